Context: an optimization exercise on an open-source flow, tuned for small area and a short achievable clock period. The choices shown serve that exercise and are no tape-out recipe. At most, simulation tests tie the RTL to the original design; equivalence was not proved. Runs are listed by start time; runs that overlapped did not see each other's results, and the first one shown may already differ from the original design. The series may have gaps, and a smaller design here may also do less where the tests do not look. Only the layout flow was run in runs 2 to 4; the RTL was not checked for function there. Power figures rest on the tool's default switching activity, not on a simulated workload.

## design.v

```verilog
module instr_mem_sync #(
  parameter  int                XLEN      = 32,
  parameter  int                DEPTH     = 64,
  localparam int                ADDR_W    = $clog2(DEPTH),
  parameter  logic [XLEN-1:0]   FILL_WORD = 32'h00000013
) (
  input  logic              clk,
  input  logic              reset,
  input  logic              fetch_req,
  input  logic [XLEN-1:0]   fetch_addr,
  output logic              fetch_ready,
  output logic              fetch_valid,
  output logic [XLEN-1:0]   fetch_instr,
  output logic              fetch_fault,
  input  logic              prog_we,
  input  logic [ADDR_W-1:0] prog_addr,
  input  logic [XLEN-1:0]   prog_data,
  output logic              busy
);
  typedef enum logic {CLEAR, READY} state_e;
  state_e            state_q, state_d;
  logic [ADDR_W-1:0] clr_idx_q, clr_idx_d;
  logic              fetch_valid_q, fetch_fault_q;
  logic [XLEN-1:0]   fetch_instr_q;
  logic [XLEN-1:0]   mem [DEPTH];
  logic              accept, misaligned, out_of_range, fault;
  logic [ADDR_W-1:0] rd_idx;
  logic              wr_en;
  logic [ADDR_W-1:0] wr_idx;
  logic [XLEN-1:0]   wr_data;
  assign fetch_ready  = (state_q == READY);
  assign busy         = (state_q == CLEAR);
  assign accept       = fetch_req & fetch_ready;
  assign rd_idx       = fetch_addr[ADDR_W+1:2];
  assign misaligned   = |fetch_addr[1:0];
  assign out_of_range = |(fetch_addr >> (ADDR_W + 2));
  assign fault        = misaligned | out_of_range;
  always_comb begin
    state_d   = state_q;
    clr_idx_d = clr_idx_q;
    wr_en     = 1'b0;
    wr_idx    = prog_addr;
    wr_data   = prog_data;
    case (state_q)
      CLEAR: begin
        wr_en     = 1'b1;
        wr_idx    = clr_idx_q;
        wr_data   = FILL_WORD;
        clr_idx_d = clr_idx_q + 1'b1;
        if (clr_idx_q == ADDR_W'(DEPTH - 1)) state_d = READY;
      end
      READY: begin
        wr_en = prog_we;
      end
      default: state_d = CLEAR;
    endcase
    if (reset) wr_en = 1'b0;
  end
  always_ff @(posedge clk) begin
    if (reset) begin
      state_q   <= CLEAR;
      clr_idx_q <= '0;
    end else begin
      state_q   <= state_d;
      clr_idx_q <= clr_idx_d;
    end
  end
  always_ff @(posedge clk) begin
    if (reset) begin
      fetch_valid_q <= 1'b0;
      fetch_fault_q <= 1'b0;
      fetch_instr_q <= FILL_WORD;
    end else begin
      fetch_valid_q <= accept;
      fetch_fault_q <= accept & fault;
      if (accept) fetch_instr_q <= fault ? FILL_WORD : mem[rd_idx];
    end
  end
  always_ff @(posedge clk) begin
    if (wr_en) mem[wr_idx] <= wr_data;
  end
  assign fetch_valid = fetch_valid_q;
  assign fetch_fault = fetch_fault_q;
  assign fetch_instr = fetch_instr_q;
endmodule
```

## run.sh

```bash
#!/bin/bash
# synth_recipe.tcl (not shown) runs the flow's synth.tcl, then flattens the netlist and writes it again
# the make line also repeats each setting of config.mk as NAME=value (left out here)
make -C /OpenROAD-flow-scripts/flow DESIGN_CONFIG=/design/flow/config.mk WORK_HOME=/design/flow/orfs CLKGATE_MAP_FILE= SYNTH_SCRIPT=/design/flow/synth_recipe.tcl finish
```

## config.mk

```make
export PLATFORM = sky130hd
export DESIGN_NAME = instr_mem_sync
export DESIGN_NICKNAME = instr_mem_sync
export VERILOG_FILES = /design/flow/design.v
export SDC_FILE = /design/flow/constraint.sdc
export NUM_CORES = 4
export LEC_CHECK = 0
export CAP_MARGIN = 20
export CORE_MARGIN = 2
export CORE_UTILIZATION = 40
export SLEW_MARGIN = 20
```

## constraint.sdc

```tcl
create_clock -name core_clock -period 4.0 [get_ports {clk}]
set_input_delay 0.8000 -clock core_clock [delete_from_list [all_inputs] [get_ports {clk}]]
set_output_delay 0.8000 -clock core_clock [all_outputs]
set_load 0.01 [all_outputs]
```

==> results.sh, run 1 <==
export IMPL_area_growth_pct=16.0
export IMPL_clock_latency_ns=0.82
export IMPL_pre_cts_ws_ns=0.460
export IMPL_synth_top_area_cell="edfxtp_1"
export IMPL_crit_path_start="state_q$_SDFF_PP0_"
export IMPL_antenna_found_initial=5
export IMPL_clk_pin_slew_ns=0.06
export IMPL_synth_seq_area_share_pct=77.7
export IMPL_maxCapViolCount=0
export IMPL_synthFlopType="edfxtp_1"
export IMPL_synthArstFlopShare_pct=0
export IMPL_p_sw_share_pct=20.5
export IMPL_start_util_pct=40.2
export IMPL_worstMarginPinSlew_ns=1.11
export IMPL_grt_max_degree=71
export IMPL_drt_wl_total_um=205000
export IMPL_grt_ovfl_total=0
export IMPL_p_leak_nw=30.5
export IMPL_via_per_inst=5.69
export IMPL_layout_drive_gt1_share_pct=28.5
export IMPL_grt_pass1_vias=39900
export IMPL_rsz0062_at_grt="false"
export IMPL_crit_chain="inv_1, clkdlybuf4s50_1"
export IMPL_synthTopCellsByArea="edfxtp_1, mux4_2, mux2_2"
export IMPL_wl_per_cell_um=29.4
export IMPL_timing_critical_path_to="busy"
export IMPL_syn_nets=3860
export IMPL_postCtsSetupBuffers=0
export IMPL_r2r_start="state_q$_SDFF_PP0_"
export IMPL_seqPwrFrac_pct=54.5
export IMPL_power_internal_mw=34.6
export IMPL_final_setup_skew_ns=0.0210
export IMPL_h_tree_depth=4
export IMPL_arrival_ns=2.47
export IMPL_drtIter0Drc=4790
export IMPL_ant_nets=0
export IMPL_max_slew_margin_rel_pct=25.8
export IMPL_cts_tree="done"
export IMPL_critPathRequiredTime_ns=3.20
export IMPL_die_h_um=452
export IMPL_yosysTopAreaCellShare_pct=76.6
export IMPL_cp_end_kind="primary output"
export IMPL_cpPeakStageDelay_ns=0.78
export IMPL_fin_tns_setup_ns=0
export IMPL_critical_path_buf_inv_count=2
export IMPL_setup_viol=0
export IMPL_cp_top_family="buffers and inverters"
export IMPL_period_needed_ns=3.27
export IMPL_yosys_cell_types_count=55
export IMPL_gp_congestion=0.812
export IMPL_r2r_end="fetch_instr_q[6]$_SDFFE_PP0P_"
export IMPL_ys_warn_count=1
export IMPL_cts_buffers_inserted=199
export IMPL_hold_buffers=0
export IMPL_hold_path_class="reg2reg"
export IMPL_nets=4220
export IMPL_slew_viol_final=0
export IMPL_fin_hold_ws_ns=0.488
export IMPL_start_kind="flip-flop"
export IMPL_critPathSlowestCell="dfxtp_2"
export IMPL_vias=39700
export IMPL_drcViolationCount=0
export IMPL_fin_crit_sh_pct=81.8
export IMPL_core_area_um2=200000
export IMPL_grt_first_pass_wirelength_um=294000
export IMPL_final_cell_mix="edfxtp_1, mux4_2, clkbuf_16, buf_4, mux2_2"
export IMPL_p_clk_share_pct=41.5
export IMPL_syn_avg_cell_area_um2=21.2
export IMPL_stdcell_count=6969
export IMPL_cp_max_fo=42
export IMPL_syn_inst=3785
export IMPL_rr_worst_depth=7
export IMPL_peakVddDrop_v=0.000409
export IMPL_root_buffer="clkbuf_16"
export IMPL_clkSinkCount=2089
export IMPL_setup_ws_ns=0.727
export IMPL_hold_viol=0
export IMPL_switchingPower_mw=8.92
export IMPL_timing_setup_critical_path_class="reg2out"
export IMPL_std_cell_rows=164
export IMPL_hpwl_um=123000
export IMPL_ios=110
export IMPL_status="timing/DRC/antenna clean"
export IMPL_dieWidth_um=452
export IMPL_power_density_nw_per_um2=468
export IMPL_ys_ff_latch=2089
export IMPL_pwr_share_comb_pct=4.0
export IMPL_grt_usage_pct=20.0
export IMPL_ff2ff_setup_slack_ns=0.97
export IMPL_clock_path_buffers=3
export IMPL_io_buffer_count=109
export IMPL_die_area_um2=204000
export IMPL_fmax_mhz=306
export IMPL_synth_edf_count=2048
export IMPL_cts_resized=0
export IMPL_final_common_cell="edfxtp_1"
export IMPL_synth_area_um2=80200
export IMPL_dp_cells=6598
export IMPL_crit_cells=2
export IMPL_first_pass_iters=5
==> state kept, by name, summed over array words and instances (netlist names) <==
| signal | cells |
|---|---|
| fetch_instr_q | 32 |
| clr_idx_q | 6 |
| fetch_fault_q | 1 |
| fetch_valid_q | 1 |
| state_q | 1 |
| mem | 2048 |
==> cell families after synthesis <==
kind of cell	share of synthesized area [%]
flops	77.7
mux	15.3
simple gates	2.73
compound gates	2.87
buf+inv	1.37
xor+xnor	0.0328
fa+ha+maj	0.0156
==> worst min path at each step <==
stage	from	to	slack, ns	cells past startpoint
after detailed placement	fetch_instr_q[5]$_SDFFE_PP0P_	fetch_instr_q[5]$_SDFFE_PP0P_	0.49	2
after global routing	fetch_instr_q[5]$_SDFFE_PP0P_	fetch_instr_q[5]$_SDFFE_PP0P_	0.52	2
after CTS	fetch_instr_q[5]$_SDFFE_PP0P_	fetch_instr_q[5]$_SDFFE_PP0P_	0.49	2
final	fetch_instr_q[10]$_SDFFE_PP0P_	fetch_instr_q[10]$_SDFFE_PP0P_	0.49	2
after floorplan	fetch_instr_q[29]$_SDFFE_PP0P_	fetch_instr_q[29]$_SDFFE_PP0P_	0.48	2
after global placement	fetch_instr_q[5]$_SDFFE_PP0P_	fetch_instr_q[5]$_SDFFE_PP0P_	0.48	2
==> area by class of cell <==
class,instances,area (um^2)
repair buffers,367,3860
inverters,5,18.8
clock inverters,110,901
multi-input cells,1483,17400
clock buffers,256,5260
diodes,3,7.51
fillers,16500,107000
flip-flops and latches,2089,62300
well taps,2656,3320
==> metrics by stage <==
stage / util, % / cell area (um^2) / total power, mW
2_1_floorplan: - / 80200 / 25.3
4_1_cts: 46.6 / 93000 / 43.9
5_1_grt: 46.6 / 93100 / 44.8
6_report: 46.6 / 93100 / 43.6
3_5_place_dp: 43.5 / 86900 / 26.0
3_3_place_gp: 43.5 / 86900 / 26.0
==> Yosys cell counts, types with 3 or more instances <==
cell type,count
buf_1,13
mux2i_1,92
nor2_1,115
o31ai_1,27
o32a_1,4
inv_1,5
o21ai_0,33
mux2_2,185
buf_4,35
o22ai_1,61
nor4_1,7
a22o_1,17
mux4_2,412
and3_1,3
a22oi_1,53
nor2b_1,20
a211oi_1,19
dfxtp_1,41
a21oi_1,17
nor3_1,19
o22a_1,16
and3b_1,4
or2_2,6
edfxtp_1,2048
nand3_1,92
nand2b_1,13
a221oi_1,42
nand2_1,144
and2_1,29
buf_6,10
clkbuf_1,74
buf_2,76
or3_1,11
o211ai_1,14
==> routing by layer <==
| metal | share of wire (%) | track usage [%] | vias up |
|---|---|---|---|
| met3 | 6.4 | 2.90 | 234 |
| met2 | 49 | 32.7 | 1429 |
| met5 | 0 | 0 | - |
| met1 | 42 | 28.5 | 21400 |
| li1 | - | - | 16600 |
| met4 | 2.1 | 5.03 | 0 |
==> worst reg2reg max path, stage by stage (launching register included) <==
cell and delay, ns:
dfxtp_2 0.78, buf_4 0.34, nand2_1 0.10, or2_2 0.32, nor4_4 0.64, buf_12 0.26, nand3_1 0.24, o31ai_1 0.25
==> power groups by stage <==
stage,clock network [mW],logic (mW),registers [mW]
after global routing,19.2,1.83,23.7
after detailed placement,0,1.77,24.2
after global placement,0,1.76,24.2
final,18.1,1.74,23.7
after CTS,18.4,1.77,23.7
after floorplan,0,1.08,24.2
==> inputs of run 2 (changes only) <==
==> design.v (replaced) <==
module instr_mem_sync (
  input  logic        clk,
  input  logic        reset,
  input  logic        fetch_req,
  input  logic [31:0] fetch_addr,
  output logic        fetch_ready,
  output logic        fetch_valid,
  output logic [31:0] fetch_instr,
  output logic        fetch_fault,
  input  logic        prog_we,
  input  logic [5:0]  prog_addr,
  input  logic [31:0] prog_data,
  output logic        busy
);
  localparam logic [31:0] FILL_WORD = 32'h00000013;
  logic        busy_q;
  logic [5:0]  clr_cnt_q;
  logic        fetch_valid_q, fetch_fault_q;
  logic [31:0] fetch_instr_q;
  logic [2047:0] mem_q;
  always_ff @(posedge clk) begin
    if (reset) begin
      busy_q    <= 1'b1;
      clr_cnt_q <= '0;
    end else if (busy_q) begin
      clr_cnt_q <= clr_cnt_q + 1'b1;
      if (&clr_cnt_q) busy_q <= 1'b0;
    end
  end
  logic [31:0] wr_data;
  assign wr_data = busy_q ? FILL_WORD : prog_data;
  for (genvar i = 0; i < 64; i++) begin : g_word
    always_ff @(posedge clk) begin
      if (busy_q | (prog_we & (prog_addr == i[5:0])))
        mem_q[32*i +: 32] <= wr_data;
    end
  end
  logic        accept, fault;
  logic [31:0] rd_data;
  assign accept = fetch_req & ~busy_q;
  assign fault  = (|fetch_addr[1:0]) | (|fetch_addr[31:8]);
  always_comb begin
    rd_data = '0;
    for (int i = 0; i < 64; i++)
      rd_data = rd_data | (mem_q[32*i +: 32] & {32{fetch_addr[7:2] == i[5:0]}});
  end
  always_ff @(posedge clk) begin
    if (reset) begin
      fetch_valid_q <= 1'b0;
      fetch_fault_q <= 1'b0;
      fetch_instr_q <= FILL_WORD;
    end else begin
      fetch_valid_q <= accept;
      fetch_fault_q <= accept & fault;
      if (accept) fetch_instr_q <= fault ? FILL_WORD : rd_data;
    end
  end
  assign fetch_ready = ~busy_q;
  assign busy        = busy_q;
  assign fetch_valid = fetch_valid_q;
  assign fetch_fault = fetch_fault_q;
  assign fetch_instr = fetch_instr_q;
endmodule
==> run 2 against run 1 <==
- now fails the layout checks on setup timing
- critical path type is now in2reg
- first-iteration DRC count rose by 79%
- core utilization increased by 1.5 points
- worst hold slack improved by 0.0033 ns
- sequential power about the same
- non-clock buffer count is 159 higher
- via count increased by 23%
- final area shrank 0.73%
- sequential share of layout area up 0.49 points
- sequential cell count did not move
- highest routed layer is now met5
- global-route usage up 8.8 points
==> results.sh, run 2 <==
export IMPL_yosys_cell_types_count=69
export IMPL_maxCapViolCount=0
export IMPL_hold_path_class="reg2reg"
export IMPL_drcViolationCount=0
export IMPL_ant_nets=0
export IMPL_grt_first_pass_wirelength_um=388000
export IMPL_reg_top3="mem_q (2048), fetch_instr_q (32), clr_cnt_q (6)"
export IMPL_power_density_nw_per_um2=469
export IMPL_clock_path_buffers=3
export IMPL_rsz0062_at_grt="false"
export IMPL_synth_top_area_cell="edfxtp_1"
export IMPL_hold_buffers=0
export IMPL_worstMarginPinSlew_ns=1.31
export IMPL_holdPathEnd="clr_cnt_q[5]$_SDFFE_PP0P_"
export IMPL_syn_inst=4308
export IMPL_cts_buffers_inserted=201
export IMPL_yosysTopAreaCellShare_pct=79.6
export IMPL_die_h_um=444
export IMPL_wl_per_cell_um=38.7
export IMPL_grt_ovfl_total=0
export IMPL_synth_xor_area_share_pct=0.0453
export IMPL_max_slew_margin_rel_pct=10.4
export IMPL_grt_pass1_vias=46200
export IMPL_yosysMostFrequentCell="edfxtp_1"
export IMPL_final_setup_skew_ns=0.0262
export IMPL_cp_max_fo=14
export IMPL_r2r_start="mem_q[1461]$_DFFE_PP_"
export IMPL_synth_edf_count=2048
export IMPL_switchingPower_mw=8.78
export IMPL_pwr_share_comb_pct=1.7
export IMPL_largest_reg_flops=2048
export IMPL_p_clk_share_pct=43.7
export IMPL_cp_end_kind="flip-flop"
export IMPL_timing_setup_critical_path_class="in2reg"
export IMPL_ff2ff_setup_slack_ns=1.15
export IMPL_fin_crit_sh_pct=101
export IMPL_h_tree_depth=4
export IMPL_syn_nets=4383
export IMPL_drt_wl_total_um=289000
export IMPL_min_delay_start="clr_cnt_q[5]$_SDFFE_PP0P_"
export IMPL_synth_common_cells="edfxtp_1, a22oi_1, nand2_1"
export IMPL_ys_ff_latch=2089
export IMPL_root_buffer="clkbuf_16"
export IMPL_clkSinkCount=2089
export IMPL_hpwl_um=172000
export IMPL_arrival_ns=4.74
export IMPL_synthArstFlopShare_pct=0
export IMPL_synthFlopType="edfxtp_1"
export IMPL_setup_ws_ns=-0.0374
export IMPL_dieWidth_um=444
export IMPL_nets=4852
export IMPL_peakVddDrop_v=0.000504
export IMPL_status="complete, but fails checks"
export IMPL_cts_tree="done"
export IMPL_seqPwrFrac_pct=54.6
export IMPL_r2r_end="fetch_instr_q[21]$_SDFFE_PP0P_"
export IMPL_final_common_cell="edfxtp_1"
export IMPL_ios=110
export IMPL_critPathRequiredTime_ns=4.70
export IMPL_vias=48700
export IMPL_die_area_um2=197000
export IMPL_period_needed_ns=4.04
export IMPL_core_area_um2=192000
export IMPL_p_leak_nw=35.5
export IMPL_area_growth_pct=19.5
export IMPL_clk_pin_slew_ns=0.06
export IMPL_p_total_mw=43.3
export IMPL_synth_comb_area_leader="compound AO/OA/AOI/OAI gates"
export IMPL_io_buffer_count=109
export IMPL_syn_avg_cell_area_um2=17.9
export IMPL_rr_worst_depth=6
export IMPL_antenna_found_initial=16
export IMPL_via_per_inst=6.51
export IMPL_fmax_mhz=248
export IMPL_p_sw_share_pct=20.3
export IMPL_cts_resized=0
export IMPL_start_util_pct=40.2
export IMPL_synth_fa_ha_area_share_pct=0.0162
export IMPL_drtIter0Drc=8577
export IMPL_setup_viol=1
export IMPL_regMostFlops="mem_q"
export IMPL_slew_viol_final=0
export IMPL_grt_max_degree=65
export IMPL_first_pass_iters=9
export IMPL_muxShareOfSynthArea_pct=2.46
export IMPL_layout_drive_gt1_share_pct=18.6
export IMPL_synthTopCellsByArea="edfxtp_1, a22oi_1, mux2i_1"
export IMPL_synth_area_um2=77300
export IMPL_final_core_util_pct=48.1
export IMPL_grt_usage_pct=28.8
export IMPL_holdPathStages=2
export IMPL_start_kind="input pin"
export IMPL_final_cell_mix="edfxtp_1, a22oi_1, buf_4, nand2_1, clkbuf_16"
export IMPL_hold_viol=0
export IMPL_power_internal_mw=34.5
export IMPL_synthSimpleGateAreaFrac_pct=5.48
export IMPL_synth_compound_area_share_pct=9.83
export IMPL_check_failures="setup timing"
export IMPL_gp_congestion=0.918
export IMPL_postCtsSetupBuffers=0
export IMPL_clock_latency_ns=0.85
export IMPL_synth_seq_area_share_pct=80.6
export IMPL_ys_warn_count=1
export IMPL_std_cell_rows=161
run 2: layout make-up:
cell class,instances,area (um^2)
fillers,16000,99800
clock inverters,110,1050
well taps,2526,3160
inverters,3,13.8
multi-input cells,1956,14800
clock buffers,263,5460
flip-flops and latches,2089,62300
diodes,1,2.50
repair buffers,526,5610
run 2: power groups by stage:
stage,sequential (mW),combinational [mW],clock (mW)
CTS,23.7,0.705,19.0
global route,23.6,0.727,19.8
finish,23.6,0.731,18.9
detailed placement,24.1,0.703,0
global placement,24.1,0.699,0
floorplan,24.1,0.278,0
run 2: cells by family (layout without fill, tap and decap cells):
logic type | Yosys count | count (layout)
AO/OA/AOI/OAI | 995 | 995
XOR/XNOR | 4 | 4
adder cells (fa/ha/maj) | 1 | 1
buffers and inverters | 263 | 902
flip-flops | 2089 | 2089
multiplexers | 185 | 185
other | 0 | 1
AND/OR/NAND/NOR | 771 | 771
run 2: routing by layer:
| layer | vias to the layer above | GRT usage (%) | wire [um] |
|---|---|---|---|
| met2 | 3835 | 44.2 | 129000 |
| met3 | 860 | 6.75 | 37200 |
| met4 | 16 | 15.9 | 19000 |
| met1 | 25100 | 38.0 | 103000 |
| li1 | 18900 | - | - |
| met5 | - | 0 | 88 |
run 2: critical path, stage by stage:
cell and delay [ns]:
clkdlybuf4s50_1 0.54, buf_4 0.28, and2_1 0.30, and2_2 0.34, buf_12 0.22, a2111oi_0 1.15, buf_4 0.25, nand3_1 0.06
nor4_1 0.59, a32oi_1 0.19
run 2: worst max path at each step:
stage               slack, ns                             end     startpoint
finish                  -0.04  fetch_instr_q[21]$_SDFFE_PP0P_  fetch_addr[7]
detailed placement      -0.64  fetch_instr_q[21]$_SDFFE_PP0P_  fetch_addr[7]
CTS                      0.23  fetch_instr_q[21]$_SDFFE_PP0P_  fetch_addr[7]
floorplan               -0.50            mem_q[288]$_DFFE_PP_   prog_addr[4]
global route             0.21  fetch_instr_q[21]$_SDFFE_PP0P_  fetch_addr[7]
global placement        -0.66  fetch_instr_q[21]$_SDFFE_PP0P_  fetch_addr[7]
run 2: metrics by stage:
step / instance area (um^2) / hold slack, ns / TNS, ns / worst slack (ns) / std cells
floorplan: 77300 / 0.458 / -123.14 / -0.499 / 4308
global placement: 85800 / 0.467 / -3.41 / -0.663 / 7096
detailed placement: 85800 / 0.485 / -2.53 / -0.635 / 7098
CTS: 92300 / 0.495 / 0 / 0.225 / 7471
global route: 92400 / 0.526 / 0 / 0.209 / 7473
finish: 92400 / 0.492 / -0.0374 / -0.0374 / 7474
==> inputs of run 3 (changes only) <==
--- a/design.v
+++ b/design.v
@@ -15,3 +15,3 @@
   localparam logic [31:0] FILL_WORD = 32'h00000013;
-  logic        busy_q;
+  logic        busy_q, busy_out_q, ready_out_q;
   logic [5:0]  clr_cnt_q;
@@ -28,2 +28,6 @@
     end
+  end
+  always_ff @(posedge clk) begin
+    busy_out_q  <= reset | (busy_out_q & ~(&clr_cnt_q));
+    ready_out_q <= ~reset & (ready_out_q | (&clr_cnt_q));
   end
@@ -57,4 +61,4 @@
   end
-  assign fetch_ready = ~busy_q;
-  assign busy        = busy_q;
+  assign fetch_ready = ready_out_q;
+  assign busy        = busy_out_q;
   assign fetch_valid = fetch_valid_q;
--- a/config.mk
+++ b/config.mk
@@ -10,2 +10,3 @@
 export CORE_UTILIZATION = 40
+export SETUP_SLACK_MARGIN = 2.2
 export SLEW_MARGIN = 20
==> run 3 against run 2 <==
- the run now finishes clean
- final cell count increased by 4.1%
- final area increased by 7.6%
- die area fell by 0.43%
- sequential cell count increased by 2
- clock skew rose by 0.0054 ns
- combinational power rose by 25%
- worst setup slack gained 1.7 ns
- critical path depth down 3
- synthesized area down 0.44%
- global-route usage up 1.7 points
- largest cell class unchanged
- highest routed layer unchanged
==> results.sh, run 3 <==
export IMPL_regMostFlops="mem_q"
export IMPL_via_per_inst=6.53
export IMPL_dpl_instance_area_um2=85600
export IMPL_largest_reg_flops=2048
export IMPL_synthArstFlopShare_pct=0
export IMPL_grt_ovfl_total=0
export IMPL_critPathRequiredTime_ns=4.78
export IMPL_timing_setup_critical_path_class="in2reg"
export IMPL_syn_avg_cell_area_um2=18.0
export IMPL_drcViolationCount=0
export IMPL_setup_viol=0
export IMPL_rsz0062_at_grt="true"
export IMPL_layout_drive_gt1_share_pct=31.7
export IMPL_yosysTopAreaCellShare_pct=79.9
export IMPL_grt_first_pass_wirelength_um=407000
export IMPL_synth_top_area_cell="edfxtp_1"
export IMPL_finish_instance_area_um2=99500
export IMPL_nets=5160
export IMPL_seq_area_um2=62500
export IMPL_reg_top3="mem_q (2048), fetch_instr_q (32), clr_cnt_q (6)"
export IMPL_antenna_found_initial=19
export IMPL_cts_tree="done"
export IMPL_clock_latency_ns=0.89
export IMPL_ys_warn_count=1
export IMPL_hold_path_class="reg2reg"
export IMPL_synth_edf_count=2048
export IMPL_cp_max_fo=7
export IMPL_multi_input_area_um2=17000
export IMPL_synth_seq_area_share_pct=81.0
export IMPL_area_growth_pct=29.2
export IMPL_synth_common_cells="edfxtp_1, a22oi_1, clkbuf_1"
export IMPL_cts_buffers_inserted=201
export IMPL_clkSinkCount=2091
export IMPL_dieWidth_um=443
export IMPL_fin_crit_sh_pct=58.4
export IMPL_ios=110
export IMPL_hold_viol=0
export IMPL_gp_congestion=0.946
export IMPL_peakVddDrop_v=0.000335
export IMPL_start_util_pct=40.4
export IMPL_grt_pass1_vias=47500
export IMPL_ys_ff_latch=2091
export IMPL_worstMarginPinSlew_ns=0.912
export IMPL_clock_path_buffers=3
export IMPL_period_needed_ns=2.34
export IMPL_cp_end_kind="flip-flop"
export IMPL_io_buffer_count=109
export IMPL_final_common_cell="edfxtp_1"
export IMPL_slew_viol_final=0
export IMPL_start_kind="input pin"
export IMPL_wl_per_cell_um=39.7
export IMPL_syn_inst=4267
export IMPL_status="timing/DRC/antenna clean"
export IMPL_synth_area_um2=77000
export IMPL_nFillCells=14900
export IMPL_die_area_um2=196000
export IMPL_p_total_mw=43.8
export IMPL_max_slew_margin_rel_pct=38.7
export IMPL_fin_tns_setup_ns=0
export IMPL_p_leak_nw=38.9
export IMPL_grt_max_degree=65
export IMPL_synthFlopType="edfxtp_1"
export IMPL_syn_nets=4342
export IMPL_ant_nets=0
export IMPL_clk_pin_slew_ns=0.06
export IMPL_die_h_um=443
export IMPL_final_setup_skew_ns=0.0316
export IMPL_arrival_ns=3.12
export IMPL_grt_usage_pct=30.5
export IMPL_maxCapViolCount=0
export IMPL_h_tree_depth=4
export IMPL_fmax_mhz=428
export IMPL_vias=50800
export IMPL_first_pass_iters=6
export IMPL_synthTopCellsByArea="edfxtp_1, a22oi_1, mux2_2"
export IMPL_hold_buffers=0
export IMPL_final_cell_mix="edfxtp_1, a22oi_1, buf_4, clkbuf_16, buf_12"
export IMPL_hpwl_um=172000
export IMPL_yosys_cell_types_count=67
export IMPL_std_cell_rows=160
export IMPL_root_buffer="clkbuf_16"
export IMPL_drt_wl_total_um=309000
export IMPL_drtIter0Drc=9601
export IMPL_yosysMostFrequentCell="edfxtp_1"
export IMPL_power_density_nw_per_um2=441
export IMPL_core_area_um2=191000
==> run 3: cell types whose count changed after synthesis, sizes merged, moves of 30 or more <==
cell	previous run	this run
a22oi	633	792
nand2	237	147
a21o	1	46
a22o	67	17
mux2	41	88
mux2i	144	42
nor3	17	47
a2bb2oi	55	1
o21ai	67	5
nand3	32	62
nor2	45	78
==> run 3: final timing paths <==
check,startpoint,end,slack [ns],depth (start not counted)
hold / removal,ready_out_q$_DFF_P_,ready_out_q$_DFF_P_,0.46,2
setup / recovery,fetch_addr[4],fetch_instr_q[0]$_SDFFE_PP1P_,1.66,7
hold reg to reg,ready_out_q$_DFF_P_,ready_out_q$_DFF_P_,0.46,2
setup reg to reg,mem_q[1023]$_DFFE_PP_,fetch_instr_q[31]$_SDFFE_PP0P_,1.81,7
==> run 3: per-layer routing <==
layer | part of all wire, % | wire length, um | GRT usage [%]
met5 | 0.0091 | 28 | 0
met4 | 8.7 | 26800 | 21.3
met3 | 14 | 43900 | 9.03
met2 | 44 | 134000 | 45.2
met1 | 34 | 104000 | 38.5
==> run 3: final cells by class <==
| class | instances | area share, % |
|---|---|---|
| clock buffers | 275 | 5.48 |
| diodes | 12 | 0.0302 |
| multi-input cells | 1942 | 17.1 |
| inverters | 1 | 0.00377 |
| repair buffers | 848 | 10.3 |
| clock inverters | 100 | 1.15 |
| flip-flops and latches | 2091 | 62.8 |
| well taps | 2511 | 3.16 |
==> run 3: worst max-delay path, stage by stage <==
cell,delay [ns]
buf_12,0.13
nor4bb_2,0.41
buf_4,0.37
a22oi_1,0.31
o211ai_1,0.77
nor4_4,0.11
a31oi_1,0.22
==> run 3: power breakdown <==
group / internal, mW / total (mW) / leakage [nW] / switching, mW
Sequential: 23.6 / 23.6 / 24.8 / 0.00244
Clock: 10.9 / 19.3 / 3.22 / 8.35
Combinational: 0.386 / 0.914 / 10.9 / 0.529
==> run 3: timing repair <==
action | CTS | global route
endpoints found under the setup margin | 3170 | 794
pin swaps | 200 | 144
gates resized for setup | 668 | 149
setup buffers | 267 | 70
cloned | 45 | 14
==> run 3: metrics by stage <==
step	worst slack [ns]	hold slack (ns)	util, %	cells
3_5_place_dp	-0.332	0.445	44.9	6997
2_1_floorplan	1.64	0.454	-	4267
5_1_grt	1.74	0.480	52.2	7769
3_3_place_gp	-0.505	0.440	44.9	6993
4_1_cts	1.73	0.457	51.3	7684
6_report	1.66	0.459	52.2	7780
==> run 3: kinds of logic (layout without fill, tap and decap cells) <==
group	Yosys count	in the layout	share of synthesized area (%)
xor gates and xnor gates	4	4	0.0455
other	0	12	0
AOI/OAI and AO/OA	1022	1029	10.1
buffers and inverters	263	1224	1.52
muxes	130	130	1.83
adders and majority gates	1	1	0.0163
DFF	2091	2091	81.0
and+or+nand+nor	756	778	5.48
==> inputs of run 4 (changes only) <==
--- a/design.v
+++ b/design.v
@@ -15,6 +15,6 @@
   localparam logic [31:0] FILL_WORD = 32'h00000013;
-  logic        busy_q, busy_out_q, ready_out_q;
-  logic [5:0]  clr_cnt_q;
-  logic        fetch_valid_q, fetch_fault_q;
-  logic [31:0] fetch_instr_q;
+  logic          busy_q, busy_out_q, ready_out_q;
+  logic [5:0]    clr_cnt_q;
+  logic          fetch_valid_q, fetch_fault_q;
+  logic [31:0]   fetch_instr_q;
   logic [2047:0] mem_q;
@@ -41,3 +41,4 @@
   end
-  logic        accept, fault;
+  logic        accept, fault, f;
+  logic [63:0] sel;
   logic [31:0] rd_data;
@@ -45,6 +46,23 @@
   assign fault  = (|fetch_addr[1:0]) | (|fetch_addr[31:8]);
-  always_comb begin
-    rd_data = '0;
-    for (int i = 0; i < 64; i++)
-      rd_data = rd_data | (mem_q[32*i +: 32] & {32{fetch_addr[7:2] == i[5:0]}});
+  assign f      = fault | reset;    
+  logic [5:0] a_n;
+  logic [7:0] lo_n, hi_n;
+  for (genvar k = 0; k < 6; k++) begin : g_ainv
+    imem_inv u_inv (.a(fetch_addr[2+k]), .y(a_n[k]));
+  end
+  for (genvar k = 0; k < 8; k++) begin : g_pre
+    imem_nand3 u_lo (.a(k[0] ? fetch_addr[2] : a_n[0]), .b(k[1] ? fetch_addr[3] : a_n[1]),
+                     .c(k[2] ? fetch_addr[4] : a_n[2]), .y(lo_n[k]));
+    imem_nand3 u_hi (.a(k[0] ? fetch_addr[5] : a_n[3]), .b(k[1] ? fetch_addr[6] : a_n[4]),
+                     .c(k[2] ? fetch_addr[7] : a_n[5]), .y(hi_n[k]));
+  end
+  for (genvar w = 0; w < 64; w++) begin : g_sel
+    imem_nor2 u_sel (.a(lo_n[w % 8]), .b(hi_n[w / 8]), .y(sel[w]));
+  end
+  for (genvar b = 0; b < 32; b++) begin : g_rd
+    logic [63:0] col;
+    for (genvar i = 0; i < 64; i++) begin : g_col
+      assign col[i] = mem_q[32*i + b];
+    end
+    imem_rd_bit #(.FILL(FILL_WORD[b])) u_rd (.sel(sel), .d(col), .f(f), .y(rd_data[b]));
   end
@@ -54,3 +72,2 @@
       fetch_fault_q <= 1'b0;
-      fetch_instr_q <= FILL_WORD;
     end else begin
@@ -58,4 +75,4 @@
       fetch_fault_q <= accept & fault;
-      if (accept) fetch_instr_q <= fault ? FILL_WORD : rd_data;
     end
+    if (reset | accept) fetch_instr_q <= rd_data;
   end
@@ -67 +84,67 @@
 endmodule
+module imem_rd_bit #(
+  parameter logic FILL = 1'b0
+) (
+  input  logic [63:0] sel,
+  input  logic [63:0] d,
+  input  logic        f,
+  output logic        y
+);
+  logic [21:0] t_n;    
+  logic [5:0]  s;      
+  logic [1:0]  u_n;    
+  for (genvar g = 0; g < 21; g++) begin : g_ao
+    imem_ao222n u_ao (.a1(sel[3*g]), .a2(d[3*g]), .b1(sel[3*g+1]), .b2(d[3*g+1]),
+                      .c1(sel[3*g+2]), .c2(d[3*g+2]), .y(t_n[g]));
+  end
+  imem_nand2 u_t21 (.a(sel[63]), .b(d[63]), .y(t_n[21]));
+  for (genvar k = 0; k < 5; k++) begin : g_s
+    imem_nand4 u_s (.a(t_n[4*k]), .b(t_n[4*k+1]), .c(t_n[4*k+2]), .d(t_n[4*k+3]), .y(s[k]));
+  end
+  imem_nand2 u_s5 (.a(t_n[20]), .b(t_n[21]), .y(s[5]));
+  imem_nor3 u_u0 (.a(s[0]), .b(s[1]), .c(s[2]), .y(u_n[0]));
+  imem_nor3 u_u1 (.a(s[3]), .b(s[4]), .c(s[5]), .y(u_n[1]));
+  assign y = FILL ? (~(u_n[0] & u_n[1]) | f) : (~(u_n[0] & u_n[1]) & ~f);
+endmodule
+module imem_ao222n (
+  input  logic a1, a2, b1, b2, c1, c2,
+  output logic y
+);
+  assign y = ~((a1 & a2) | (b1 & b2) | (c1 & c2));
+endmodule
+module imem_nand2 (
+  input  logic a, b,
+  output logic y
+);
+  assign y = ~(a & b);
+endmodule
+module imem_nand4 (
+  input  logic a, b, c, d,
+  output logic y
+);
+  assign y = ~(a & b & c & d);
+endmodule
+module imem_nor3 (
+  input  logic a, b, c,
+  output logic y
+);
+  assign y = ~(a | b | c);
+endmodule
+module imem_inv (
+  input  logic a,
+  output logic y
+);
+  assign y = ~a;
+endmodule
+module imem_nand3 (
+  input  logic a, b, c,
+  output logic y
+);
+  assign y = ~(a & b & c);
+endmodule
+module imem_nor2 (
+  input  logic a, b,
+  output logic y
+);
+  assign y = ~(a | b);
+endmodule
==> flow/run.sh (new file) <==
#!/bin/bash
# Layout flow: the standard flow (standard.sh), with the 64x32 memory flip-flops placed as a
# regular array before global placement (pre_gpl.tcl) and released again after it (post_gpl.tcl),
# and the pins placed in regions that match that array (pre_iop.tcl).
# Port buffers are buf_4 rather than the default pick (a slow delay buffer), and the resizer may
# swap a cell for any cell of the same function (MATCH_CELL_FOOTPRINT=0).
# Everything else -- synthesis, floorplan, power grid, CTS, routing -- is the standard flow.
# make's output goes to standard.log; each ORFS step keeps its own log under orfs/logs/.
set -euo pipefail
here=$(pwd)
export PRE_GLOBAL_PLACE_TCL=$here/flow/pre_gpl.tcl
export POST_GLOBAL_PLACE_TCL=$here/flow/post_gpl.tcl
export PRE_IO_PLACEMENT_TCL=$here/flow/pre_iop.tcl
export BUFFER_PORTS_ARGS="-buffer_cell sky130_fd_sc_hd__buf_4"
bash standard.sh MATCH_CELL_FOOTPRINT=0 finish > standard.log 2>&1
==> flow/post_gpl.tcl (new file) <==
# Release the memory flops placed before global placement, so later steps treat them as
# ordinary placed cells.
foreach inst [[ord::get_db_block] getInsts] {
  if {[$inst getPlacementStatus] eq "FIRM"} { $inst setPlacementStatus PLACED }
}
==> flow/pre_gpl.tcl (new file) <==
# Place the 64x32 memory flip-flops as a regular array before global placement: word w on a
# row of its own, bit b in the b-th flop slot of that row (slots fill the gaps between tap cells). Every third word is followed
# by logic rows that hold that group's read gates. The flops are held in place during global
# placement (FIRM) so the rest of the logic is placed around them. The read gates of each bit
# are placed next to the words they read (see the end of this file).
set block [ord::get_db_block]
set dbu [$block getDbUnitsPerMicron]
set logic_rows_per_group [expr {[info exists ::env(IMEM_LOGIC_ROWS)] ? $::env(IMEM_LOGIC_ROWS) : 1}]

# Rows sorted bottom to top.
set rows [lsort -command {apply {{a b} {expr {[lindex [$a getOrigin] 1] - [lindex [$b getOrigin] 1]}}}} [$block getRows]]
set nrows [llength $rows]

# Fixed cells (taps) per row, as site intervals.
set site_w [[[lindex $rows 0] getSite] getWidth]
array set taps {}
foreach inst [$block getInsts] {
  if {[[$inst getMaster] getType] ne "CORE_WELLTAP" && ![string match *tapvpwrvgnd* [[$inst getMaster] getName]]} { continue }
  set loc [$inst getLocation]
  lappend taps([lindex $loc 1]) [list [lindex $loc 0] [expr {[lindex $loc 0] + [[$inst getMaster] getWidth]}]]
}

# Memory flops by (word, bit).
array set ff {}
set ffw 0
foreach inst [$block getInsts] {
  if {[regexp {^mem_q\\?\[(\d+)\\?\]} [$inst getName] -> idx]} {
    set ff([expr {$idx / 32}],[expr {$idx % 32}]) $inst
    set ffw [[$inst getMaster] getWidth]
  }
}
if {[array size ff] != 2048} { error "expected 2048 memory flops, found [array size ff]" }

# Row plan: word rows and logic rows, centred vertically.
set plan {}
for {set g 0} {$g < 22} {incr g} {
  for {set k 0} {$k < 3} {incr k} {
    set w [expr {3 * $g + $k}]
    if {$w < 64} { lappend plan $w }
  }
  if {$g < 21} { for {set k 0} {$k < $logic_rows_per_group} {incr k} { lappend plan L } }
}
set used [llength $plan]
if {$used > $nrows} { error "need $used rows, have $nrows" }
set r0 [expr {($nrows - $used) / 2}]

# Site occupancy per row index, for the read gates placed below.
array set occ {}
proc imem_mark {ri s0 n} { for {set s $s0} {$s < $s0 + $n} {incr s} { set ::occ($ri,$s) 1 } }
for {set ri 0} {$ri < $nrows} {incr ri} {
  set row [lindex $rows $ri]
  set y [lindex [$row getOrigin] 1]
  set x0 [lindex [$row getOrigin] 0]
  if {[info exists taps($y)]} {
    foreach t $taps($y) {
      set s0 [expr {([lindex $t 0] - $x0) / $site_w}]
      imem_mark $ri $s0 [expr {([lindex $t 1] - [lindex $t 0] + $site_w - 1) / $site_w}]
    }
  }
}

set lrow {}
set i 0
foreach p $plan {
  set ri [expr {$r0 + $i}]
  set row [lindex $rows $ri]
  incr i
  if {$p eq "L"} { lappend lrow $ri; continue }
  set y [lindex [$row getOrigin] 1]
  set x0 [lindex [$row getOrigin] 0]
  set x1 [expr {$x0 + [$row getSiteCount] * $site_w}]
  # Flop slots: as many flops as fit in each free gap between taps, packed from its left end.
  set iv [lsort -integer -index 0 [expr {[info exists taps($y)] ? $taps($y) : {}}]]
  set gaps {}
  set cur $x0
  foreach t [concat $iv [list [list $x1 $x1]]] {
    for {set x $cur} {$x + $ffw <= [lindex $t 0]} {incr x $ffw} { lappend gaps $x }
    set cur [lindex $t 1]
  }
  set ng [llength $gaps]
  if {$ng < 32} { error "row at $y has only $ng flop slots" }
  set first [expr {($ng - 32) / 2}]
  for {set b 0} {$b < 32} {incr b} {
    set inst $ff($p,$b)
    $inst setOrient [$row getOrient]
    set x [lindex $gaps [expr {$first + $b}]]
    $inst setLocation $x $y
    $inst setPlacementStatus FIRM
    imem_mark $ri [expr {($x - $x0) / $site_w}] [expr {$ffw / $site_w}]
  }
}
puts "imem: placed 2048 memory flops on $used rows starting at row $r0 of $nrows"

# Read gates of each bit, found through the netlist: the gate reading words 3g..3g+2 goes on
# the logic row after that group, in the bit's column; the 4-input NAND of groups 4k..4k+3 on
# the logic row after group 4k+1; the two 3-input NORs on the logic rows after groups 6 and 16.
proc imem_loads {inst} {
  set res {}
  foreach it [$inst getITerms] {
    if {![$it isOutputSignal]} { continue }
    set net [$it getNet]
    if {$net eq "NULL"} { continue }
    foreach it2 [$net getITerms] {
      if {[$it2 isInputSignal]} { lappend res [$it2 getInst] }
    }
  }
  return $res
}
proc imem_one_load {inst} {
  set l [imem_loads $inst]
  if {[llength $l] != 1} { error "[$inst getName]: expected one load, found [llength $l]" }
  return [lindex $l 0]
}
proc imem_place_near {inst ri xt} {
  set row [lindex $::rows $ri]
  set x0 [lindex [$row getOrigin] 0]
  set n [$row getSiteCount]
  set w [expr {([[$inst getMaster] getWidth] + $::site_w - 1) / $::site_w}]
  set st [expr {int(round(double($xt - $x0) / $::site_w))}]
  for {set d 0} {$d < 400} {incr d} {
    foreach s [list [expr {$st + $d}] [expr {$st - $d}]] {
      if {$s < 0 || $s + $w > $n} { continue }
      set free 1
      for {set k $s} {$k < $s + $w} {incr k} { if {[info exists ::occ($ri,$k)]} { set free 0; break } }
      if {$free} {
        $inst setOrient [$row getOrient]
        $inst setLocation [expr {$x0 + $s * $::site_w}] [lindex [$row getOrigin] 1]
        $inst setPlacementStatus FIRM
        imem_mark $ri $s $w
        return
      }
    }
  }
  error "no room for [$inst getName] on row $ri"
}

set ntree 0
for {set b 0} {$b < 32} {incr b} {
  set ao {}
  for {set g 0} {$g < 22} {incr g} {
    set f $ff([expr {3 * $g}],$b)
    set a [imem_one_load $f]
    lappend ao $a
    set xt [lindex [$f getLocation] 0]
    imem_place_near $a [lindex $lrow [expr {min($g, 20)}]] $xt
    incr ntree
  }
  set xb [lindex [$ff(30,$b) getLocation] 0]
  set nd {}
  for {set k 0} {$k < 6} {incr k} {
    set c [imem_one_load [lindex $ao [expr {4 * $k}]]]
    lappend nd $c
    imem_place_near $c [lindex $lrow [expr {min(4 * $k + 1, 20)}]] $xb
    incr ntree
  }
  set u0 [imem_one_load [lindex $nd 0]]
  set u1 [imem_one_load [lindex $nd 3]]
  imem_place_near $u0 [lindex $lrow 6] $xb
  imem_place_near $u1 [lindex $lrow 16] $xb
  incr ntree 2
}
puts "imem: placed $ntree read gates"
==> flow/pre_iop.tcl (new file) <==
# Pin regions that match the memory array placed by pre_gpl.tcl: bit b of the array sits in a
# column about 13.8 um wide centred on the die. fetch_instr[b] goes on the top edge above
# column b and prog_data[b] on the bottom edge below it; the fetch address and control inputs
# and the status outputs go on the top edge near the middle, the programming address and
# write enable on the bottom edge near the middle, and clk in the middle of the bottom edge.
set block [ord::get_db_block]
set dbu [$block getDbUnitsPerMicron]
set die [$block getDieArea]
set xc [expr {([$die xMin] + [$die xMax]) / 2.0 / $dbu}]

proc imem_region {edge lo hi} { return "$edge:[format %.2f $lo]-[format %.2f $hi]" }

for {set b 0} {$b < 32} {incr b} {
  set x [expr {$xc + ($b - 15.5) * 13.8}]
  set_io_pin_constraint -pin_names [list "fetch_instr\[$b\]"] -region [imem_region top [expr {$x - 6}] [expr {$x + 6}]]
  set_io_pin_constraint -pin_names [list "prog_data\[$b\]"] -region [imem_region bottom [expr {$x - 6}] [expr {$x + 6}]]
}
set top_mid {fetch_req reset fetch_ready fetch_valid fetch_fault busy}
for {set i 0} {$i < 32} {incr i} { lappend top_mid "fetch_addr\[$i\]" }
set_io_pin_constraint -pin_names $top_mid -region [imem_region top [expr {$xc - 60}] [expr {$xc + 60}]]
set bot_mid {prog_we}
for {set i 0} {$i < 6} {incr i} { lappend bot_mid "prog_addr\[$i\]" }
set_io_pin_constraint -pin_names $bot_mid -region [imem_region bottom [expr {$xc - 40}] [expr {$xc + 40}]]
set_io_pin_constraint -pin_names {clk} -region [imem_region bottom [expr {$xc - 5}] [expr {$xc + 5}]]
==> standard.sh (new file) <==
#!/bin/bash
# synth_recipe.tcl (not shown) runs the flow's synth.tcl, then flattens the netlist and writes it again
# the make line also repeats each setting of config.mk as NAME=value (left out here)
make -C /OpenROAD-flow-scripts/flow DESIGN_CONFIG=/design/flow/config.mk WORK_HOME=/design/flow/orfs CLKGATE_MAP_FILE= SYNTH_SCRIPT=/design/flow/synth_recipe.tcl "${@:-finish}"
--- a/config.mk
+++ b/config.mk
@@ -8,5 +8,10 @@
 export CAP_MARGIN = 20
-export CORE_MARGIN = 2
-export CORE_UTILIZATION = 40
-export SETUP_SLACK_MARGIN = 2.2
+export CORE_AREA = 2.3 2.72 471.5 266.56
+export CTS_BUF_LIST = sky130_fd_sc_hd__clkbuf_16
+export CTS_CLUSTER_DIAMETER = 150
+export CTS_CLUSTER_SIZE = 30
+export DIE_AREA = 0 0 473.8 269.28
+export SETUP_SLACK_MARGIN = 1.8
 export SLEW_MARGIN = 20
+export SYNTH_HIERARCHICAL = 1
+export TNS_END_PERCENT = 20
removed: run.sh
==> run 4 against run 3 <==
- the run now fails in 3_3_place_gp
- synthesized cell count shrank 21%
- synthesized area shrank 5.0%
==> results.sh, run 4 <==
export IMPL_ios=110
export IMPL_yosys_cell_types_count=36
export IMPL_synth_area_um2=73100
export IMPL_std_cell_rows=97
export IMPL_synth_seq_area_share_pct=85.8
export IMPL_io_buffer_count=0
export IMPL_syn_avg_cell_area_um2=21.8
export IMPL_syn_inst=3351
export IMPL_synthTopCellsByArea="edfxtp_1, a222oi_1, nand4_1"
export IMPL_synthArstFlopShare_pct=0
export IMPL_yosysMostFrequentCell="edfxtp_1"
export IMPL_start_util_pct=59.0
export IMPL_die_h_um=269
export IMPL_yosysTopAreaCellShare_pct=85.5
export IMPL_stop_stage="3_3_place_gp"
export IMPL_synth_common_cells="edfxtp_1, a222oi_1, nand4_1"
export IMPL_dieWidth_um=474
export IMPL_ys_ff_latch=2091
export IMPL_synth_edf_count=2080
export IMPL_status="stopped before the end"
export IMPL_ys_warn_count=7
export IMPL_synth_top_area_cell="edfxtp_1"
export IMPL_synthFlopType="edfxtp_1"
export IMPL_syn_nets=3426
export IMPL_error_line="Error: global_place.tcl, 5 can't read \"::rows\": no such variable"
## run 4: kinds of logic after synthesis
logic type                 share of synthesized area (%)
DFF                                                 85.8
xor gates and xnor gates                          0.0479
and+or+nand+nor                                     3.75
buffers and inverters                              0.135
muxes                                             0.0137
adders and majority gates                         0.0171
AOI/OAI and AO/OA                                   10.3
## run 4: per-module statistics from Yosys, one instance, submodules excluded, excerpt
module	times used	flops+latches
instr_mem_sync	1	2091
imem_nor2	64	0
imem_nor3	64	0
imem_inv	6	0
imem_nand4	160	0
imem_nand3	16	0
imem_nand2	64	0
imem_ao222n	672	0
==> inputs of run 5 (changes only) <==
--- a/design.v
+++ b/design.v
@@ -42,3 +42,3 @@
   logic        accept, fault, f;
-  logic [63:0] sel;
+  logic [63:0] sel [4];
   logic [31:0] rd_data;
@@ -58,4 +58,6 @@
   end
-  for (genvar w = 0; w < 64; w++) begin : g_sel
-    imem_nor2 u_sel (.a(lo_n[w % 8]), .b(hi_n[w / 8]), .y(sel[w]));
+  for (genvar c = 0; c < 4; c++) begin : g_selc
+    for (genvar w = 0; w < 64; w++) begin : g_sel
+      imem_nor2 u_sel (.a(lo_n[w % 8]), .b(hi_n[w / 8]), .y(sel[c][w]));
+    end
   end
@@ -66,3 +68,3 @@
     end
-    imem_rd_bit #(.FILL(FILL_WORD[b])) u_rd (.sel(sel), .d(col), .f(f), .y(rd_data[b]));
+    imem_rd_bit #(.FILL(FILL_WORD[b])) u_rd (.sel(sel[b / 8]), .d(col), .f(f), .y(rd_data[b]));
   end
--- a/flow/pre_gpl.tcl
+++ b/flow/pre_gpl.tcl
@@ -47,3 +47,4 @@
 # Site occupancy per row index, for the read gates placed below.
-array set occ {}
+set ::rows $rows
+set ::site_w $site_w
 proc imem_mark {ri s0 n} { for {set s $s0} {$s < $s0 + $n} {incr s} { set ::occ($ri,$s) 1 } }
@@ -155,2 +156,21 @@
   }
+  # The word-select drivers of each copy (bits 8c..8c+7) go next to their gates in bit 8c+4.
+  if {$b % 8 == 4} {
+    for {set g 0} {$g < 22} {incr g} {
+      set a [lindex $ao $g]
+      foreach it [$a getITerms] {
+        if {![$it isInputSignal]} { continue }
+        set net [$it getNet]
+        if {$net eq "NULL"} { continue }
+        foreach it2 [$net getITerms] {
+          if {![$it2 isOutputSignal]} { continue }
+          set drv [$it2 getInst]
+          if {![string match *edfxtp* [[$drv getMaster] getName]] && [$drv getPlacementStatus] ne "FIRM"} {
+            imem_place_near $drv [lindex $lrow [expr {min($g, 20)}]] [lindex [$a getLocation] 0]
+            incr ntree
+          }
+        }
+      }
+    }
+  }
   set u0 [imem_one_load [lindex $nd 0]]
@@ -161,2 +181,2 @@
 }
-puts "imem: placed $ntree read gates"
+puts "imem: placed $ntree read gates and word-select drivers"
--- a/config.mk
+++ b/config.mk
@@ -10,4 +10,4 @@
 export CTS_BUF_LIST = sky130_fd_sc_hd__clkbuf_16
-export CTS_CLUSTER_DIAMETER = 150
-export CTS_CLUSTER_SIZE = 30
+export CTS_CLUSTER_DIAMETER = 100
+export CTS_CLUSTER_SIZE = 20
 export DIE_AREA = 0 0 473.8 269.28
==> run 5 against run 4 <==
- the run now finishes clean
- synthesized cell count is 5.7% higher
- synthesized area is 0.99% higher
==> results.sh, run 5 <==
export IMPL_status="timing/DRC/antenna clean"
export IMPL_synthArstFlopShare_pct=0
export IMPL_clock_latency_ns=0.75
export IMPL_syn_avg_cell_area_um2=20.8
export IMPL_reg_top3="mem_q (2048), fetch_instr_q (32), clr_cnt_q (6)"
export IMPL_area_growth_pct=14.9
export IMPL_ios=110
export IMPL_maxCapViolCount=0
export IMPL_stdcell_count=5674
export IMPL_arrival_ns=3.02
export IMPL_grt_ovfl_total=0
export IMPL_cts_buffers_inserted=114
export IMPL_synth_seq_area_share_pct=84.9
export IMPL_synthFlopType="edfxtp_1"
export IMPL_period_needed_ns=2.65
export IMPL_synth_common_cells="edfxtp_1, a222oi_1, nor2_1"
export IMPL_largest_reg_flops=2048
export IMPL_die_h_um=269
export IMPL_fmax_mhz=377
export IMPL_synth_top_area_cell="edfxtp_1"
export IMPL_grt_pass1_vias=36100
export IMPL_grt_usage_pct=26.0
export IMPL_ff2ff_setup_slack_ns=1.54
export IMPL_regMostFlops="mem_q"
export IMPL_holdPathEnd="clr_cnt_q[5]$_SDFFE_PP0P_"
export IMPL_core_area_um2=124000
export IMPL_yosysMostFrequentCell="edfxtp_1"
export IMPL_seqPwrFrac_pct=66.0
export IMPL_hold_path_class="in2reg"
export IMPL_cts_tree="done"
export IMPL_fin_hold_ws_ns=0.321
export IMPL_h_tree_depth=3
export IMPL_r2r_start="busy_q$_SDFF_PP1_"
export IMPL_antenna_found_initial=1
export IMPL_hpwl_um=115000
export IMPL_ys_warn_count=8
export IMPL_std_cell_rows=97
export IMPL_syn_inst=3543
export IMPL_io_buffer_count=109
export IMPL_drtIter0Drc=9127
export IMPL_yosys_cell_types_count=36
export IMPL_ant_nets=0
export IMPL_peakVddDrop_v=0.000347
export IMPL_ys_ff_latch=2091
export IMPL_synth_edf_count=2080
export IMPL_root_buffer="clkbuf_16"
export IMPL_grt_max_degree=65
export IMPL_first_pass_iters=8
export IMPL_slew_viol_final=0
export IMPL_setup_viol=0
export IMPL_fin_crit_sh_pct=66.3
export IMPL_final_setup_skew_ns=0.0269
export IMPL_die_area_um2=128000
export IMPL_grt_first_pass_wirelength_um=244000
export IMPL_p_leak_nw=31.5
export IMPL_final_common_cell="edfxtp_1"
export IMPL_dp_cells=5363
export IMPL_via_per_inst=7.13
export IMPL_p_clk_share_pct=31.9
export IMPL_start_kind="input pin"
export IMPL_syn_nets=3618
export IMPL_power_density_nw_per_um2=424
export IMPL_rsz0062_at_grt="true"
export IMPL_nets=4090
export IMPL_drcViolationCount=0
export IMPL_fin_tns_setup_ns=0
export IMPL_cp_end_kind="flip-flop"
export IMPL_p_sw_share_pct=19.0
export IMPL_final_cell_mix="edfxtp_1, a222oi_1, buf_4, nand4_1, nor2_2"
export IMPL_pwr_share_comb_pct=2.1
export IMPL_cp_max_fo=32
export IMPL_hold_viol=0
export IMPL_switchingPower_mw=6.83
export IMPL_clkSinkCount=2091
export IMPL_clk_pin_slew_ns=0.08
export IMPL_hold_buffers=0
export IMPL_clock_path_buffers=3
export IMPL_wl_per_cell_um=31.0
export IMPL_timing_setup_critical_path_class="in2reg"
export IMPL_rr_worst_depth=3
export IMPL_max_slew_margin_rel_pct=20.1
export IMPL_r2r_end="mem_q[1676]$_DFFE_PP_"
export IMPL_vias=40400
export IMPL_dieWidth_um=474
export IMPL_holdPathStages=2
export IMPL_worstMarginPinSlew_ns=1.20
export IMPL_critPathRequiredTime_ns=4.37
export IMPL_min_delay_start="reset"
export IMPL_synthTopCellsByArea="edfxtp_1, a222oi_1, nand4_1"
export IMPL_yosysTopAreaCellShare_pct=84.6
export IMPL_power_internal_mw=29.1
export IMPL_layout_drive_gt1_share_pct=22.3
export IMPL_drt_wl_total_um=176000
export IMPL_diodes=0
export IMPL_start_util_pct=59.6
export IMPL_synth_area_um2=73800
-- run 5: cell types whose count changed after synthesis --
cell / change
nor2_1: +192
-- run 5: layer usage --
layer	GRT usage [%]	up-vias	wire length, um	part of all wire (%)
met4	7.21	4	6500	3.7
met3	4.70	339	22300	13
li1	-	17100	-	-
met5	0	-	27	0.015
met2	36.7	3172	73400	42
met1	42.0	19900	73400	42
-- run 5: timing repair --
item | in CTS | in global routing
endpoints found under the setup margin | 1980 | 1214
resized for setup | 231 | 185
pin swaps | 181 | 262
cloned | 11 | 7
setup buffers | 77 | 60
-- run 5: worst max path at each step --
stage,start,to,slack [ns]
2_1_floorplan,prog_data[29],mem_q[1021]$_DFFE_PP_,1.09
4_1_cts,fetch_addr[4],fetch_instr_q[6]$_DFFE_PP_,1.59
5_1_grt,prog_addr[0],mem_q[735]$_DFFE_PP_,1.35
3_3_place_gp,fetch_addr[2],fetch_instr_q[2]$_DFFE_PP_,0.44
3_5_place_dp,fetch_addr[2],fetch_instr_q[15]$_DFFE_PP_,0.41
6_report,prog_addr[0],mem_q[729]$_DFFE_PP_,1.35
-- run 5: cell type report --
type	count	area, um^2
Timing Repair Buffer	365	4160
Clock buffer	115	2880
Clock inverter	27	124
Tap cell	1633	2040
Fill cell	7070	39000
Sequential cell	2091	62700
Inverter	7	48.8
Multi-Input combinational cell	1436	12800
-- run 5: kinds of logic (layout without fill, tap and decap cells) --
group | Yosys count | count (layout) | synth area share (%)
DFF | 2091 | 2091 | 84.9
AOI/OAI and AO/OA | 771 | 771 | 10.2
and+or+nand+nor | 651 | 659 | 4.69
buffers and inverters | 24 | 514 | 0.134
xor gates and xnor gates | 4 | 4 | 0.0475
adders and majority gates | 1 | 1 | 0.0170
muxes | 1 | 1 | 0.0136
-- run 5: through the flow --
step | utilization, % | power [mW] | worst slack, ns | area [um^2]
finish | 68.5 | 36.0 | 1.35 | 84800
global route | 68.5 | 36.8 | 1.35 | 84800
CTS | 67.1 | 35.9 | 1.59 | 83100
detailed placement | 63.2 | 24.7 | 0.412 | 78200
global placement | 63.2 | 24.7 | 0.437 | 78200
floorplan | - | 24.4 | 1.09 | 74100
-- run 5: power by group through the flow --
stage / Sequential, mW / Clock, mW / Combinational (mW)
floorplan: 24.2 / 0 / 0.168
global placement: 24.2 / 0 / 0.458
detailed placement: 24.2 / 0 / 0.457
CTS: 23.7 / 11.5 / 0.620
global route: 23.7 / 12.3 / 0.782
finish: 23.7 / 11.5 / 0.769
-- run 5: critical path: stages --
cell	delay, ns
buf_4	0.15
nand2b_1	0.24
nor2_1	0.92
a21o_2	0.87
-- run 5: per-module statistics from Yosys, one instance, submodules excluded, a selection --
module	times used	flip-flops and latches
imem_nor3	64	0
imem_ao222n	672	0
imem_nand4	160	0
imem_nor2	256	0
imem_inv	6	0
imem_nand2	64	0
==> inputs of run 6 (changes only) <==
--- a/design.v
+++ b/design.v
@@ -96,3 +96,3 @@
   logic [5:0]  s;      
-  logic [1:0]  u_n;    
+  logic [2:0]  u_n;    
   for (genvar g = 0; g < 21; g++) begin : g_ao
@@ -106,5 +106,6 @@
   imem_nand2 u_s5 (.a(t_n[20]), .b(t_n[21]), .y(s[5]));
-  imem_nor3 u_u0 (.a(s[0]), .b(s[1]), .c(s[2]), .y(u_n[0]));
-  imem_nor3 u_u1 (.a(s[3]), .b(s[4]), .c(s[5]), .y(u_n[1]));
-  assign y = FILL ? (~(u_n[0] & u_n[1]) | f) : (~(u_n[0] & u_n[1]) & ~f);
+  for (genvar j = 0; j < 3; j++) begin : g_u
+    imem_nor2 u_u (.a(s[2*j]), .b(s[2*j+1]), .y(u_n[j]));
+  end
+  assign y = FILL ? (~(u_n[0] & u_n[1] & u_n[2]) | f) : (~(u_n[0] & u_n[1] & u_n[2]) & ~f);
 endmodule
@@ -128,8 +129,2 @@
 endmodule
-module imem_nor3 (
-  input  logic a, b, c,
-  output logic y
-);
-  assign y = ~(a | b | c);
-endmodule
 module imem_inv (
--- a/flow/pre_gpl.tcl
+++ b/flow/pre_gpl.tcl
@@ -96,3 +96,3 @@
 # the logic row after that group, in the bit's column; the 4-input NAND of groups 4k..4k+3 on
-# the logic row after group 4k+1; the two 3-input NORs on the logic rows after groups 6 and 16.
+# the logic row after group 4k+1; the three 2-input NORs on the logic rows after groups 4, 12, 18.
 proc imem_loads {inst} {
@@ -175,7 +175,6 @@
   }
-  set u0 [imem_one_load [lindex $nd 0]]
-  set u1 [imem_one_load [lindex $nd 3]]
-  imem_place_near $u0 [lindex $lrow 6] $xb
-  imem_place_near $u1 [lindex $lrow 16] $xb
-  incr ntree 2
+  foreach k {0 2 4} r {4 12 18} {
+    imem_place_near [imem_one_load [lindex $nd $k]] [lindex $lrow $r] $xb
+    incr ntree
+  }
 }
==> run 6 against run 5 <==
- sequential share of layout area grew 0.55 points
- largest cell class unchanged
- final area down 0.74%
- count of clock-buffer cells in the layout did not move
- highest routed layer is now met4
- sequential cell count unchanged
- die area stayed put
- wire length decreased by 0.79%
- critical endpoint is now fetch_instr_q[11]$_DFFE_PP_
- worst setup slack gained 0.22 ns
==> results.sh, run 6 <==
export IMPL_status="timing/DRC/antenna clean"
export IMPL_dieWidth_um=474
export IMPL_power_density_nw_per_um2=428
export IMPL_synth_top_area_cell="edfxtp_1"
export IMPL_arrival_ns=2.91
export IMPL_grt_max_degree=65
export IMPL_hold_buffers=0
export IMPL_timing_setup_critical_path_class="in2reg"
export IMPL_drt_wl_total_um=174000
export IMPL_final_setup_skew_ns=0.0334
export IMPL_final_common_cell="edfxtp_1"
export IMPL_layout_drive_gt1_share_pct=21.0
export IMPL_vias=40300
export IMPL_power_internal_mw=29.1
export IMPL_synth_xor_area_share_pct=0.0477
export IMPL_synth_common_cells="edfxtp_1, a222oi_1, nor2_1"
export IMPL_grt_pass1_vias=36600
export IMPL_hpwl_um=113000
export IMPL_rsz0062_at_grt="true"
export IMPL_worstMarginPinSlew_ns=1.18
export IMPL_setup_ws_ns=1.56
export IMPL_drtIter0Drc=9155
export IMPL_std_cell_rows=97
export IMPL_muxShareOfSynthArea_pct=0.0136
export IMPL_root_buffer="clkbuf_16"
export IMPL_synth_comb_area_leader="compound AO/OA/AOI/OAI gates"
export IMPL_first_pass_iters=9
export IMPL_slew_viol_final=0
export IMPL_cp_end_kind="flip-flop"
export IMPL_maxCapViolCount=0
export IMPL_r2r_start="busy_q$_SDFF_PP1_"
export IMPL_largest_reg_flops=2048
export IMPL_synthArstFlopShare_pct=0
export IMPL_peakVddDrop_v=0.000345
export IMPL_switchingPower_mw=6.89
export IMPL_core_area_um2=124000
export IMPL_cpPeakStageDelay_ns=0.62
export IMPL_wl_per_cell_um=30.8
export IMPL_fmax_mhz=411
export IMPL_synth_edf_count=2080
export IMPL_yosysTopAreaCellShare_pct=85.0
export IMPL_fin_tns_setup_ns=0
export IMPL_synth_area_um2=73400
export IMPL_critPathSlowestCell="a222oi_1"
export IMPL_clkSinkCount=2091
export IMPL_die_area_um2=128000
export IMPL_area_growth_pct=14.6
export IMPL_pre_cts_ws_ns=0.589
export IMPL_hold_path_class="in2reg"
export IMPL_grt_first_pass_wirelength_um=240000
export IMPL_h_tree_depth=3
export IMPL_start_util_pct=59.3
export IMPL_synthTopCellsByArea="edfxtp_1, a222oi_1, nor2_1"
export IMPL_via_per_inst=7.11
export IMPL_crit_path_start="fetch_addr[3]"
export IMPL_diodes=0
export IMPL_clk_pin_slew_ns=0.08
export IMPL_final_cell_mix="edfxtp_1, a222oi_1, buf_4, nor2_2, nand4_1"
export IMPL_syn_inst=3575
export IMPL_regMostFlops="mem_q"
export IMPL_seqPwrFrac_pct=65.8
export IMPL_cts_buffers_inserted=114
export IMPL_min_delay_start="reset"
export IMPL_io_buffer_count=109
export IMPL_drcViolationCount=0
export IMPL_setup_viol=0
export IMPL_synthFlopType="edfxtp_1"
export IMPL_cp_max_fo=8
export IMPL_clock_path_buffers=3
export IMPL_grt_ovfl_total=0
export IMPL_ys_ff_latch=2091
export IMPL_synthSimpleGateAreaFrac_pct=4.34
export IMPL_yosysMostFrequentCell="edfxtp_1"
export IMPL_pwr_share_comb_pct=2.1
export IMPL_ant_nets=0
export IMPL_reg_top3="mem_q (2048), fetch_instr_q (32), clr_cnt_q (6)"
export IMPL_critical_path_buf_inv_count=4
export IMPL_p_clk_share_pct=32.1
export IMPL_synth_seq_area_share_pct=85.3
export IMPL_nFillCells=7139
export IMPL_synth_compound_area_share_pct=10.1
export IMPL_max_slew_margin_rel_pct=21.3
export IMPL_p_leak_nw=31.2
export IMPL_hold_viol=0
export IMPL_yosys_cell_types_count=36
export IMPL_grt_usage_pct=25.6
export IMPL_die_h_um=269
export IMPL_clock_latency_ns=0.76
export IMPL_crit_chain="buf_12, clkinvlp_4, nand3_4, buf_12, clkbuf_16, nor2_1, a222oi_1, nand4_1, nor2_1, a31oi_1"
export IMPL_syn_nets=3650
export IMPL_nets=4079
export IMPL_antenna_found_initial=0
export IMPL_p_sw_share_pct=19.1
export IMPL_ys_warn_count=8
export IMPL_period_needed_ns=2.44
export IMPL_ios=110
export IMPL_synth_fa_ha_area_share_pct=0.0170
export IMPL_start_kind="input pin"
export IMPL_cp_top_family="compound AO/OA/AOI/OAI gates"
export IMPL_cts_tree="done"
export IMPL_syn_avg_cell_area_um2=20.5
export IMPL_fin_crit_sh_pct=60.9
export IMPL_critPathRequiredTime_ns=4.47
==> run 6: path summary, 6_finish.rpt <==
path         cells after the start                          end  slack (ns)
max                             10  fetch_instr_q[11]$_DFFE_PP_        1.56
min reg2reg                      2          ready_out_q$_DFF_P_        0.46
min                              2          ready_out_q$_DFF_P_        0.30
max reg2reg                      2        mem_q[1628]$_DFFE_PP_        1.72
==> run 6: Yosys stat by module, one instance, submodules excluded, excerpt <==
module	flops+latches	copies in the design
instr_mem_sync	2091	1
imem_ao222n	0	672
imem_nand3	0	16
imem_nand4	0	160
imem_inv	0	6
imem_nor2	0	352
imem_nand2	0	64
==> run 6: final cells by class <==
type	count	area (um^2)	share of cell area [%]
sequential	2091	62700	74.5
multi-input combinational	1473	12500	14.8
timing repair buffer	317	3850	4.57
clock buffer	115	2880	3.42
tap	1633	2040	2.43
clock inverter	30	165	0.196
inverter	7	48.8	0.0580
==> run 6: timing repair <==
item                                    CTS  global route
resized for setup                       263           159
pin swaps                               115           218
endpoints found under the hold margin     0             0
setup buffers                            34            61
setup endpoints to repair              2846          1742
gates cloned                             14            13
==> run 6: power groups by stage <==
stage	logic (mW)	registers (mW)	clock network, mW
2_1_floorplan	0.162	24.2	0
3_3_place_gp	0.464	24.2	0
3_5_place_dp	0.463	24.2	0
4_1_cts	0.592	23.7	11.6
5_1_grt	0.761	23.7	12.4
6_report	0.749	23.7	11.6
==> run 6: metal layers <==
metal | vias up | part of all wire (%) | track usage (%)
li1 | 17100 | - | -
met1 | 19700 | 42 | 41.0
met2 | 3172 | 41 | 36.1
met3 | 283 | 13 | 5.08
met4 | 0 | 3.1 | 7.33
met5 | - | 0 | 0
==> run 6: cell families after synthesis <==
family	count (synthesis)
AND/OR/NAND/NOR	683
XOR/XNOR	4
flip-flops	2091
buffers and inverters	24
adder cells (fa/ha/maj)	1
AO/OA/AOI/OAI	771
multiplexers	1
==> run 6: per-stage QoR <==
step	hold WS [ns]	cell area, um^2	cells	util (%)	power (mW)
floorplan	0.454	73700	3575	-	24.4
global placement	0.436	78000	5391	63.0	24.7
detailed placement	0.443	78000	5391	63.0	24.7
CTS	0.257	82500	5584	66.7	35.9
global route	0.280	84100	5666	68.0	36.8
finish	0.304	84100	5666	68.0	36.0
==> inputs of run 7 (changes only) <==
--- a/design.v
+++ b/design.v
@@ -34,7 +34,16 @@
   logic [31:0] wr_data;
+  logic [7:0]  wr_lo, wr_hi;
+  logic [63:0] wr_en [2];
   assign wr_data = busy_q ? FILL_WORD : prog_data;
+  always_comb
+    for (int k = 0; k < 8; k++) begin
+      wr_lo[k] = busy_q | (prog_we & (prog_addr[2:0] == k[2:0]));
+      wr_hi[k] = busy_q | (prog_addr[5:3] == k[2:0]);
+    end
   for (genvar i = 0; i < 64; i++) begin : g_word
-    always_ff @(posedge clk) begin
-      if (busy_q | (prog_we & (prog_addr == i[5:0])))
-        mem_q[32*i +: 32] <= wr_data;
+    for (genvar h = 0; h < 2; h++) begin : g_half
+      imem_and2 u_we (.a(wr_lo[i % 8]), .b(wr_hi[i / 8]), .y(wr_en[h][i]));
+      always_ff @(posedge clk) begin
+        if (wr_en[h][i]) mem_q[32*i + 16*h +: 16] <= wr_data[16*h +: 16];
+      end
     end
@@ -147 +156,7 @@
 endmodule
+module imem_and2 (
+  input  logic a, b,
+  output logic y
+);
+  assign y = a & b;
+endmodule
==> run 7 against run 6 <==
- still clean
- sequential share of layout area increased by 1.1 points
- non-clock buffer count is 60 lower
- global-route usage is essentially flat
- count of clock-buffer cells in the layout grew 1
- combinational power shrank about 20%
- critical path depth is the same
- synthesized cell count increased by 1.3%
- core utilization down 1.0 points
- worst hold slack about the same
- wire length shrank 4.2%
- largest power group unchanged
==> results.sh, run 7 <==
export IMPL_syn_avg_cell_area_um2=20.4
export IMPL_std_cell_rows=97
export IMPL_p_leak_nw=30.6
export IMPL_drt_wl_total_um=167000
export IMPL_rsz0062_at_grt="true"
export IMPL_cp_max_fo=8
export IMPL_grt_usage_pct=25.6
export IMPL_reg_top3="mem_q (2048), fetch_instr_q (32), clr_cnt_q (6)"
export IMPL_critPathRequiredTime_ns=4.46
export IMPL_hold_path_class="in2reg"
export IMPL_hold_buffers=0
export IMPL_dieWidth_um=474
export IMPL_die_h_um=269
export IMPL_synth_common_cells="edfxtp_1, a222oi_1, nor2_1"
export IMPL_clock_latency_ns=0.75
export IMPL_largest_reg_flops=2048
export IMPL_status="timing/DRC/antenna clean"
export IMPL_final_common_cell="edfxtp_1"
export IMPL_syn_inst=3622
export IMPL_p_total_mw=35.9
export IMPL_hold_viol=0
export IMPL_grt_max_degree=65
export IMPL_vias=39500
export IMPL_h_tree_depth=3
export IMPL_ios=110
export IMPL_drcViolationCount=0
export IMPL_antenna_found_initial=1
export IMPL_clkSinkCount=2091
export IMPL_ant_nets=0
export IMPL_power_density_nw_per_um2=433
export IMPL_yosys_cell_types_count=34
export IMPL_synthArstFlopShare_pct=0
export IMPL_yosysMostFrequentCell="edfxtp_1"
export IMPL_slew_viol_final=0
export IMPL_peakVddDrop_v=0.000379
export IMPL_timing_setup_critical_path_class="in2reg"
export IMPL_dp_cells=5435
export IMPL_start_kind="input pin"
export IMPL_cts_buffers_inserted=114
export IMPL_synth_seq_area_share_pct=85.0
export IMPL_ys_ff_latch=2091
export IMPL_ys_warn_count=9
export IMPL_cts_tree="done"
export IMPL_yosysTopAreaCellShare_pct=84.7
export IMPL_fmax_mhz=421
export IMPL_worstMarginPinSlew_ns=1.19
export IMPL_clk_pin_slew_ns=0.09
export IMPL_start_util_pct=59.6
export IMPL_period_needed_ns=2.38
export IMPL_grt_first_pass_wirelength_um=239000
export IMPL_layout_drive_gt1_share_pct=18.0
export IMPL_final_setup_skew_ns=0.0205
export IMPL_clock_path_buffers=3
export IMPL_stdcell_count=5657
export IMPL_via_per_inst=6.99
export IMPL_drtIter0Drc=8637
export IMPL_grt_pass1_vias=36500
export IMPL_io_buffer_count=109
export IMPL_nets=4069
export IMPL_core_area_um2=124000
export IMPL_die_area_um2=128000
export IMPL_cp_end_kind="flip-flop"
export IMPL_setup_viol=0
export IMPL_synthFlopType="edfxtp_1"
export IMPL_grt_ovfl_total=0
export IMPL_final_cell_mix="edfxtp_1, a222oi_1, buf_4, nor2_2, nand4_1"
export IMPL_syn_nets=3697
export IMPL_fin_tns_setup_ns=0
export IMPL_area_growth_pct=12.4
export IMPL_hpwl_um=116000
export IMPL_max_slew_margin_rel_pct=20.9
export IMPL_arrival_ns=2.83
export IMPL_synth_area_um2=73700
export IMPL_wl_per_cell_um=29.5
export IMPL_synth_top_area_cell="edfxtp_1"
export IMPL_synthTopCellsByArea="edfxtp_1, a222oi_1, nor2_1"
export IMPL_root_buffer="clkbuf_16"
export IMPL_maxCapViolCount=0
export IMPL_fin_crit_sh_pct=59.4
export IMPL_regMostFlops="mem_q"
export IMPL_first_pass_iters=13
export IMPL_synth_edf_count=2080
-- run 7: cells by family (layout without fill, tap and decap cells) --
group / Yosys count / in the layout / synth area share, %
buffers and inverters: 17 / 412 / 0.0933
AO/OA/AOI/OAI: 723 / 723 / 9.60
XOR/XNOR: 4 / 4 / 0.0475
multiplexers: 1 / 1 / 0.0136
adder cells (fa/ha/maj): 1 / 1 / 0.0170
AND/OR/NAND/NOR: 785 / 791 / 5.21
other: 0 / 1 / 0
flip-flops: 2091 / 2091 / 85.0
-- run 7: repair_timing --
item / 4_1_cts / 5_1_grt
endpoints found under the setup margin: 3358 / 2546
resized for setup: 348 / 44
cloned: 11 / 0
setup buffers: 53 / 2
pin swaps: 130 / 16
-- run 7: metal layers --
metal | part of all wire, % | routed length [um] | vias to the layer above | global-route usage [%]
met5 | 0 | 0 | - | 0
met4 | 2.9 | 4910 | 0 | 7.57
met3 | 12 | 19300 | 239 | 4.31
met2 | 42 | 69900 | 2782 | 36.8
met1 | 44 | 72800 | 19500 | 40.7
li1 | - | - | 17000 | -
-- run 7: per-module statistics from Yosys (local to each module, per instance), a selection --
| module | area (um^2) | cells inside | flops+latches | times used |
|---|---|---|---|---|
| imem_nand3 | 5.00 | 1 | 0 | 16 |
| imem_inv | 3.75 | 1 | 0 | 6 |
| imem_and2 | 6.26 | 1 | 0 | 128 |
| imem_nand2 | 3.75 | 1 | 0 | 64 |
| imem_ao222n | 10.0 | 1 | 0 | 672 |
| imem_nor2 | 3.75 | 1 | 0 | 352 |
| imem_nand4 | 6.26 | 1 | 0 | 160 |
| instr_mem_sync | 63300 | 2192 | 2091 | 1 |
-- run 7: where the power goes --
part / internal (mW) / total [mW] / switching [mW]
Sequential: 23.7 / 23.7 / 0.00740
Clock: 5.18 / 11.6 / 6.37
Combinational: 0.216 / 0.599 / 0.383
Total: 29.1 / 35.9 / 6.76
-- run 7: worst paths after layout --
path	to	cells after the start	slack (ns)	startpoint
worst max-delay path	fetch_instr_q[19]$_DFFE_PP_	10	1.62	fetch_addr[2]
worst min-delay path	ready_out_q$_DFF_P_	2	0.30	reset
worst min register to register	ready_out_q$_DFF_P_	2	0.46	ready_out_q$_DFF_P_
worst max register to register	mem_q[642]$_DFFE_PP_	2	1.62	busy_q$_SDFF_PP1_
-- run 7: stage by stage --
stage	cell area, um^2	hold WS (ns)	worst slack, ns	util (%)
final	82900	0.304	1.62	67.0
after global placement	77600	0.440	0.360	62.7
after CTS	82600	0.261	1.65	66.7
after floorplan	73800	0.454	1.09	-
after global routing	82900	0.288	1.61	67.0
after detailed placement	77600	0.443	0.273	62.7
-- run 7: critical path: stages --
cell	delay [ns]
buf_12	0.11
clkinvlp_4	0.21
nand3_4	0.18
buf_8	0.14
buf_12	0.16
nor2_2	0.11
a222oi_1	0.54
nand4_1	0.24
nor2_4	0.19
a31oi_1	0.13
-- run 7: final cells by class --
type / instances / area (um^2)
inverters: 10 / 60.1
diodes: 1 / 2.50
clock inverters: 29 / 160
clock buffers: 116 / 2900
repair buffers: 257 / 2750
flip-flops and latches: 2091 / 62700
well taps: 1633 / 2040
multi-input cells: 1520 / 12300
fillers: 7304 / 40900
==> inputs of run 8 (changes only) <==
--- a/design.v
+++ b/design.v
@@ -57,3 +57,2 @@
   logic [5:0] a_n;
-  logic [7:0] lo_n, hi_n;
   for (genvar k = 0; k < 6; k++) begin : g_ainv
@@ -61,9 +60,10 @@
   end
-  for (genvar k = 0; k < 8; k++) begin : g_pre
-    imem_nand3 u_lo (.a(k[0] ? fetch_addr[2] : a_n[0]), .b(k[1] ? fetch_addr[3] : a_n[1]),
-                     .c(k[2] ? fetch_addr[4] : a_n[2]), .y(lo_n[k]));
-    imem_nand3 u_hi (.a(k[0] ? fetch_addr[5] : a_n[3]), .b(k[1] ? fetch_addr[6] : a_n[4]),
-                     .c(k[2] ? fetch_addr[7] : a_n[5]), .y(hi_n[k]));
-  end
   for (genvar c = 0; c < 4; c++) begin : g_selc
+    logic [7:0] lo_n, hi_n;
+    for (genvar k = 0; k < 8; k++) begin : g_pre
+      imem_nand3 u_lo (.a(k[0] ? fetch_addr[2] : a_n[0]), .b(k[1] ? fetch_addr[3] : a_n[1]),
+                       .c(k[2] ? fetch_addr[4] : a_n[2]), .y(lo_n[k]));
+      imem_nand3 u_hi (.a(k[0] ? fetch_addr[5] : a_n[3]), .b(k[1] ? fetch_addr[6] : a_n[4]),
+                       .c(k[2] ? fetch_addr[7] : a_n[5]), .y(hi_n[k]));
+    end
     for (genvar w = 0; w < 64; w++) begin : g_sel
==> run 8 against run 7 <==
- still clean on timing, DRC and antenna
- clock power is essentially flat
- core utilization rose by 0.23 points
- final cell count grew 0.21%
- global-route usage decreased by 1.1 points
- clock skew decreased by 0.0050 ns
- worst setup slack lost 0.038 ns
- final area grew 0.34%
- first-iteration DRC count down 2.0%
- largest power group unchanged
- highest routed layer unchanged
==> results.sh, run 8 <==
export IMPL_cts_buffers_inserted=114
export IMPL_largest_reg_flops=2048
export IMPL_maxCapViolCount=0
export IMPL_vias=39500
export IMPL_root_buffer="clkbuf_16"
export IMPL_die_area_um2=128000
export IMPL_synth_common_cells="edfxtp_1, a222oi_1, nor2_1"
export IMPL_yosysMostFrequentCell="edfxtp_1"
export IMPL_grt_max_degree=65
export IMPL_min_delay_start="reset"
export IMPL_syn_nets=3745
export IMPL_synth_top_area_cell="edfxtp_1"
export IMPL_clock_latency_ns=0.75
export IMPL_fmax_mhz=414
export IMPL_cp_max_fo=17
export IMPL_syn_avg_cell_area_um2=20.2
export IMPL_period_needed_ns=2.42
export IMPL_layout_drive_gt1_share_pct=19.8
export IMPL_final_cell_mix="edfxtp_1, a222oi_1, buf_4, nor2_2, nand4_1"
export IMPL_switchingPower_mw=6.73
export IMPL_holdPathEnd="clr_cnt_q[5]$_SDFFE_PP0P_"
export IMPL_cp_end_kind="flip-flop"
export IMPL_synthArstFlopShare_pct=0
export IMPL_clock_path_buffers=3
export IMPL_stdcell_count=5669
export IMPL_clk_pin_slew_ns=0.08
export IMPL_grt_pass1_vias=37200
export IMPL_synth_edf_count=2080
export IMPL_ys_warn_count=9
export IMPL_multi_input_area_um2=13200
export IMPL_max_slew_margin_rel_pct=21.1
export IMPL_yosysTopAreaCellShare_pct=84.4
export IMPL_std_cell_rows=97
export IMPL_core_area_um2=124000
export IMPL_worstMarginPinSlew_ns=1.18
export IMPL_dp_cells=5500
export IMPL_drtIter0Drc=8461
export IMPL_critPathRequiredTime_ns=4.45
export IMPL_die_h_um=269
export IMPL_grt_busiest_layer="met1"
export IMPL_clkSinkCount=2091
export IMPL_cts_tree="done"
export IMPL_via_per_inst=6.97
export IMPL_hold_viol=0
export IMPL_grtUsageMet3_pct=3.97
export IMPL_peakVddDrop_v=0.000408
export IMPL_wl_per_cell_um=28.0
export IMPL_synthTopCellsByArea="edfxtp_1, a222oi_1, nor2_1"
export IMPL_synth_seq_area_share_pct=84.7
export IMPL_ff2ff_setup_slack_ns=1.61
export IMPL_syn_inst=3670
export IMPL_hold_path_class="in2reg"
export IMPL_synth_area_um2=74000
export IMPL_start_kind="input pin"
export IMPL_reg_top3="mem_q (2048), fetch_instr_q (32), clr_cnt_q (6)"
export IMPL_rsz0062_at_grt="true"
export IMPL_area_growth_pct=12.5
export IMPL_holdPathStages=2
export IMPL_p_total_mw=35.7
export IMPL_diodes=0
export IMPL_grt_ovfl_total=0
export IMPL_io_buffer_count=109
export IMPL_fin_tns_setup_ns=0
export IMPL_p_clk_share_pct=32.0
export IMPL_drcViolationCount=0
export IMPL_ys_ff_latch=2091
export IMPL_hpwl_um=114000
export IMPL_nFillCells=7292
export IMPL_ant_nets=0
export IMPL_grt_first_pass_wirelength_um=233000
export IMPL_dieWidth_um=474
export IMPL_grt_use_met2_pct=34.5
export IMPL_nets=4094
export IMPL_seqPwrFrac_pct=66.3
export IMPL_ios=110
export IMPL_start_util_pct=59.7
export IMPL_p_leak_nw=30.3
export IMPL_final_setup_skew_ns=0.0155
export IMPL_arrival_ns=2.86
export IMPL_r2r_start="busy_q$_SDFF_PP1_"
export IMPL_setup_viol=0
export IMPL_seq_area_um2=62700
export IMPL_dpl_instance_area_um2=77700
export IMPL_antenna_found_initial=0
export IMPL_rr_worst_depth=2
export IMPL_grt_usage_pct=24.4
export IMPL_p_sw_share_pct=18.8
export IMPL_finish_instance_area_um2=83200
export IMPL_power_density_nw_per_um2=430
export IMPL_regMostFlops="mem_q"
export IMPL_slew_viol_final=0
export IMPL_fin_crit_sh_pct=60.4
export IMPL_synthFlopType="edfxtp_1"
export IMPL_h_tree_depth=3
export IMPL_drt_wl_total_um=159000
export IMPL_hold_buffers=0
export IMPL_timing_setup_critical_path_class="in2reg"
export IMPL_first_pass_iters=9
export IMPL_final_common_cell="edfxtp_1"
export IMPL_status="timing/DRC/antenna clean"
export IMPL_r2r_end="mem_q[1314]$_DFFE_PP_"
export IMPL_power_internal_mw=29.0
export IMPL_pwr_share_comb_pct=1.7
export IMPL_yosys_cell_types_count=34
export IMPL_grt_met1_usage_pct=39.8
run 8: area by class of cell:
type,count,area share (%)
clock buffer,115,3.46
clock inverter,18,0.144
inverter,10,0.0587
multi-input combinational,1562,15.8
sequential,2091,75.4
tap,1633,2.46
timing repair buffer,240,2.69
run 8: metal layers:
layer	part of all wire [%]	vias up
met1	44	19300
met4	3.3	0
met2	41	2739
met5	0	-
met3	11	296
li1	-	17200
run 8: worst max-delay path by stage:
stage,endpoint,cells past startpoint,slack (ns),startpoint
floorplan,mem_q[1013]$_DFFE_PP_,1,1.09,prog_data[21]
global placement,fetch_instr_q[11]$_DFFE_PP_,9,0.45,fetch_addr[2]
detailed placement,fetch_instr_q[12]$_DFFE_PP_,9,0.40,fetch_addr[2]
CTS,mem_q[693]$_DFFE_PP_,2,1.60,busy_q$_SDFF_PP1_
global route,mem_q[1473]$_DFFE_PP_,2,1.59,busy_q$_SDFF_PP1_
finish,fetch_instr_q[12]$_DFFE_PP_,11,1.58,fetch_addr[3]
run 8: cells by family (layout without fill, tap and decap cells):
family	count (synthesis)	count (layout)	share of synthesized area [%]
AO/OA/AOI/OAI	723	723	9.57
AND/OR/NAND/NOR	833	833	5.51
XOR/XNOR	4	4	0.0474
flip-flops	2091	2091	84.7
buffers and inverters	17	383	0.0930
multiplexers	1	1	0.0135
adder cells (fa/ha/maj)	1	1	0.0169
run 8: worst max-delay path, stage by stage:
cell	delay, ns
buf_12	0.16
clkinvlp_4	0.11
buf_4	0.18
buf_4	0.17
nand3_4	0.17
buf_4	0.24
nor2_4	0.09
a222oi_1	0.32
nand4_1	0.17
nor2_1	0.27
a31oi_1	0.16
run 8: repair_timing:
item,CTS,global route
endpoints found under the setup margin,1518,1890
setup buffers,22,0
pin swaps,40,0
gates resized for setup,561,26
run 8: through the flow:
step | setup WS (ns) | utilization, % | hold slack, ns
final | 1.58 | 67.2 | 0.316
after global routing | 1.59 | 67.2 | 0.294
after CTS | 1.60 | 66.9 | 0.277
after detailed placement | 0.398 | 62.8 | 0.444
after global placement | 0.447 | 62.8 | 0.436
after floorplan | 1.09 | - | 0.454
run 8: Yosys stat by module, one instance, submodules excluded, excerpt:
module,cells,times used,flip-flops and latches
instr_mem_sync,2192,1,2091
imem_nand3,1,64,0
imem_and2,1,128,0
imem_nand4,1,160,0
imem_ao222n,1,672,0
imem_nand2,1,64,0
imem_inv,1,6,0
imem_nor2,1,352,0
run 8: power groups by stage:
stage | registers (mW) | logic (mW) | clock network (mW)
2_1_floorplan | 24.2 | 0.150 | 0
3_3_place_gp | 24.2 | 0.442 | 0
3_5_place_dp | 24.2 | 0.435 | 0
4_1_cts | 23.7 | 0.589 | 11.6
5_1_grt | 23.7 | 0.621 | 12.2
6_report | 23.7 | 0.606 | 11.4
==> inputs of run 9 (changes only) <==
--- a/flow/run.sh
+++ b/flow/run.sh
@@ -2,4 +2,6 @@
 # Layout flow: the standard flow (standard.sh), with the 64x32 memory flip-flops placed as a
-# regular array before global placement (pre_gpl.tcl) and released again after it (post_gpl.tcl),
-# and the pins placed in regions that match that array (pre_iop.tcl).
+# regular array before global placement (pre_gpl.tcl), with the read gates next to the words
+# they read; the word-select drivers are released after global placement (post_gpl.tcl) and
+# the rest after routing (pre_fill.tcl). The pins go in regions that match the array
+# (pre_iop.tcl).
 # Port buffers are buf_4 rather than the default pick (a slow delay buffer), and the resizer may
@@ -13,2 +15,3 @@
 export PRE_IO_PLACEMENT_TCL=$here/flow/pre_iop.tcl
+export PRE_FILLCELL_TCL=$here/flow/pre_fill.tcl
 export BUFFER_PORTS_ARGS="-buffer_cell sky130_fd_sc_hd__buf_4"
==> flow/post_gpl.tcl (replaced) <==
# After global placement, release the word-select drivers and the read tree's 2-input NORs
# placed by pre_gpl.tcl, so that later steps may resize and move them. The memory flops and
# the other read gates stay fixed until routing is done (pre_fill.tcl releases them), so that
# legalizing the buffers added later does not push them away from the words they read.
foreach inst [[ord::get_db_block] getInsts] {
  if {[$inst getPlacementStatus] eq "FIRM" && [string match *nor2_* [[$inst getMaster] getName]]} {
    $inst setPlacementStatus PLACED
  }
}
==> flow/pre_fill.tcl (new file) <==
# Routing is done: release the cells pre_gpl.tcl placed, so the final layout holds them as
# ordinary placed cells.
foreach inst [[ord::get_db_block] getInsts] {
  if {[$inst getPlacementStatus] eq "FIRM"} { $inst setPlacementStatus PLACED }
}
--- a/flow/pre_gpl.tcl
+++ b/flow/pre_gpl.tcl
@@ -8,2 +8,17 @@
 set logic_rows_per_group [expr {[info exists ::env(IMEM_LOGIC_ROWS)] ? $::env(IMEM_LOGIC_ROWS) : 1}]
+
+# The word write-enable drivers (2-input ANDs driving 16 flops' DE pins each) start at the
+# strongest AND2 rather than the smallest.
+set and2_4 [[ord::get_db] findMaster sky130_fd_sc_hd__and2_4]
+set nwe 0
+foreach inst [$block getInsts] {
+  if {[[$inst getMaster] getName] ne "sky130_fd_sc_hd__and2_1"} { continue }
+  set de 0
+  foreach it [$inst getITerms] {
+    if {![$it isOutputSignal] || [$it getNet] eq "NULL"} { continue }
+    foreach it2 [[$it getNet] getITerms] { if {[[$it2 getMTerm] getName] eq "DE"} { incr de } }
+  }
+  if {$de >= 8} { $inst swapMaster $and2_4; incr nwe }
+}
+puts "imem: $nwe write-enable drivers set to and2_4"
 
==> run 9 against run 8 <==
- still clean
- synthesized area stayed put
- worst hold slack worse by 0.0041 ns
- final area is 1.2% higher
- core utilization is 0.83 points higher
- via count is 1.7% higher
- clock skew is 0.0083 ns higher
- global-route usage is 1.6 points higher
- sequential share of layout area is 0.92 points lower
- final cell count is 0.67% higher
- largest power group unchanged
==> results.sh, run 9 <==
export IMPL_grt_max_degree=65
export IMPL_vias=40200
export IMPL_die_h_um=269
export IMPL_synth_area_um2=74000
export IMPL_syn_avg_cell_area_um2=20.2
export IMPL_synth_xor_area_share_pct=0.0474
export IMPL_fin_crit_sh_pct=59.5
export IMPL_hold_buffers=0
export IMPL_final_core_util_pct=68.0
export IMPL_ys_warn_count=9
export IMPL_grt_usage_pct=26.0
export IMPL_final_setup_skew_ns=0.0238
export IMPL_power_density_nw_per_um2=428
export IMPL_p_leak_nw=31.0
export IMPL_power_internal_mw=29.2
export IMPL_pre_cts_ws_ns=0.353
export IMPL_ys_ff_latch=2091
export IMPL_start_util_pct=59.7
export IMPL_peakVddDrop_v=0.000372
export IMPL_critPathRequiredTime_ns=4.57
export IMPL_clock_path_buffers=3
export IMPL_synth_fa_ha_area_share_pct=0.0169
export IMPL_std_cell_rows=97
export IMPL_synth_common_cells="edfxtp_1, a222oi_1, nor2_1"
export IMPL_setup_viol=0
export IMPL_cp_max_fo=12
export IMPL_layout_drive_gt1_share_pct=22.7
export IMPL_via_per_inst=7.04
export IMPL_grt_ovfl_total=0
export IMPL_syn_nets=3745
export IMPL_ant_nets=0
export IMPL_p_clk_share_pct=32.1
export IMPL_synth_top_area_cell="edfxtp_1"
export IMPL_io_buffer_count=109
export IMPL_status="timing/DRC/antenna clean"
export IMPL_period_needed_ns=2.38
export IMPL_start_kind="input pin"
export IMPL_drcViolationCount=0
export IMPL_critPathSlowestCell="nor2_1"
export IMPL_p_sw_share_pct=18.8
export IMPL_antenna_found_initial=2
export IMPL_synth_comb_area_leader="compound AO/OA/AOI/OAI gates"
export IMPL_fin_hold_ws_ns=0.312
export IMPL_nets=4117
export IMPL_die_area_um2=128000
export IMPL_yosysTopAreaCellShare_pct=84.4
export IMPL_area_growth_pct=13.8
export IMPL_wl_per_cell_um=30.7
export IMPL_largest_reg_flops=2048
export IMPL_grt_pass1_vias=36700
export IMPL_crit_chain="buf_16, buf_4, buf_12, nand3_2, nor2_1, a222oi_1, nand2_1, nor2_2, a31oi_1"
export IMPL_yosysMostFrequentCell="edfxtp_1"
export IMPL_arrival_ns=2.95
export IMPL_clk_pin_slew_ns=0.08
export IMPL_slew_viol_final=0
export IMPL_core_area_um2=124000
export IMPL_dieWidth_um=474
export IMPL_cts_buffers_inserted=114
export IMPL_final_common_cell="edfxtp_1"
export IMPL_yosys_cell_types_count=34
export IMPL_cp_end_kind="flip-flop"
export IMPL_fmax_mhz=420
export IMPL_switchingPower_mw=6.76
export IMPL_final_cell_mix="edfxtp_1, a222oi_1, buf_4, nor2_2, nand4_1"
export IMPL_clkSinkCount=2091
export IMPL_drtIter0Drc=12400
export IMPL_synthArstFlopShare_pct=0
export IMPL_max_slew_margin_rel_pct=20.7
export IMPL_synth_edf_count=2080
export IMPL_synthSimpleGateAreaFrac_pct=5.51
export IMPL_hpwl_um=134000
export IMPL_synth_compound_area_share_pct=9.57
export IMPL_muxShareOfSynthArea_pct=0.0135
export IMPL_regMostFlops="mem_q"
export IMPL_synth_seq_area_share_pct=84.7
export IMPL_reg_top3="mem_q (2048), fetch_instr_q (32), clr_cnt_q (6)"
export IMPL_timing_setup_critical_path_class="in2reg"
export IMPL_seqPwrFrac_pct=65.8
export IMPL_pwr_share_comb_pct=2.1
export IMPL_cts_tree="done"
export IMPL_ios=110
export IMPL_hold_viol=0
export IMPL_worstMarginPinSlew_ns=1.19
export IMPL_hold_path_class="in2reg"
export IMPL_root_buffer="clkbuf_16"
export IMPL_syn_inst=3670
export IMPL_cpPeakStageDelay_ns=0.71
export IMPL_synthTopCellsByArea="edfxtp_1, a222oi_1, nor2_1"
export IMPL_first_pass_iters=11
export IMPL_nFillCells=6868
export IMPL_maxCapViolCount=0
export IMPL_setup_ws_ns=1.62
export IMPL_h_tree_depth=3
export IMPL_clock_latency_ns=0.75
export IMPL_rsz0062_at_grt="true"
export IMPL_drt_wl_total_um=175000
export IMPL_fin_tns_setup_ns=0
export IMPL_grt_first_pass_wirelength_um=248000
export IMPL_synthFlopType="edfxtp_1"
[run 9: final timing paths]
kind                                          start                           to  slack [ns]  cells after the start
worst min register to register  ready_out_q$_DFF_P_          ready_out_q$_DFF_P_        0.46                      2
worst max register to register    busy_q$_SDFF_PP1_        mem_q[2044]$_DFFE_PP_        1.69                      2
worst max-delay path                  fetch_addr[5]  fetch_instr_q[19]$_DFFE_PP_        1.62                      9
worst min-delay path                          reset    clr_cnt_q[3]$_SDFFE_PP0P_        0.31                      2
[run 9: layer usage]
layer	vias to the layer above	routed length, um	share of wire [%]	track usage, %
met3	223	24500	14	6.68
met5	-	0	0	0
li1	17200	-	-	-
met2	3916	67700	39	34.6
met4	0	3840	2.2	6.31
met1	18800	79300	45	43.1
[run 9: power groups by stage]
| stage | logic [mW] | registers, mW | clock network, mW |
|---|---|---|---|
| 2_1_floorplan | 0.150 | 24.2 | 0 |
| 3_3_place_gp | 0.442 | 24.2 | 0 |
| 3_5_place_dp | 0.442 | 24.2 | 0 |
| 4_1_cts | 0.579 | 23.7 | 11.6 |
| 5_1_grt | 0.767 | 23.7 | 12.4 |
| 6_report | 0.751 | 23.7 | 11.5 |
[run 9: logic make-up after synthesis]
group,count (synthesis)
fa+ha+maj,1
xor+xnor,4
simple gates,833
mux,1
buf+inv,17
flops,2091
compound gates,723
[run 9: stage by stage]
| stage | cell area, um^2 | power, mW | std cells |
|---|---|---|---|
| 2_1_floorplan | 74000 | 24.4 | 3670 |
| 3_3_place_gp | 77700 | 24.6 | 5451 |
| 3_5_place_dp | 77700 | 24.6 | 5451 |
| 4_1_cts | 82700 | 35.9 | 5627 |
| 5_1_grt | 84200 | 36.9 | 5707 |
| 6_report | 84200 | 36.0 | 5707 |
[run 9: per-module statistics from Yosys, one instance, submodules excluded, excerpt]
module,times used,cells inside
imem_and2,128,1
instr_mem_sync,1,2192
imem_inv,6,1
imem_nand4,160,1
imem_nand2,64,1
imem_nand3,64,1
[run 9: cell type report]
class                   instances  area, um^2  area share [%]
flip-flops and latches       2091       62700            74.4
clock buffers                 119        2980            3.54
inverters                      10        56.3          0.0669
repair buffers                263        2540            3.01
well taps                    1633        2040            2.43
diodes                          2        5.00         0.00594
multi-input cells            1562       13800            16.4
clock inverters                27         114           0.135
[run 9: what timing repair did]
item | in CTS | in global routing
cloned | 0 | 3
pin swaps | 52 | 90
setup buffers | 30 | 75
gates resized for setup | 482 | 160
endpoints found under the setup margin | 720 | 851
[run 9: worst max-delay path, delay by kind of cell]
kind / cells / cell delay (ns)
buf+inv: 3 / 0.46
simple gates: 4 / 1.24
compound gates: 2 / 0.41
==> inputs of run 10 (changes only) <==
--- a/design.v
+++ b/design.v
@@ -50,3 +50,3 @@
   end
-  logic        accept, fault, f;
+  logic        accept, fault;
   logic [63:0] sel [4];
@@ -55,4 +55,4 @@
   assign fault  = (|fetch_addr[1:0]) | (|fetch_addr[31:8]);
-  assign f      = fault | reset;    
   logic [5:0] a_n;
+  logic [7:0] lo_n, hi_n;
   for (genvar k = 0; k < 6; k++) begin : g_ainv
@@ -60,10 +60,9 @@
   end
+  for (genvar k = 0; k < 8; k++) begin : g_pre
+    imem_nand3 u_lo (.a(k[0] ? fetch_addr[2] : a_n[0]), .b(k[1] ? fetch_addr[3] : a_n[1]),
+                     .c(k[2] ? fetch_addr[4] : a_n[2]), .y(lo_n[k]));
+    imem_nand3 u_hi (.a(k[0] ? fetch_addr[5] : a_n[3]), .b(k[1] ? fetch_addr[6] : a_n[4]),
+                     .c(k[2] ? fetch_addr[7] : a_n[5]), .y(hi_n[k]));
+  end
   for (genvar c = 0; c < 4; c++) begin : g_selc
-    logic [7:0] lo_n, hi_n;
-    for (genvar k = 0; k < 8; k++) begin : g_pre
-      imem_nand3 u_lo (.a(k[0] ? fetch_addr[2] : a_n[0]), .b(k[1] ? fetch_addr[3] : a_n[1]),
-                       .c(k[2] ? fetch_addr[4] : a_n[2]), .y(lo_n[k]));
-      imem_nand3 u_hi (.a(k[0] ? fetch_addr[5] : a_n[3]), .b(k[1] ? fetch_addr[6] : a_n[4]),
-                       .c(k[2] ? fetch_addr[7] : a_n[5]), .y(hi_n[k]));
-    end
     for (genvar w = 0; w < 64; w++) begin : g_sel
@@ -71,2 +70,6 @@
     end
+  end
+  logic [3:0] f_c;
+  for (genvar c = 0; c < 4; c++) begin : g_fc
+    imem_fill_cond u_fc (.addr(fetch_addr), .reset(reset), .f(f_c[c]));
   end
@@ -77,3 +80,4 @@
     end
-    imem_rd_bit #(.FILL(FILL_WORD[b])) u_rd (.sel(sel[b / 8]), .d(col), .f(f), .y(rd_data[b]));
+    imem_rd_bit #(.FILL(FILL_WORD[b])) u_rd (.sel(sel[b / 8]), .d(col), .f(f_c[b / 8]),
+                                             .y(rd_data[b]));
   end
@@ -162 +166,8 @@
 endmodule
+module imem_fill_cond (
+  input  logic [31:0] addr,
+  input  logic        reset,
+  output logic        f
+);
+  assign f = (|addr[1:0]) | (|addr[31:8]) | reset;
+endmodule
==> run 10 against run 9 <==
- core utilization shrank 0.20 points
- sequential power is essentially flat
- synthesized cell count shrank 0.35%
- combinational power is essentially flat
- wire length grew 4.2%
- global-route usage grew 1.2 points
- die area is the same
- still clean on timing, DRC and antenna
- clock power is essentially flat
- critical path type unchanged
- sequential share of layout area grew 0.22 points
- final area shrank 0.29%
- maximum frequency shrank 0.74%
==> results.sh, run 10 <==
export IMPL_io_buffer_count=109
export IMPL_vias=40400
export IMPL_slew_viol_final=0
export IMPL_crit_path_start="fetch_addr[2]"
export IMPL_ys_warn_count=9
export IMPL_h_tree_depth=3
export IMPL_area_growth_pct=13.5
export IMPL_grt_first_pass_wirelength_um=256000
export IMPL_via_per_inst=7.10
export IMPL_fin_hold_ws_ns=0.328
export IMPL_clock_latency_ns=0.76
export IMPL_cpPeakStageDelay_ns=0.37
export IMPL_synthArstFlopShare_pct=0
export IMPL_synthFlopType="edfxtp_1"
export IMPL_grt_usage_pct=27.2
export IMPL_cp_end_kind="flip-flop"
export IMPL_root_buffer="clkbuf_16"
export IMPL_fin_crit_sh_pct=60.0
export IMPL_yosys_cell_types_count=34
export IMPL_fin_tns_setup_ns=0
export IMPL_rsz0062_at_grt="true"
export IMPL_dp_cells=5433
export IMPL_synth_edf_count=2080
export IMPL_fmax_mhz=417
export IMPL_stdcell_count=5687
export IMPL_drtIter0Drc=12600
export IMPL_drt_wl_total_um=183000
export IMPL_peakVddDrop_v=0.000360
export IMPL_die_h_um=269
export IMPL_clk_pin_slew_ns=0.08
export IMPL_dieWidth_um=474
export IMPL_ant_nets=0
export IMPL_layout_drive_gt1_share_pct=21.8
export IMPL_timing_setup_critical_path_class="in2reg"
export IMPL_rr_worst_depth=2
export IMPL_yosysMostFrequentCell="edfxtp_1"
export IMPL_grt_max_degree=65
export IMPL_std_cell_rows=97
export IMPL_antenna_found_initial=0
export IMPL_p_leak_nw=31.1
export IMPL_final_setup_skew_ns=0.0344
export IMPL_maxCapViolCount=0
export IMPL_synth_seq_area_share_pct=84.8
export IMPL_synth_common_cells="edfxtp_1, a222oi_1, nor2_1"
export IMPL_hpwl_um=134000
export IMPL_setup_ws_ns=1.60
export IMPL_final_core_util_pct=67.8
export IMPL_syn_avg_cell_area_um2=20.2
export IMPL_syn_nets=3732
export IMPL_reg_top3="mem_q (2048), fetch_instr_q (32), clr_cnt_q (6)"
export IMPL_setup_viol=0
export IMPL_drcViolationCount=0
export IMPL_cts_buffers_inserted=114
export IMPL_synth_top_area_cell="edfxtp_1"
export IMPL_max_slew_margin_rel_pct=21.2
export IMPL_crit_path_frequent_cell="buf_16"
export IMPL_synth_area_um2=73900
export IMPL_final_common_cell="edfxtp_1"
export IMPL_regMostFlops="mem_q"
export IMPL_r2r_start="busy_q$_SDFF_PP1_"
export IMPL_nFillCells=6995
export IMPL_die_area_um2=128000
export IMPL_ff2ff_setup_slack_ns=1.79
export IMPL_start_kind="input pin"
export IMPL_hold_path_class="in2reg"
export IMPL_finish_instance_area_um2=84000
export IMPL_crit_chain="buf_12, clkinvlp_4, nand3_4, buf_16, buf_16, buf_4, nor2_2, a222oi_1, nand2_1, nor2_1, a31oi_4"
export IMPL_power_density_nw_per_um2=428
export IMPL_clkSinkCount=2091
export IMPL_timing_critical_path_to="fetch_instr_q[17]$_DFFE_PP_"
export IMPL_dpl_instance_area_um2=77800
export IMPL_status="timing/DRC/antenna clean"
export IMPL_ys_ff_latch=2091
export IMPL_final_cell_mix="edfxtp_1, a222oi_1, nor2_2, buf_4, nand4_1"
export IMPL_syn_inst=3657
export IMPL_wl_per_cell_um=32.1
export IMPL_nets=4110
export IMPL_start_util_pct=59.7
export IMPL_largest_reg_flops=2048
export IMPL_core_area_um2=124000
export IMPL_worstMarginPinSlew_ns=1.18
export IMPL_ios=110
export IMPL_synthTopCellsByArea="edfxtp_1, a222oi_1, nor2_1"
export IMPL_yosysTopAreaCellShare_pct=84.5
export IMPL_grt_pass1_vias=36600
export IMPL_arrival_ns=2.88
export IMPL_critPathRequiredTime_ns=4.48
export IMPL_cp_max_fo=8
export IMPL_p_total_mw=36.0
export IMPL_pre_cts_ws_ns=0.450
export IMPL_period_needed_ns=2.40
export IMPL_critPathSlowestCell="nor2_1"
export IMPL_r2r_end="mem_q[1860]$_DFFE_PP_"
export IMPL_cts_tree="done"
export IMPL_grt_ovfl_total=0
export IMPL_hold_viol=0
export IMPL_clock_path_buffers=3
export IMPL_first_pass_iters=14
## run 10: cell types whose count changed after synthesis, sizes merged
cell    before  now
nand4      162  167
nor3         0    4
nand3       65   18
a21boi       1    0
nor4         6   30
nand3b       1    0
and3         2    1
and4         1    4
o21a         0    1
## run 10: critical path, delay by kind of cell
| family | cells | cell delay (ns) |
|---|---|---|
| compound gates | 2 | 0.46 |
| buf+inv | 5 | 0.80 |
| simple gates | 4 | 0.80 |
## run 10: layer usage
metal	routed length, um	share of wire, %	track usage, %
met5	0	0	0
met4	4310	2.4	5.72
met3	29700	16	8.20
met2	67800	37	35.8
met1	80900	44	45.1
## run 10: what timing repair did
action                     CTS  global route
setup endpoints to repair  503           482
gates resized for setup    316           154
pin swaps                   79           229
gates cloned                11             4
hold buffers                 0             0
setup buffers               53            51
## run 10: final cells by class
type / count / area (um^2) / share of cell area [%]
Sequential cell: 2091 / 62700 / 74.7
Multi-Input combinational cell: 1552 / 13100 / 15.6
Timing Repair Buffer: 266 / 3040 / 3.62
Clock buffer: 119 / 2980 / 3.55
Tap cell: 1633 / 2040 / 2.43
Clock inverter: 14 / 65.1 / 0.0775
Inverter: 10 / 60.1 / 0.0715
Antenna cell: 2 / 5.00 / 0.00596
## run 10: cells by family (layout without fill, tap and decap cells)
group,after synthesis,after routing,synth area share (%)
AOI/OAI and AO/OA,723,723,9.58
other,0,2,0
buffers and inverters,17,409,0.0931
xor gates and xnor gates,4,4,0.0474
DFF,2091,2091,84.8
muxes,1,1,0.0135
adders and majority gates,1,1,0.0169
and+or+nand+nor,820,823,5.49
## run 10: report_power, final
part,switching [mW],internal (mW),total (mW)
logic,0.468,0.280,0.748
registers,0.00799,23.7,23.7
clock network,6.26,5.26,11.5
total,6.73,29.2,36.0
## run 10: modules after synthesis, one instance, submodules excluded, a selection
| module | times used | flops+latches | cell area (um^2) | cells |
|---|---|---|---|---|
| instr_mem_sync | 1 | 2091 | 63300 | 2191 |
| imem_fill_cond | 4 | 0 | 57.6 | 9 |
| imem_ao222n | 672 | 0 | 10.0 | 1 |
| imem_and2 | 128 | 0 | 6.26 | 1 |
| imem_nand4 | 160 | 0 | 6.26 | 1 |
| imem_nand3 | 16 | 0 | 5.00 | 1 |
| imem_inv | 6 | 0 | 3.75 | 1 |
| imem_nand2 | 64 | 0 | 3.75 | 1 |
| imem_nor2 | 352 | 0 | 3.75 | 1 |
## run 10: how the worst min path moves through the flow
| stage | start | end | slack (ns) | cells after the start |
|---|---|---|---|---|
| 2_1_floorplan | clr_cnt_q[5]$_SDFFE_PP0P_ | clr_cnt_q[5]$_SDFFE_PP0P_ | 0.45 | 2 |
| 3_3_place_gp | ready_out_q$_DFF_P_ | ready_out_q$_DFF_P_ | 0.44 | 2 |
| 3_5_place_dp | ready_out_q$_DFF_P_ | ready_out_q$_DFF_P_ | 0.44 | 2 |
| 4_1_cts | reset | ready_out_q$_DFF_P_ | 0.28 | 2 |
| 5_1_grt | reset | clr_cnt_q[3]$_SDFFE_PP0P_ | 0.33 | 2 |
| 6_report | reset | ready_out_q$_DFF_P_ | 0.33 | 2 |
==> inputs of run 11 (changes only) <==
--- a/flow/pre_gpl.tcl
+++ b/flow/pre_gpl.tcl
@@ -23,2 +23,6 @@
 puts "imem: $nwe write-enable drivers set to and2_4"
+
+# Word-select drivers (found below) start at nor2_2: each drives eight read gates across a
+# quarter of the array.
+set ::nor2_2 [[ord::get_db] findMaster sky130_fd_sc_hd__nor2_2]
 
@@ -183,2 +187,3 @@
           if {![string match *edfxtp* [[$drv getMaster] getName]] && [$drv getPlacementStatus] ne "FIRM"} {
+            if {[[$drv getMaster] getName] eq "sky130_fd_sc_hd__nor2_1"} { $drv swapMaster $::nor2_2 }
             imem_place_near $drv [lindex $lrow [expr {min($g, 20)}]] [lindex [$a getLocation] 0]
==> run 11 against run 10 <==
- worst setup slack got worse by 0.024 ns
- total power fell by 0.24%
- clock power about the same
- sequential share of layout area grew 0.082 points
==> results.sh, run 11 <==
export IMPL_status="timing/DRC/antenna clean"
export IMPL_worstMarginPinSlew_ns=1.15
export IMPL_fmax_mhz=413
export IMPL_p_total_mw=35.9
export IMPL_muxShareOfSynthArea_pct=0.0135
export IMPL_grt_ovfl_total=0
export IMPL_final_cell_mix="edfxtp_1, a222oi_1, nor2_2, nand4_1, buf_4"
export IMPL_vias=40100
export IMPL_hold_buffers=0
export IMPL_ys_warn_count=9
export IMPL_clock_latency_ns=0.77
export IMPL_seqPwrFrac_pct=66.1
export IMPL_synthArstFlopShare_pct=0
export IMPL_drcViolationCount=0
export IMPL_slew_viol_final=0
export IMPL_synth_top_area_cell="edfxtp_1"
export IMPL_timing_setup_critical_path_class="in2reg"
export IMPL_synthSimpleGateAreaFrac_pct=5.49
export IMPL_area_growth_pct=13.4
export IMPL_synth_area_um2=73900
export IMPL_p_leak_nw=31.0
export IMPL_hold_viol=0
export IMPL_syn_nets=3732
export IMPL_final_core_util_pct=67.7
export IMPL_yosysTopAreaCellShare_pct=84.5
export IMPL_synth_xor_area_share_pct=0.0474
export IMPL_syn_avg_cell_area_um2=20.2
export IMPL_cp_end_kind="flip-flop"
export IMPL_ant_nets=0
export IMPL_arrival_ns=2.94
export IMPL_clkSinkCount=2091
export IMPL_nets=4098
export IMPL_synthTopCellsByArea="edfxtp_1, a222oi_1, nor2_1"
export IMPL_p_clk_share_pct=32.0
export IMPL_root_buffer="clkbuf_16"
export IMPL_largest_reg_flops=2048
export IMPL_std_cell_rows=97
export IMPL_hpwl_um=134000
export IMPL_holdPathStages=2
export IMPL_rsz0062_at_grt="true"
export IMPL_maxCapViolCount=0
export IMPL_final_common_cell="edfxtp_1"
export IMPL_via_per_inst=7.07
export IMPL_synthFlopType="edfxtp_1"
export IMPL_power_density_nw_per_um2=428
export IMPL_cts_buffers_inserted=114
export IMPL_r2r_start="busy_q$_SDFF_PP1_"
export IMPL_cts_tree="done"
export IMPL_final_setup_skew_ns=0.0375
export IMPL_min_delay_start="reset"
export IMPL_yosys_cell_types_count=34
export IMPL_io_buffer_count=109
export IMPL_pwr_share_comb_pct=2.0
export IMPL_drt_wl_total_um=183000
export IMPL_drtIter0Drc=12600
export IMPL_switchingPower_mw=6.74
export IMPL_pre_cts_ws_ns=0.422
export IMPL_grt_usage_pct=27.1
export IMPL_die_h_um=269
export IMPL_clk_pin_slew_ns=0.08
export IMPL_grt_first_pass_wirelength_um=256000
export IMPL_max_slew_margin_rel_pct=23.5
export IMPL_grt_pass1_vias=35500
export IMPL_synth_compound_area_share_pct=9.58
export IMPL_wl_per_cell_um=32.3
export IMPL_h_tree_depth=3
export IMPL_hold_path_class="in2reg"
export IMPL_layout_drive_gt1_share_pct=22.3
export IMPL_synth_edf_count=2080
export IMPL_reg_top3="mem_q (2048), fetch_instr_q (32), clr_cnt_q (6)"
export IMPL_dieWidth_um=474
export IMPL_first_pass_iters=13
export IMPL_start_util_pct=59.7
export IMPL_clock_path_buffers=3
export IMPL_ys_ff_latch=2091
export IMPL_regMostFlops="mem_q"
export IMPL_finish_instance_area_um2=83900
export IMPL_peakVddDrop_v=0.000351
export IMPL_grt_max_degree=65
export IMPL_fin_crit_sh_pct=60.6
export IMPL_synth_common_cells="edfxtp_1, a222oi_1, nor2_1"
export IMPL_setup_viol=0
export IMPL_p_sw_share_pct=18.8
export IMPL_ff2ff_setup_slack_ns=1.67
export IMPL_synth_comb_area_leader="compound AO/OA/AOI/OAI gates"
export IMPL_crit_path_start="fetch_addr[7]"
export IMPL_rr_worst_depth=2
export IMPL_synth_seq_area_share_pct=84.8
export IMPL_nFillCells=7006
export IMPL_period_needed_ns=2.42
export IMPL_setup_ws_ns=1.58
export IMPL_core_area_um2=124000
export IMPL_synth_fa_ha_area_share_pct=0.0169
export IMPL_start_kind="input pin"
export IMPL_power_internal_mw=29.1
export IMPL_cp_max_fo=17
export IMPL_dpl_instance_area_um2=78700
export IMPL_antenna_found_initial=2
export IMPL_yosysMostFrequentCell="edfxtp_1"
export IMPL_syn_inst=3657
export IMPL_critPathRequiredTime_ns=4.51
export IMPL_fin_tns_setup_ns=0
export IMPL_die_area_um2=128000
export IMPL_ios=110
## run 11: cell types whose count changed in the layout (fill, tap and decap cells not counted), sizes merged
cell	delta
nand3	-3
clkbuf	-2
inv	+1
buf	-27
nor2b	+18
diode	-1
## run 11: through the flow
stage | hold slack [ns] | cells
6_report | 0.337 | 5673
4_1_cts | 0.290 | 5651
2_1_floorplan | 0.454 | 3657
3_5_place_dp | 0.445 | 5442
5_1_grt | 0.349 | 5673
3_3_place_gp | 0.436 | 5442
## run 11: final timing paths
path                                                    end
worst max-delay path            fetch_instr_q[14]$_DFFE_PP_
worst min-delay path              clr_cnt_q[5]$_SDFFE_PP0P_
worst max register to register        mem_q[1702]$_DFFE_PP_
worst min register to register          ready_out_q$_DFF_P_
## run 11: timing repair
action,4_1_cts,5_1_grt
resized for setup,170,36
endpoints found under the hold margin,0,0
cloned,11,18
setup buffers,66,2
setup endpoints to repair,2210,2670
pin swaps,120,17
## run 11: cell families after synthesis
family | Yosys count
flops | 2091
mux | 1
simple gates | 820
fa+ha+maj | 1
compound gates | 723
xor+xnor | 4
buf+inv | 17
## run 11: worst max-delay path, cell delays in order
cell and delay (ns):
buf_12 0.08, buf_4 0.19, nand3_4 0.34, buf_12 0.31, nor2_2 0.44, a222oi_1 0.18
nand4_1 0.14, nor2_2 0.07, a31oi_1 0.35
## run 11: power groups by stage
stage / sequential (mW) / clock, mW / combinational (mW)
floorplan: 24.2 / 0 / 0.142
global placement: 24.2 / 0 / 0.500
detailed placement: 24.2 / 0 / 0.502
CTS: 23.7 / 11.5 / 0.657
global route: 23.7 / 12.3 / 0.730
finish: 23.7 / 11.5 / 0.713
## run 11: cell type report
type | instances | area [um^2] | area share [%]
multi-input combinational | 1567 | 13400 | 15.9
inverter | 10 | 60.1 | 0.0716
tap | 1633 | 2040 | 2.44
sequential | 2091 | 62700 | 74.7
clock inverter | 15 | 73.8 | 0.0880
clock buffer | 117 | 2930 | 3.49
antenna | 1 | 2.50 | 0.00298
timing repair buffer | 239 | 2720 | 3.24
## run 11: modules after synthesis (local to each module, per instance), a selection
| module | cell area [um^2] | times used |
|---|---|---|
| instr_mem_sync | 63300 | 1 |
| imem_fill_cond | 57.6 | 4 |
| imem_ao222n | 10.0 | 672 |
| imem_and2 | 6.26 | 128 |
| imem_nand4 | 6.26 | 160 |
| imem_nand3 | 5.00 | 16 |
| imem_inv | 3.75 | 6 |
| imem_nand2 | 3.75 | 64 |
| imem_nor2 | 3.75 | 352 |
## run 11: per-layer routing
layer | up-vias | track usage, % | wire, um
met5 | - | 0 | 0
met4 | 0 | 5.29 | 3550
met3 | 195 | 8.36 | 28100
met2 | 3953 | 35.4 | 71400
met1 | 18800 | 44.9 | 80400
li1 | 17200 | - | -
==> inputs of run 12 (changes only) <==
--- a/flow/pre_gpl.tcl
+++ b/flow/pre_gpl.tcl
@@ -27,2 +27,24 @@
 set ::nor2_2 [[ord::get_db] findMaster sky130_fd_sc_hd__nor2_2]
+
+# The predecoders that drive the word-select drivers start at nand3_4, and the address
+# inverters that feed them at inv_4.
+set ::nand3_4 [[ord::get_db] findMaster sky130_fd_sc_hd__nand3_4]
+set ::inv_4 [[ord::get_db] findMaster sky130_fd_sc_hd__inv_4]
+proc imem_drivers {inst} {
+  set res {}
+  foreach it [$inst getITerms] {
+    if {![$it isInputSignal] || [$it getNet] eq "NULL"} { continue }
+    foreach it2 [[$it getNet] getITerms] { if {[$it2 isOutputSignal]} { lappend res [$it2 getInst] } }
+  }
+  return $res
+}
+proc imem_upsize_decoder {sel_drv} {
+  foreach p [imem_drivers $sel_drv] {
+    if {[lsearch {sky130_fd_sc_hd__nand3_1 sky130_fd_sc_hd__nand3_2} [[$p getMaster] getName]] < 0} { continue }
+    $p swapMaster $::nand3_4
+    foreach a [imem_drivers $p] {
+      if {[lsearch {sky130_fd_sc_hd__inv_1 sky130_fd_sc_hd__inv_2} [[$a getMaster] getName]] >= 0} { $a swapMaster $::inv_4 }
+    }
+  }
+}
 
@@ -188,2 +210,3 @@
             if {[[$drv getMaster] getName] eq "sky130_fd_sc_hd__nor2_1"} { $drv swapMaster $::nor2_2 }
+            imem_upsize_decoder $drv
             imem_place_near $drv [lindex $lrow [expr {min($g, 20)}]] [lindex [$a getLocation] 0]
==> run 12 against run 11 <==
- count of clock-buffer cells in the layout is the same
- still clean
- critical endpoint is now fetch_instr_q[22]$_DFFE_PP_
- first-iteration DRC count grew 0.60%
- global-route usage grew 0.21 points
- critical path depth shrank 1
- worst hold slack gained 0.011 ns
- synthesized cell count is the same
- clock skew shrank 0.022 ns
- final cell count shrank 1.0%
- maximum frequency grew 3.9%
- synthesized area is the same
==> results.sh, run 12 <==
export IMPL_grt_ovfl_total=0
export IMPL_std_cell_rows=97
export IMPL_h_tree_depth=3
export IMPL_stdcell_count=5614
export IMPL_p_leak_nw=30.6
export IMPL_reg_top3="mem_q (2048), fetch_instr_q (32), clr_cnt_q (6)"
export IMPL_seqPwrFrac_pct=66.3
export IMPL_hold_viol=0
export IMPL_fin_hold_ws_ns=0.348
export IMPL_synthFlopType="edfxtp_1"
export IMPL_ys_ff_latch=2091
export IMPL_fin_crit_sh_pct=58.3
export IMPL_ys_warn_count=9
export IMPL_wl_per_cell_um=31.9
export IMPL_worstMarginPinSlew_ns=1.17
export IMPL_critPathRequiredTime_ns=4.49
export IMPL_nets=4040
export IMPL_max_slew_margin_rel_pct=22.2
export IMPL_cp_end_kind="flip-flop"
export IMPL_cts_tree="done"
export IMPL_area_growth_pct=12.5
export IMPL_setup_viol=0
export IMPL_layout_drive_gt1_share_pct=20.2
export IMPL_setup_ws_ns=1.67
export IMPL_yosysMostFrequentCell="edfxtp_1"
export IMPL_die_h_um=269
export IMPL_grt_first_pass_wirelength_um=256000
export IMPL_critical_path_buf_inv_count=2
export IMPL_power_density_nw_per_um2=430
export IMPL_antenna_found_initial=1
export IMPL_nFillCells=7099
export IMPL_ant_nets=0
export IMPL_final_core_util_pct=67.2
export IMPL_clock_path_buffers=3
export IMPL_dpl_instance_area_um2=78500
export IMPL_switchingPower_mw=6.68
export IMPL_status="timing/DRC/antenna clean"
export IMPL_synth_seq_area_share_pct=84.8
export IMPL_synthArstFlopShare_pct=0
export IMPL_first_pass_iters=14
export IMPL_clkSinkCount=2091
export IMPL_vias=39700
export IMPL_yosysTopAreaCellShare_pct=84.5
export IMPL_cpPeakStageDelay_ns=0.56
export IMPL_die_area_um2=128000
export IMPL_grt_busiest_layer="met1"
export IMPL_fin_tns_setup_ns=0
export IMPL_p_total_mw=35.8
export IMPL_core_area_um2=124000
export IMPL_synth_area_um2=73900
export IMPL_root_buffer="clkbuf_16"
export IMPL_period_needed_ns=2.33
export IMPL_fmax_mhz=429
export IMPL_grt_use_met2_pct=37.4
export IMPL_p_clk_share_pct=31.9
export IMPL_grt_pass1_vias=35600
export IMPL_syn_inst=3657
export IMPL_dieWidth_um=474
export IMPL_slew_viol_final=0
export IMPL_synth_edf_count=2080
export IMPL_cp_max_fo=16
export IMPL_syn_avg_cell_area_um2=20.2
export IMPL_syn_nets=3732
export IMPL_synth_common_cells="edfxtp_1, a222oi_1, nor2_1"
export IMPL_final_setup_skew_ns=0.0153
export IMPL_seq_area_um2=62700
export IMPL_start_kind="input pin"
export IMPL_grt_usage_pct=27.3
export IMPL_hold_path_class="in2reg"
export IMPL_final_common_cell="edfxtp_1"
export IMPL_grt_max_degree=65
export IMPL_largest_reg_flops=2048
export IMPL_crit_chain="buf_12, inv_6, nand3_4, nor2_2, a222oi_1, nand4_1, nor2_1, a31oi_1"
export IMPL_grt_met1_usage_pct=44.5
export IMPL_arrival_ns=2.82
export IMPL_power_internal_mw=29.1
export IMPL_p_sw_share_pct=18.7
export IMPL_drt_wl_total_um=179000
export IMPL_synth_top_area_cell="edfxtp_1"
export IMPL_yosys_cell_types_count=34
export IMPL_timing_setup_critical_path_class="in2reg"
export IMPL_clock_latency_ns=0.74
export IMPL_ff2ff_setup_slack_ns=1.72
export IMPL_finish_instance_area_um2=83200
export IMPL_final_cell_mix="edfxtp_1, a222oi_1, nor2_2, nand4_1, buf_4"
export IMPL_io_buffer_count=109
export IMPL_peakVddDrop_v=0.000367
export IMPL_start_util_pct=59.7
export IMPL_dp_cells=5422
export IMPL_regMostFlops="mem_q"
export IMPL_cts_buffers_inserted=114
export IMPL_rsz0062_at_grt="true"
export IMPL_maxCapViolCount=0
export IMPL_drcViolationCount=0
export IMPL_synthTopCellsByArea="edfxtp_1, a222oi_1, nor2_1"
export IMPL_via_per_inst=7.07
export IMPL_hpwl_um=137000
export IMPL_ios=110
export IMPL_critPathSlowestCell="nor2_2"
export IMPL_multi_input_area_um2=13400
export IMPL_clk_pin_slew_ns=0.08
export IMPL_pwr_share_comb_pct=1.8
export IMPL_drtIter0Drc=12700
export IMPL_pre_cts_ws_ns=0.397
export IMPL_grtUsageMet3_pct=7.47
export IMPL_cp_top_family="simple AND/OR/NAND/NOR gates"
[run 12: cell counts after synthesis]
No cell type changed its count.
[run 12: cells by family after synthesis]
kind of cell	after synthesis	share of synthesized area, %
flops	2091	84.8
mux	1	0.0135
simple gates	820	5.49
compound gates	723	9.58
buf+inv	17	0.0931
fa+ha+maj	1	0.0169
xor+xnor	4	0.0474
[run 12: path summary, 6_finish.rpt]
kind / startpoint / endpoint / cells after the start
min reg2reg: ready_out_q$_DFF_P_ / ready_out_q$_DFF_P_ / 2
min: reset / ready_out_q$_DFF_P_ / 2
max: fetch_addr[6] / fetch_instr_q[22]$_DFFE_PP_ / 8
max reg2reg: busy_q$_SDFF_PP1_ / mem_q[1215]$_DFFE_PP_ / 2
[run 12: power by group through the flow]
stage	clock, mW	combinational, mW	sequential [mW]
2_1_floorplan	0	0.142	24.2
3_3_place_gp	0	0.478	24.2
3_5_place_dp	0	0.479	24.2
4_1_cts	11.5	0.633	23.7
5_1_grt	12.2	0.670	23.7
6_report	11.4	0.654	23.7
[run 12: per-layer routing]
layer	part of all wire, %	vias to the layer above
met5	0	-
met4	1.6	0
met3	15	170
met2	39	3832
met1	44	18600
li1	-	17100
[run 12: per-module statistics from Yosys (local to each module, per instance), a selection]
| module | area, um^2 | flip-flops and latches | copies in the design |
|---|---|---|---|
| instr_mem_sync | 63300 | 2091 | 1 |
| imem_fill_cond | 57.6 | 0 | 4 |
| imem_ao222n | 10.0 | 0 | 672 |
| imem_and2 | 6.26 | 0 | 128 |
| imem_nand4 | 6.26 | 0 | 160 |
| imem_nand3 | 5.00 | 0 | 16 |
| imem_inv | 3.75 | 0 | 6 |
| imem_nand2 | 3.75 | 0 | 64 |
| imem_nor2 | 3.75 | 0 | 352 |
[run 12: area by class of cell]
| class | count | area share, % |
|---|---|---|
| Sequential cell | 2091 | 75.4 |
| Multi-Input combinational cell | 1557 | 16.1 |
| Clock buffer | 117 | 3.52 |
| Tap cell | 1633 | 2.46 |
| Timing Repair Buffer | 191 | 2.45 |
| Clock inverter | 14 | 0.0842 |
| Inverter | 10 | 0.0722 |
| Antenna cell | 1 | 0.00301 |
[run 12: worst register-to-register path, stage by stage (launching register included)]
cell	delay, ns
dfxtp_4	0.58
a41o_1	0.89
and2_4	0.47
[run 12: timing repair]
action / 4_1_cts / 5_1_grt
setup buffers: 49 / 0
hold buffers: 0 / 0
cloned: 11 / 0
gates resized for setup: 193 / 1
pin swaps: 43 / 0
setup endpoints to repair: 1024 / 1062
endpoints found under the hold margin: 0 / 0
==> inputs of run 13 (changes only) <==
--- a/design.v
+++ b/design.v
@@ -56,3 +56,2 @@
   logic [5:0] a_n;
-  logic [7:0] lo_n, hi_n;
   for (genvar k = 0; k < 6; k++) begin : g_ainv
@@ -60,9 +59,10 @@
   end
-  for (genvar k = 0; k < 8; k++) begin : g_pre
-    imem_nand3 u_lo (.a(k[0] ? fetch_addr[2] : a_n[0]), .b(k[1] ? fetch_addr[3] : a_n[1]),
-                     .c(k[2] ? fetch_addr[4] : a_n[2]), .y(lo_n[k]));
-    imem_nand3 u_hi (.a(k[0] ? fetch_addr[5] : a_n[3]), .b(k[1] ? fetch_addr[6] : a_n[4]),
-                     .c(k[2] ? fetch_addr[7] : a_n[5]), .y(hi_n[k]));
-  end
   for (genvar c = 0; c < 4; c++) begin : g_selc
+    logic [7:0] lo_n, hi_n;
+    for (genvar k = 0; k < 8; k++) begin : g_pre
+      imem_nand3 u_lo (.a(k[0] ? fetch_addr[2] : a_n[0]), .b(k[1] ? fetch_addr[3] : a_n[1]),
+                       .c(k[2] ? fetch_addr[4] : a_n[2]), .y(lo_n[k]));
+      imem_nand3 u_hi (.a(k[0] ? fetch_addr[5] : a_n[3]), .b(k[1] ? fetch_addr[6] : a_n[4]),
+                       .c(k[2] ? fetch_addr[7] : a_n[5]), .y(hi_n[k]));
+    end
     for (genvar w = 0; w < 64; w++) begin : g_sel
--- a/flow/pre_gpl.tcl
+++ b/flow/pre_gpl.tcl
@@ -219,5 +219,14 @@
   foreach k {0 2 4} r {4 12 18} {
-    imem_place_near [imem_one_load [lindex $nd $k]] [lindex $lrow $r] $xb
+    set u [imem_one_load [lindex $nd $k]]
+    imem_place_near $u [lindex $lrow $r] $xb
     incr ntree
   }
+  # The bit's last gate drives the output register, which sits near the top edge: start it
+  # at drive strength 2.
+  set last [imem_one_load $u]
+  set mname [[$last getMaster] getName]
+  if {[regsub {_1$} $mname {_2} m2]} {
+    set m2 [[ord::get_db] findMaster $m2]
+    if {$m2 ne "NULL"} { $last swapMaster $m2 }
+  }
 }
==> run 13 against run 12 <==
- global-route usage fell by 0.72 points
- sequential power barely moved
- final area about the same
- sequential cell count did not move
- die area is the same
- synthesized area grew 0.32%
- first-iteration DRC count down 4.1%
- synthesized cell count grew 1.3%
- combinational power is 4.4% lower
- non-clock buffer count shrank 48
- critical path type is now reg2reg
- critical endpoint is now mem_q[1916]$_DFFE_PP_
- highest routed layer unchanged
==> results.sh, run 13 <==
export IMPL_io_buffer_count=109
export IMPL_grt_first_pass_wirelength_um=252000
export IMPL_synth_common_cells="edfxtp_1, a222oi_1, nor2_1"
export IMPL_hold_buffers=0
export IMPL_die_area_um2=128000
export IMPL_start_util_pct=59.9
export IMPL_clkSinkCount=2091
export IMPL_slew_viol_final=0
export IMPL_r2r_start="busy_q$_SDFF_PP1_"
export IMPL_h_tree_depth=3
export IMPL_hold_viol=0
export IMPL_diodes=0
export IMPL_synthTopCellsByArea="edfxtp_1, a222oi_1, nor2_1"
export IMPL_synth_area_um2=74200
export IMPL_start_kind="flip-flop"
export IMPL_final_cell_mix="edfxtp_1, a222oi_1, nor2_2, nand4_1, and2_4"
export IMPL_ios=110
export IMPL_grtUsageMet3_pct=6.55
export IMPL_rr_worst_depth=2
export IMPL_reg_top3="mem_q (2048), fetch_instr_q (32), clr_cnt_q (6)"
export IMPL_ant_nets=0
export IMPL_syn_avg_cell_area_um2=20.0
export IMPL_critical_path_buf_inv_count=1
export IMPL_grt_max_degree=65
export IMPL_dieWidth_um=474
export IMPL_final_core_util_pct=67.1
export IMPL_cts_tree="done"
export IMPL_die_h_um=269
export IMPL_fin_crit_sh_pct=58.0
export IMPL_dpl_instance_area_um2=79400
export IMPL_crit_path_start="busy_q$_SDFF_PP1_"
export IMPL_grt_usage_pct=26.6
export IMPL_yosysMostFrequentCell="edfxtp_1"
export IMPL_area_growth_pct=12.0
export IMPL_syn_inst=3705
export IMPL_drtIter0Drc=12100
export IMPL_clock_latency_ns=0.76
export IMPL_std_cell_rows=97
export IMPL_nets=4034
export IMPL_synth_top_area_cell="edfxtp_1"
export IMPL_ys_warn_count=9
export IMPL_grt_ovfl_total=0
export IMPL_crit_chain="buf_4, nor2b_4"
export IMPL_synth_seq_area_share_pct=84.5
export IMPL_r2r_end="mem_q[1916]$_DFFE_PP_"
export IMPL_clk_pin_slew_ns=0.09
export IMPL_grt_busiest_layer="met1"
export IMPL_final_common_cell="edfxtp_1"
export IMPL_synthArstFlopShare_pct=0
export IMPL_yosys_cell_types_count=34
export IMPL_antenna_found_initial=0
export IMPL_grt_pass1_vias=35200
export IMPL_power_density_nw_per_um2=430
export IMPL_hold_path_class="in2reg"
export IMPL_vias=39700
export IMPL_cpPeakStageDelay_ns=0.92
export IMPL_status="timing/DRC/antenna clean"
export IMPL_first_pass_iters=11
export IMPL_cp_max_fo=64
export IMPL_arrival_ns=2.71
export IMPL_min_delay_start="reset"
export IMPL_timing_critical_path_to="mem_q[1916]$_DFFE_PP_"
export IMPL_crit_cells=2
export IMPL_cts_buffers_inserted=114
export IMPL_critPathRequiredTime_ns=4.38
export IMPL_synthFlopType="edfxtp_1"
export IMPL_synth_edf_count=2080
export IMPL_cp_top_family="simple AND/OR/NAND/NOR gates"
export IMPL_drcViolationCount=0
export IMPL_peakVddDrop_v=0.000370
export IMPL_wl_per_cell_um=31.2
export IMPL_ys_ff_latch=2091
export IMPL_setup_ws_ns=1.68
export IMPL_worstMarginPinSlew_ns=1.16
export IMPL_drt_wl_total_um=175000
export IMPL_p_total_mw=35.8
export IMPL_p_leak_nw=30.3
export IMPL_pre_cts_ws_ns=0.387
export IMPL_syn_nets=3780
export IMPL_max_slew_margin_rel_pct=22.4
export IMPL_yosysTopAreaCellShare_pct=84.2
export IMPL_via_per_inst=7.06
export IMPL_period_needed_ns=2.32
export IMPL_grt_met1_usage_pct=43.8
export IMPL_timing_setup_critical_path_class="reg2reg"
export IMPL_root_buffer="clkbuf_16"
export IMPL_final_setup_skew_ns=0.0213
export IMPL_ff2ff_setup_slack_ns=1.68
export IMPL_holdPathStages=2
export IMPL_maxCapViolCount=0
export IMPL_clock_path_buffers=3
export IMPL_rsz0062_at_grt="true"
export IMPL_finish_instance_area_um2=83100
export IMPL_setup_viol=0
export IMPL_core_area_um2=124000
export IMPL_fmax_mhz=431
export IMPL_grt_use_met2_pct=36.2
export IMPL_fin_tns_setup_ns=0
export IMPL_hpwl_um=139000
export IMPL_layout_drive_gt1_share_pct=21.0
export IMPL_cp_end_kind="flip-flop"
export IMPL_regMostFlops="mem_q"
export IMPL_largest_reg_flops=2048
export IMPL_critPathSlowestCell="nor2b_4"
==> run 13: Yosys stat by module, one instance, submodules excluded, excerpt <==
module / times used / area [um^2] / cells / flops+latches
instr_mem_sync: 1 / 63300 / 2191 / 2091
imem_fill_cond: 4 / 57.6 / 9 / 0
imem_ao222n: 672 / 10.0 / 1 / 0
imem_and2: 128 / 6.26 / 1 / 0
imem_nand4: 160 / 6.26 / 1 / 0
imem_nand3: 64 / 5.00 / 1 / 0
imem_inv: 6 / 3.75 / 1 / 0
imem_nand2: 64 / 3.75 / 1 / 0
imem_nor2: 352 / 3.75 / 1 / 0
==> run 13: repair_timing <==
| item | CTS | global route |
|---|---|---|
| setup buffers | 4 | 9 |
| endpoints found under the setup margin | 264 | 1483 |
| resized for setup | 78 | 62 |
| cloned | 0 | 2 |
| pin swaps | 3 | 9 |
==> run 13: layout make-up <==
class                           count  area (um^2)
Sequential cell                  2091        62700
Tap cell                         1633         2040
Timing Repair Buffer              143         1200
Fill cell                        7086        40700
Multi-Input combinational cell   1599        14100
Clock buffer                      117         2930
Inverter                           10         86.3
Clock inverter                     27          119
==> run 13: where the power goes <==
group,internal (mW),switching [mW],leakage [nW]
logic,0.166,0.458,3.89
clock network,5.20,6.26,1.58
registers,23.7,0.0134,24.8
total,29.1,6.73,30.3
==> run 13: worst reg2reg max path, cell delays in order (launching register included) <==
cell	delay, ns
dfxtp_4	0.50
buf_4	0.45
nor2b_4	0.95
==> run 13: kinds of logic (layout without fill, tap and decap cells) <==
family | after synthesis | count (layout) | share of synthesized area (%)
AO/OA/AOI/OAI | 723 | 723 | 9.54
flip-flops | 2091 | 2091 | 84.5
buffers and inverters | 17 | 297 | 0.0928
adder cells (fa/ha/maj) | 1 | 1 | 0.0169
AND/OR/NAND/NOR | 868 | 870 | 5.79
XOR/XNOR | 4 | 4 | 0.0472
multiplexers | 1 | 1 | 0.0135
==> run 13: how the worst min path moves through the flow <==
stage	to	slack, ns
floorplan	clr_cnt_q[5]$_SDFFE_PP0P_	0.45
global placement	ready_out_q$_DFF_P_	0.44
detailed placement	ready_out_q$_DFF_P_	0.45
CTS	clr_cnt_q[5]$_SDFFE_PP0P_	0.29
global route	clr_cnt_q[5]$_SDFFE_PP0P_	0.30
finish	clr_cnt_q[2]$_SDFFE_PP0P_	0.33
==> run 13: per-stage QoR <==
step | hold slack (ns) | std cells
after floorplan | 0.454 | 3705
after global placement | 0.441 | 5461
after detailed placement | 0.448 | 5461
after CTS | 0.289 | 5609
after global routing | 0.305 | 5620
final | 0.329 | 5620
==> run 13: per-layer routing <==
| metal | up-vias | routed length [um] |
|---|---|---|
| li1 | 17100 | - |
| met1 | 18600 | 79100 |
| met2 | 3740 | 68900 |
| met3 | 179 | 23900 |
| met4 | 0 | 3410 |
| met5 | - | 0 |

## port drivers added, routing unchanged
The flow's constraints put no driver on any port. The routed layouts listed below were extracted and timed again, unchanged, in two steps.
Step 1 assumes that a clkbuf_16 drives the clock port and a buf_2 every other input.
Step 2 also shifts input and output timing later by t, the mid clock arrival at the registers, as if the neighbouring blocks saw the same clock.
Three values: ideal ports, drivers, drivers and shift; two values: the first two.
run | shift t [ns] | slack for setup (ns) | worst setup path at the end | cell pins on the clock port's net
run 1 | 0.899 | 0.727 / 0.643 / 0.392 | input to register | 1
run 2 | 0.933 | -0.037 / 0.026 / -0.907 | input to register | 1
run 3 | 0.969 | 1.665 / 1.561 / 0.592 | input to register | 1
run 5 | 0.786 | 1.349 / 1.356 / 0.570 | input to register | 1
run 6 | 0.790 | 1.565 / 1.549 / 0.759 | input to register | 1
run 7 | 0.794 | 1.622 / 1.609 / 0.815 | input to register | 1
run 8 | 0.788 | 1.584 / 1.560 / 0.772 | input to register | 1
run 9 | 0.794 | 1.619 / 1.572 / 0.778 | input to register | 1
run 10 | 0.796 | 1.601 / 1.572 / 0.775 | input to register | 1
run 11 | 0.791 | 1.577 / 1.562 / 0.771 | input to register | 1
run 12 | 0.783 | 1.668 / 1.661 / 0.878 | input to register | 1
run 13 | 0.792 | 1.678 / 1.645 / 0.902 | input to register | 1
The setup slack of run 3, which loses most, moves by -0.104 ns with the drivers and by -1.073 ns with both steps.
